This design comes from an exercise in tuning for a short achievable clock period and few clock cycles per item on the open sky130 flow, not from production work. Where RTL was checked, it was by simulation tests only, not by an equivalence proof against the original. The runs stand in the order in which they began. Some may have run side by side, so a run need not build on the results above it, and the first need not be the original design. The series may have gaps, and a smaller design here may also do less where the tests do not look. Only the layout flow was run in run 3; the RTL was not checked for function there. Power and IR drop assume default switching activity.

[flow/design.v]
package sha1s_pkg;
   localparam int WORD_W      = 32;
   localparam int COUNT_W     = 61;
   localparam int ROUND_W     = 7;
   localparam int SCHED_WORDS = 16;
   localparam int ROUNDS      = 80;
   localparam logic [WORD_W-1:0] H0_INIT = 32'h67452301;
   localparam logic [WORD_W-1:0] H1_INIT = 32'hefcdab89;
   localparam logic [WORD_W-1:0] H2_INIT = 32'h98badcfe;
   localparam logic [WORD_W-1:0] H3_INIT = 32'h10325476;
   localparam logic [WORD_W-1:0] H4_INIT = 32'hc3d2e1f0;
   localparam logic [WORD_W-1:0] K_CH  = 32'h5a827999;
   localparam logic [WORD_W-1:0] K_P1  = 32'h6ed9eba1;
   localparam logic [WORD_W-1:0] K_MAJ = 32'h8f1bbcdc;
   localparam logic [WORD_W-1:0] K_P2  = 32'hca62c1d6;
   localparam logic [7:0] PAD_BYTE = 8'h80;
   typedef struct packed {
      logic              is_final;
      logic [WORD_W-1:0] word;
   } word_entry_type;
endpackage
import sha1s_pkg::*;
module sha1s_front (
   input  logic                    clock,
   input  logic                    reset,
   input  logic                    req_valid,
   output logic                    req_stall,
   input  logic [7:0]              req_data_byte,
   input  logic                    req_has_byte,
   input  logic                    req_last,
   input  logic                    q_full,
   output logic                    q_push,
   output sha1s_pkg::word_entry_type q_push_entry
);
   typedef enum logic [4:0] {
      ST_ACCEPT   = 5'b00001,
      ST_PAD_HEAD = 5'b00010,
      ST_PAD_ZERO = 5'b00100,
      ST_LEN_HI   = 5'b01000,
      ST_LEN_LO   = 5'b10000
   } front_state_type;
   localparam logic [3:0] LEN_HI_SLOT = 4'd14;
   localparam logic [3:0] LAST_ZERO_SLOT = LEN_HI_SLOT - 4'd1;
   front_state_type    state_ff, state_in;
   logic [COUNT_W-1:0] count_ff, count_in;
   logic [23:0]        acc_ff, acc_in;
   logic [3:0]         pad_idx_ff, pad_idx_in;
   logic               accept;
   assign req_stall = (state_ff != ST_ACCEPT) || q_full;
   assign accept    = req_valid && !req_stall;
   always_comb begin
      state_in     = state_ff;
      count_in     = count_ff;
      acc_in       = acc_ff;
      pad_idx_in   = pad_idx_ff;
      q_push       = 1'b0;
      q_push_entry.is_final = 1'b0;
      q_push_entry.word     = '0;
      unique case (state_ff)
         ST_ACCEPT: begin
            if (accept) begin
               if (req_has_byte) begin
                  acc_in   = {acc_ff[15:0], req_data_byte};
                  count_in = count_ff + 1'b1;
                  if (count_ff[1:0] == 2'd3) begin
                     q_push            = 1'b1;
                     q_push_entry.word = {acc_ff, req_data_byte};
                  end
               end
               if (req_last) begin
                  state_in = ST_PAD_HEAD;
               end
            end
         end
         ST_PAD_HEAD: begin
            if (!q_full) begin
               q_push = 1'b1;
               case (count_ff[1:0])
                  2'd0: q_push_entry.word = {PAD_BYTE, 24'h0};
                  2'd1: q_push_entry.word = {acc_ff[7:0], PAD_BYTE, 16'h0};
                  2'd2: q_push_entry.word = {acc_ff[15:0], PAD_BYTE, 8'h0};
                  default: q_push_entry.word = {acc_ff, PAD_BYTE};
               endcase
               if (count_ff[5:2] == LAST_ZERO_SLOT) begin
                  state_in = ST_LEN_HI;
               end else begin
                  pad_idx_in = count_ff[5:2] + 4'd1;
                  state_in   = ST_PAD_ZERO;
               end
            end
         end
         ST_PAD_ZERO: begin
            if (!q_full) begin
               q_push = 1'b1;
               if (pad_idx_ff == LAST_ZERO_SLOT) begin
                  state_in = ST_LEN_HI;
               end else begin
                  pad_idx_in = pad_idx_ff + 4'd1;
               end
            end
         end
         ST_LEN_HI: begin
            if (!q_full) begin
               q_push            = 1'b1;
               q_push_entry.word = count_ff[60:29];
               state_in          = ST_LEN_LO;
            end
         end
         ST_LEN_LO: begin
            if (!q_full) begin
               q_push       = 1'b1;
               q_push_entry.is_final = 1'b1;
               q_push_entry.word     = {count_ff[28:0], 3'b000};
               count_in     = '0;
               state_in     = ST_ACCEPT;
            end
         end
         default: begin
            state_in = ST_ACCEPT;
         end
      endcase
   end
   always_ff @(posedge clock) begin
      if (reset) begin
         state_ff <= ST_ACCEPT;
         count_ff <= '0;
      end else begin
         state_ff <= state_in;
         count_ff <= count_in;
      end
   end
   always_ff @(posedge clock) begin
      acc_ff     <= acc_in;
      pad_idx_ff <= pad_idx_in;
   end
endmodule
import sha1s_pkg::*;
module sha1s_queue #(
   parameter int DEPTH = 4
) (
   input  logic                      clock,
   input  logic                      reset,
   input  logic                      push,
   input  sha1s_pkg::word_entry_type push_entry,
   output logic                      full,
   input  logic                      pop,
   output logic                      pop_valid,
   output sha1s_pkg::word_entry_type pop_entry
);
   localparam int PTR_W = (DEPTH > 1) ? $clog2(DEPTH) : 1;
   localparam int CNT_W = $clog2(DEPTH + 1);
   localparam logic [PTR_W-1:0] PTR_LAST = (DEPTH - 1);
   localparam logic [CNT_W-1:0] CNT_FULL = (DEPTH);
   logic [WORD_W:0]  entries_ff [DEPTH];
   logic [PTR_W-1:0] wr_ptr_ff, rd_ptr_ff;
   logic [CNT_W-1:0] fill_ff;
   logic             do_push, do_pop;
   assign full      = (fill_ff == CNT_FULL);
   assign pop_valid = (fill_ff != '0);
   assign pop_entry = entries_ff[rd_ptr_ff];
   assign do_push   = push && !full;
   assign do_pop    = pop && pop_valid;
   always_ff @(posedge clock) begin
      if (reset) begin
         wr_ptr_ff <= '0;
         rd_ptr_ff <= '0;
         fill_ff   <= '0;
      end else begin
         if (do_push) begin
            wr_ptr_ff <= (wr_ptr_ff == PTR_LAST) ? '0 : wr_ptr_ff + 1'b1;
         end
         if (do_pop) begin
            rd_ptr_ff <= (rd_ptr_ff == PTR_LAST) ? '0 : rd_ptr_ff + 1'b1;
         end
         if (do_push && !do_pop) begin
            fill_ff <= fill_ff + 1'b1;
         end else if (do_pop && !do_push) begin
            fill_ff <= fill_ff - 1'b1;
         end
      end
   end
   always_ff @(posedge clock) begin
      if (do_push) begin
         entries_ff[wr_ptr_ff] <= push_entry;
      end
   end
endmodule
import sha1s_pkg::*;
module sha1s_core (
   input  logic                      clock,
   input  logic                      reset,
   input  logic                      q_valid,
   input  sha1s_pkg::word_entry_type q_entry,
   output logic                      q_pop,
   output logic                      rsp_valid,
   input  logic                      rsp_stall,
   output logic [31:0]               rsp_digest_word_a,
   output logic [31:0]               rsp_digest_word_b,
   output logic [31:0]               rsp_digest_word_c,
   output logic [31:0]               rsp_digest_word_d,
   output logic [31:0]               rsp_digest_word_e
);
   localparam logic [ROUND_W-1:0] LOAD_END   = (SCHED_WORDS);
   localparam logic [ROUND_W-1:0] LAST_LOAD  = (SCHED_WORDS - 1);
   localparam logic [ROUND_W-1:0] FINISH     = (ROUNDS);
   localparam logic [ROUND_W-1:0] PHASE1_END = (20);
   localparam logic [ROUND_W-1:0] PHASE2_END = (40);
   localparam logic [ROUND_W-1:0] PHASE3_END = (60);
   function automatic logic [WORD_W-1:0] rotl1(input logic [WORD_W-1:0] v);
      rotl1 = {v[WORD_W-2:0], v[WORD_W-1]};
   endfunction
   function automatic logic [WORD_W-1:0] rotl5(input logic [WORD_W-1:0] v);
      rotl5 = {v[WORD_W-6:0], v[WORD_W-1:WORD_W-5]};
   endfunction
   function automatic logic [WORD_W-1:0] rotl30(input logic [WORD_W-1:0] v);
      rotl30 = {v[1:0], v[WORD_W-1:2]};
   endfunction
   logic [ROUND_W-1:0] round_ff;
   logic [WORD_W-1:0]  work_ff   [5];
   logic [WORD_W-1:0]  chain_ff  [5];
   logic [WORD_W-1:0]  window_ff [SCHED_WORDS];
   logic               final_blk_ff;
   logic               rsp_valid_ff;
   logic [WORD_W-1:0]  digest_ff [5];
   logic [WORD_W-1:0]  init_val [5];
   logic [WORD_W-1:0]  sum_val  [5];
   logic [WORD_W-1:0]  w_sched, w_cur, f_val, k_val, t_val;
   logic               loading, rounding, finishing, rsp_free, step;
   assign init_val[0] = H0_INIT;
   assign init_val[1] = H1_INIT;
   assign init_val[2] = H2_INIT;
   assign init_val[3] = H3_INIT;
   assign init_val[4] = H4_INIT;
   assign loading   = (round_ff < LOAD_END);
   assign finishing = (round_ff == FINISH);
   assign rounding  = !finishing;
   assign rsp_free  = !rsp_valid_ff || !rsp_stall;
   always_comb begin
      if (loading) begin
         step = q_valid;
      end else if (finishing) begin
         step = !final_blk_ff || rsp_free;
      end else begin
         step = 1'b1;
      end
   end
   assign q_pop = loading && q_valid;
   assign w_sched = rotl1(window_ff[13] ^ window_ff[8] ^ window_ff[2] ^ window_ff[0]);
   assign w_cur   = loading ? q_entry.word : w_sched;
   always_comb begin
      if (round_ff < PHASE1_END) begin
         f_val = (work_ff[1] & work_ff[2]) | (~work_ff[1] & work_ff[3]);
         k_val = K_CH;
      end else if (round_ff < PHASE2_END) begin
         f_val = work_ff[1] ^ work_ff[2] ^ work_ff[3];
         k_val = K_P1;
      end else if (round_ff < PHASE3_END) begin
         f_val = (work_ff[1] & work_ff[2]) | (work_ff[1] & work_ff[3])
               | (work_ff[2] & work_ff[3]);
         k_val = K_MAJ;
      end else begin
         f_val = work_ff[1] ^ work_ff[2] ^ work_ff[3];
         k_val = K_P2;
      end
   end
   assign t_val = rotl5(work_ff[0]) + f_val + work_ff[4] + k_val + w_cur;
   always_comb begin
      for (int i = 0; i < 5; i++) begin
         sum_val[i] = chain_ff[i] + work_ff[i];
      end
   end
   always_ff @(posedge clock) begin
      if (reset) begin
         round_ff     <= '0;
         final_blk_ff <= 1'b0;
         rsp_valid_ff <= 1'b0;
         for (int i = 0; i < 5; i++) begin
            chain_ff[i] <= init_val[i];
            work_ff[i]  <= init_val[i];
         end
      end else begin
         if (step && finishing && final_blk_ff) begin
            rsp_valid_ff <= 1'b1;
         end else if (rsp_valid_ff && !rsp_stall) begin
            rsp_valid_ff <= 1'b0;
         end
         if (step && rounding) begin
            work_ff[0] <= t_val;
            work_ff[1] <= work_ff[0];
            work_ff[2] <= rotl30(work_ff[1]);
            work_ff[3] <= work_ff[2];
            work_ff[4] <= work_ff[3];
            round_ff   <= round_ff + 1'b1;
            if (round_ff == LAST_LOAD) begin
               final_blk_ff <= q_entry.is_final;
            end
         end
         if (step && finishing) begin
            round_ff <= '0;
            for (int i = 0; i < 5; i++) begin
               chain_ff[i] <= final_blk_ff ? init_val[i] : sum_val[i];
               work_ff[i]  <= final_blk_ff ? init_val[i] : sum_val[i];
            end
         end
      end
   end
   always_ff @(posedge clock) begin
      if (step && rounding) begin
         for (int i = 0; i < SCHED_WORDS - 1; i++) begin
            window_ff[i] <= window_ff[i + 1];
         end
         window_ff[SCHED_WORDS - 1] <= w_cur;
      end
      if (step && finishing && final_blk_ff) begin
         for (int i = 0; i < 5; i++) begin
            digest_ff[i] <= sum_val[i];
         end
      end
   end
   assign rsp_valid         = rsp_valid_ff;
   assign rsp_digest_word_a = digest_ff[0];
   assign rsp_digest_word_b = digest_ff[1];
   assign rsp_digest_word_c = digest_ff[2];
   assign rsp_digest_word_d = digest_ff[3];
   assign rsp_digest_word_e = digest_ff[4];
endmodule
import sha1s_pkg::*;
module sha1_stream_hasher #(
   parameter int QUEUE_DEPTH = 4
) (
   input  logic        clock,
   input  logic        reset,
   input  logic        req_valid,
   output logic        req_stall,
   input  logic [7:0]  req_data_byte,
   input  logic        req_has_byte,
   input  logic        req_last,
   output logic        rsp_valid,
   input  logic        rsp_stall,
   output logic [31:0] rsp_digest_word_a,
   output logic [31:0] rsp_digest_word_b,
   output logic [31:0] rsp_digest_word_c,
   output logic [31:0] rsp_digest_word_d,
   output logic [31:0] rsp_digest_word_e
);
   logic           push, q_full;
   sha1s_pkg::word_entry_type push_entry;
   logic           pop, pop_valid;
   sha1s_pkg::word_entry_type pop_entry;
   sha1s_front u_front (
      .clock         (clock),
      .reset         (reset),
      .req_valid     (req_valid),
      .req_stall     (req_stall),
      .req_data_byte (req_data_byte),
      .req_has_byte  (req_has_byte),
      .req_last      (req_last),
      .q_full        (q_full),
      .q_push        (push),
      .q_push_entry  (push_entry)
   );
   sha1s_queue #(
      .DEPTH (QUEUE_DEPTH)
   ) u_queue (
      .clock      (clock),
      .reset      (reset),
      .push       (push),
      .push_entry (push_entry),
      .full       (q_full),
      .pop        (pop),
      .pop_valid  (pop_valid),
      .pop_entry  (pop_entry)
   );
   sha1s_core u_core (
      .clock             (clock),
      .reset             (reset),
      .q_valid           (pop_valid),
      .q_entry           (pop_entry),
      .q_pop             (pop),
      .rsp_valid         (rsp_valid),
      .rsp_stall         (rsp_stall),
      .rsp_digest_word_a (rsp_digest_word_a),
      .rsp_digest_word_b (rsp_digest_word_b),
      .rsp_digest_word_c (rsp_digest_word_c),
      .rsp_digest_word_d (rsp_digest_word_d),
      .rsp_digest_word_e (rsp_digest_word_e)
   );
endmodule
[flow/run.sh]
#!/bin/bash
# synth_recipe.tcl (not shown) runs the flow's synth.tcl, then flattens the netlist and writes it again
# the make line also repeats each setting of config.mk as NAME=value (left out here)
make -C /OpenROAD-flow-scripts/flow DESIGN_CONFIG=/design/flow/config.mk WORK_HOME=/design/flow/orfs CLKGATE_MAP_FILE= SYNTH_SCRIPT=/design/flow/synth_recipe.tcl finish
[flow/constraint.sdc]
create_clock -name core_clock -period 8.0 [get_ports {clock}]
set_input_delay 1.6000 -clock core_clock [delete_from_list [all_inputs] [get_ports {clock}]]
set_output_delay 1.6000 -clock core_clock [all_outputs]
set_load 0.01 [all_outputs]
[flow/config.mk]
export PLATFORM = sky130hd
export DESIGN_NAME = sha1_stream_hasher
export DESIGN_NICKNAME = sha1_stream_hasher
export VERILOG_FILES = /design/flow/design.v
export SDC_FILE = /design/flow/constraint.sdc
export NUM_CORES = 4
export LEC_CHECK = 0
export CAP_MARGIN = 20
export CORE_MARGIN = 2
export CORE_UTILIZATION = 40
export SLEW_MARGIN = 20
==> results of run 1 <==
[Yosys cell counts, types with 20 or more instances]
cell	instances	share of area, %
a21oi_1	251	2.2
or3_1	33	0.36
ha_1	214	4.7
xnor2_1	227	3.5
o21ai_0	214	1.9
nor2_1	279	1.8
dfxtp_1	404	14
fa_1	118	4.2
a221o_1	30	0.53
a31oi_1	37	0.41
nand3_1	107	0.94
a21o_1	123	1.6
inv_1	312	2.1
a22oi_1	20	0.26
clkbuf_1	159	1.1
mux2i_1	51	0.90
a221oi_1	40	0.62
nand4_1	32	0.35
nor3_1	87	0.77
nor2b_1	24	0.26
o211ai_1	58	0.77
edfxtp_1	832	44
o21a_1	46	0.61
buf_1	23	0.15
xor2_1	102	1.6
mux4_2	33	1.3
and3_1	67	0.74
a22o_1	50	0.77
a211oi_1	41	0.54
nand2b_1	21	0.23
nand2_1	481	3.2
[placed cells by master, fill, tap and decap left out, types with 32 or more instances in the layout]
cell type / count
edfxtp_1: 832
nand2_1: 480
dfxtp_1: 403
inv_1: 310
nor2_1: 274
a21oi_1: 250
xnor2_1: 227
o21ai_0: 214
ha_1: 214
clkdlybuf4s50_1: 174
clkbuf_16: 136
a21o_1: 122
fa_1: 118
nand3_1: 106
xor2_1: 102
nor3_1: 85
and3_1: 66
o211ai_1: 58
mux2i_1: 51
a22o_1: 50
buf_4: 47
o21a_1: 45
a211oi_1: 41
a221oi_1: 40
a31oi_1: 37
or3_1: 33
mux4_2: 33
nand4_1: 32
[worst min path at each step]
stage	endpoint	slack, ns	cells after the start
3_5_place_dp	u_core.window_ff[0][1]	0.40	0
4_1_cts	u_core.window_ff[0][4]	0.41	0
3_3_place_gp	u_core.window_ff[5][3]	0.40	0
6_report	u_core.window_ff[2][3]	0.41	0
5_1_grt	u_core.window_ff[6][13]	0.42	0
2_1_floorplan	u_core.window_ff[0][0]	0.40	0
[sequential cells by signal, summed over array words and instances, names as in the netlist, 3 cells and up, named ones only]
name and count:
u_core.window_ff 512, u_core.chain_ff 160, u_core.digest_ff 160, u_core.work_ff 160, u_queue.entries_ff 132, u_front.count_ff 61
u_front.acc_ff 24, u_core.round_ff 7, u_front.state_ff 5, u_front.pad_idx_ff 4, u_queue.fill_ff 3
[stage by stage]
| stage | hold slack [ns] | worst slack, ns | cell area, um^2 |
|---|---|---|---|
| floorplan | 0.4003 | 1.429 | 56810 |
| global placement | 0.4001 | 1.337 | 60830 |
| detailed placement | 0.4045 | 1.240 | 60830 |
| CTS | 0.4096 | 1.237 | 65360 |
| global route | 0.4194 | 0.6821 | 65360 |
| finish | 0.4095 | 1.124 | 65360 |
[worst max-delay path, cell delays in order, from the launching register on]
cell       delay [ns]
dfxtp_1          0.45
a41oi_2          0.42
nand2_1          0.12
inv_1            0.67
nor2_1           0.11
buf_4            0.26
inv_1            0.50
o21ai_0          0.25
fa_1             0.53
inv_1            0.05
fa_1             0.52
inv_1            0.04
ha_1             0.37
nand3_1          0.16
nor3b_1          0.35
o211ai_1         0.17
o211ai_1         0.24
a2111oi_0        0.22
o31ai_1          0.40
a31o_2           0.25
a2111oi_0        0.10
a41o_1           0.23
a2111oi_2        0.33
[metal layers]
metal,vias up,wire length (um),part of all wire (%),GRT usage [%]
met5,-,20,0.013,0
met4,2,5680,3.6,8.308
met3,257,12600,8.1,4.830
met2,1343,63910,41,28.96
met1,18710,74090,47,31.75
li1,17660,-,-,-
[cells by family (layout without fill, tap and decap cells)]
family	Yosys count	after routing	share of synthesized area (%)
buffers and inverters	506	792	3.403
multiplexers	86	86	2.246
other	0	2	0
AND/OR/NAND/NOR	1201	1201	9.605
adder cells (fa/ha/maj)	332	332	8.871
XOR/XNOR	329	329	5.072
flip-flops	1236	1236	58.22
AO/OA/AOI/OAI	1060	1060	12.59
[cell type report]
type | count | area (um^2)
Fill cell | 12910 | 75880
Antenna cell | 2 | 5.005
Tap cell | 1890 | 2365
Sequential cell | 1236 | 33070
Inverter | 312 | 1184
Timing Repair Buffer | 231 | 2295
Clock inverter | 78 | 948.4
Clock buffer | 171 | 3575
Multi-Input combinational cell | 3008 | 21920
==> results.yml, run 1 <==
outcome:
  status: "timing/DRC/antenna clean"
floorplanning:
  die_w_um: 380.9
  placeableCoreArea_um2: 141200
  ioPinCount: 176
  die_h_um: 380.9
  die_area_um2: 145100
  start_util_pct: 40.22
  row_count: 138
finish:
  nets: 5270
  final_cells: 6928
  areaGrowthSynthToFinish_pct: 15.06
  drive_gt1_share_pct: 6.751
  fin_util_pct: 46.28
worst_setup_path:
  worstPathMaxFanout: 24
  critPathLaunchType: "flip-flop"
  worstPathRequired_ns: 8.69
  reg2reg_slack_ns: 1.12
  reg2reg_to: "u_core.work_ff[0][31]"
  crit_path_start: "u_core.round_ff[4]"
  crit_type: "flip-flop to flip-flop"
  r2r-start: "u_core.round_ff[4]"
  cp-end-kind: "flip-flop"
  rr_worst_depth: 22
  arrival_ns: 7.56
  cp-endpoint: "u_core.work_ff[0][31]"
sta:
  clock.fmax_mhz: 145.4
  period_share_pct: 85.95
  fin_setup_tns_ns: 0
  timing.slew.headroom_pct: 23.84
  slew_viol_final: 0
  setup_viol: 0
  finalHoldViolations: 0
  rsz0062_at_grt: "no"
  period_needed_ns: 6.876
  skew_ns: 0.05036
  worst_slew_pin_slew_ns: 1.140
clock_network:
  htreeDepth: 4
  clk_pin_slew_ns: 0.06
  clock_latency_ns: 0.80
  cts_resized: 0
  post-cts-setup-buffer-count: 0
  numCtsBuffers: 135
  cts_tree: "built"
  cts_root_buf: "clkbuf_16"
  clock_sinks: 1236
  ctsHoldBuffers: 0
  cts_buffer_depth: 3
global_route:
  antenna_found_initial: 8
  grt_max_degree: 150
  track_usage_pct: 21.05
  grt_pass1_wl_um: 229700
  gr-total-overflow: 0
  grt_pass1_vias: 35690
place:
  hpwl_um: 111200
  portBuffers: 175
  post-place-cells: 6677
  gp_congestion: 0.9649
detailed_routing:
  dr.pass1.iters: 5
  routed_wl_um: 156300
  wl_per_cell_um: 22.56
  viasPerCell: 5.481
  antenna_left: 0
  drt_iter0_drc: 3843
  drc: 0
  via_count: 37970
synth:
  ys_async_sr_fraction_pct: 0
  ys_warn_count: 9
  syn_avg_cell_area_um2: 11.96
  synth_fp_nets: 5096
  synth_edf_count: 832
  syn_inst: 4750
  ys_dominant_reg_cell: "edfxtp_1"
  synth_area_um2: 56810
  synth_cell_type_count: 87
  synth-seq-cells: 1236
  ys_seq_area_share_pct: 58.22
flow_run:
  max-cap-violations: 0
worst_hold_path:
  hold_class: "flip-flop to flip-flop"
  worstHoldStart: "u_core.window_ff[3][3]"
Testbench counts, summed over its fixed seeds: cycles 223,196, bytes 118,990.
Power of run 1 is not shown: the default activity estimate is doubtful for this run.
==> run 2: changes to the inputs <==
==> flow/design.v (replaced) <==
package sha1s_pkg;
   localparam int WORD_W  = 32;
   localparam int COUNT_W = 61;
   localparam logic [WORD_W-1:0] H0_INIT = 32'h67452301;
   localparam logic [WORD_W-1:0] H1_INIT = 32'hefcdab89;
   localparam logic [WORD_W-1:0] H2_INIT = 32'h98badcfe;
   localparam logic [WORD_W-1:0] H3_INIT = 32'h10325476;
   localparam logic [WORD_W-1:0] H4_INIT = 32'hc3d2e1f0;
   localparam logic [WORD_W-1:0] K_CH  = 32'h5a827999;
   localparam logic [WORD_W-1:0] K_P1  = 32'h6ed9eba1;
   localparam logic [WORD_W-1:0] K_MAJ = 32'h8f1bbcdc;
   localparam logic [WORD_W-1:0] K_P2  = 32'hca62c1d6;
   localparam logic [7:0] PAD_BYTE = 8'h80;
endpackage
import sha1s_pkg::*;
module sha1s_front (
   input  logic         clock,
   input  logic         reset,
   input  logic         head_valid,
   input  logic [7:0]   head_byte,
   input  logic         head_has,
   input  logic         head_last,
   output logic         pop,
   output logic [511:0] blk_words,
   output logic         blk_ready,
   output logic         blk_final,
   input  logic         blk_take
);
   typedef enum logic [1:0] {
      ST_DATA = 2'd0,
      ST_PAD1 = 2'd1,
      ST_PAD2 = 2'd2
   } front_state_type;
   front_state_type state_ff;
   logic [5:0]      pos_ff;       
   logic [54:0]     blocks_ff;    
   logic [7:0]      buf_ff [64];
   logic            ready_ff, final_ff;
   logic            wr_byte, wr_pad, wr_len, done_msg, blk_full;
   logic [63:0]     len_bits;
   assign pop      = (state_ff == ST_DATA) && !ready_ff;
   assign wr_byte  = pop && head_valid && head_has;
   assign blk_full = wr_byte && (pos_ff == 6'd63);
   assign wr_pad   = (state_ff == ST_PAD1) && !ready_ff;
   assign wr_len   = (wr_pad && (pos_ff < 6'd56)) || ((state_ff == ST_PAD2) && !ready_ff);
   assign done_msg = wr_len;
   assign len_bits = {blocks_ff, pos_ff, 3'b000};
   always_ff @(posedge clock) begin
      if (reset) begin
         state_ff  <= ST_DATA;
         pos_ff    <= '0;
         blocks_ff <= '0;
         ready_ff  <= 1'b0;
         final_ff  <= 1'b0;
      end else begin
         if (blk_take) begin
            ready_ff <= 1'b0;
            final_ff <= 1'b0;
         end
         unique case (state_ff)
            ST_DATA: begin
               if (pop && head_valid) begin
                  if (head_has) begin
                     pos_ff <= pos_ff + 1'b1;
                     if (blk_full) begin
                        blocks_ff <= blocks_ff + 1'b1;
                        ready_ff  <= 1'b1;
                     end
                  end
                  if (head_last) begin
                     state_ff <= ST_PAD1;
                  end
               end
            end
            ST_PAD1: begin
               if (!ready_ff) begin
                  ready_ff <= 1'b1;
                  state_ff <= wr_len ? ST_DATA : ST_PAD2;
               end
            end
            ST_PAD2: begin
               if (!ready_ff) begin
                  ready_ff <= 1'b1;
                  state_ff <= ST_DATA;
               end
            end
            default: begin
               state_ff <= ST_DATA;
            end
         endcase
         if (done_msg) begin
            final_ff  <= 1'b1;
            pos_ff    <= '0;
            blocks_ff <= '0;
         end
      end
   end
   always_ff @(posedge clock) begin
      for (int j = 0; j < 64; j++) begin
         if (reset || blk_take) begin
            buf_ff[j] <= 8'h00;
         end else if (wr_byte && (pos_ff == j)) begin
            buf_ff[j] <= head_byte;
         end else if (wr_pad && (pos_ff == j)) begin
            buf_ff[j] <= PAD_BYTE;
         end else if (wr_len && (j >= 56)) begin
            buf_ff[j] <= len_bits[8*(63-j) +: 8];
         end
      end
   end
   always_comb begin
      for (int j = 0; j < 64; j++) begin
         blk_words[8*(63-j) +: 8] = buf_ff[j];
      end
   end
   assign blk_ready = ready_ff;
   assign blk_final = final_ff;
endmodule
import sha1s_pkg::*;
module sha1s_queue #(
   parameter int DEPTH = 4
) (
   input  logic       clock,
   input  logic       reset,
   input  logic       req_valid,
   output logic       req_stall,
   input  logic [7:0] req_data_byte,
   input  logic       req_has_byte,
   input  logic       req_last,
   input  logic       pop,
   output logic       head_valid,
   output logic [7:0] head_byte,
   output logic       head_has,
   output logic       head_last
);
   localparam int PTR_W = $clog2(DEPTH);
   localparam int CNT_W = $clog2(DEPTH + 1);
   localparam logic [CNT_W:0] STALL_AT = DEPTH;
   logic             in_v_ff, in_has_ff, in_last_ff;
   logic [7:0]       in_byte_ff;
   logic             stall_ff;
   logic [9:0]       entries_ff [DEPTH];
   logic [PTR_W-1:0] wr_ptr_ff, rd_ptr_ff;
   logic [CNT_W-1:0] fill_ff, fill_in;
   logic             push, do_pop;
   assign req_stall = stall_ff;
   assign push       = in_v_ff && (in_has_ff || in_last_ff);
   assign head_valid = (fill_ff != '0);
   assign do_pop     = pop && head_valid;
   assign {head_byte, head_has, head_last} = entries_ff[rd_ptr_ff];
   always_comb begin
      fill_in = fill_ff;
      if (push && !do_pop) begin
         fill_in = fill_ff + 1'b1;
      end else if (do_pop && !push) begin
         fill_in = fill_ff - 1'b1;
      end
   end
   always_ff @(posedge clock) begin
      in_byte_ff <= req_data_byte;
      in_has_ff  <= req_has_byte;
      in_last_ff <= req_last;
      if (push) begin
         entries_ff[wr_ptr_ff] <= {in_byte_ff, in_has_ff, in_last_ff};
      end
   end
   always_ff @(posedge clock) begin
      if (reset) begin
         in_v_ff   <= 1'b0;
         stall_ff  <= 1'b0;
         wr_ptr_ff <= '0;
         rd_ptr_ff <= '0;
         fill_ff   <= '0;
      end else begin
         in_v_ff  <= req_valid && !stall_ff;
         stall_ff <= ({1'b0, fill_in} + {{CNT_W{1'b0}}, !stall_ff}) >= STALL_AT;
         fill_ff  <= fill_in;
         if (push) begin
            wr_ptr_ff <= wr_ptr_ff + 1'b1;
         end
         if (do_pop) begin
            rd_ptr_ff <= rd_ptr_ff + 1'b1;
         end
      end
   end
endmodule
import sha1s_pkg::*;
module sha1s_core (
   input  logic         clock,
   input  logic         reset,
   input  logic [511:0] blk_words,
   input  logic         blk_ready,
   input  logic         blk_final,
   output logic         blk_take,
   output logic         rsp_valid,
   input  logic         rsp_stall,
   output logic [31:0]  rsp_digest_word_a,
   output logic [31:0]  rsp_digest_word_b,
   output logic [31:0]  rsp_digest_word_c,
   output logic [31:0]  rsp_digest_word_d,
   output logic [31:0]  rsp_digest_word_e
);
   localparam logic [WORD_W-1:0] Y_NEW = H4_INIT + K_CH;
   function automatic logic [WORD_W-1:0] rotl1(input logic [WORD_W-1:0] v);
      rotl1 = {v[WORD_W-2:0], v[WORD_W-1]};
   endfunction
   function automatic logic [WORD_W-1:0] rotl5(input logic [WORD_W-1:0] v);
      rotl5 = {v[WORD_W-6:0], v[WORD_W-1:WORD_W-5]};
   endfunction
   function automatic logic [WORD_W-1:0] rotl30(input logic [WORD_W-1:0] v);
      rotl30 = {v[1:0], v[WORD_W-1:2]};
   endfunction
   logic [WORD_W-1:0] a_ff, b_ff, c_ff, d_ff, p_ff;
   logic [WORD_W-1:0] y_ff;
   logic [WORD_W-1:0] h_ff   [5];
   logic [WORD_W-1:0] win_ff [16];    
   logic [WORD_W-1:0] dig_ff [5];
   logic [6:0]        rnd_ff;
   logic              last_ff;        
   logic              idle_ff;        
   logic              fin_ff;         
   logic              ph_ch_ff, ph_maj_ff;
   logic              rsp_valid_ff;
   logic [WORD_W-1:0] f_val, t_val, p_in, y_in, w_next;
   logic [WORD_W-1:0] blk_w [16];
   logic [WORD_W-1:0] sum1, sum2, sum3, sum4;
   logic              round, emit, start, go_idle;
   always_comb begin
      for (int i = 0; i < 16; i++) begin
         blk_w[i] = blk_words[511 - 32*i -: 32];
      end
   end
   assign round   = !last_ff;
   assign emit    = last_ff && !idle_ff && fin_ff && !rsp_valid_ff;
   assign start   = last_ff && blk_ready && (idle_ff || !fin_ff || !rsp_valid_ff);
   assign go_idle = emit && !blk_ready;
   assign blk_take = start;
   always_comb begin
      if (ph_ch_ff) begin
         f_val = (b_ff & c_ff) | (~b_ff & d_ff);
      end else if (ph_maj_ff) begin
         f_val = (b_ff & c_ff) | (b_ff & d_ff) | (c_ff & d_ff);
      end else begin
         f_val = b_ff ^ c_ff ^ d_ff;
      end
   end
   assign t_val  = rotl5(a_ff) + f_val + p_ff;
   assign w_next = rotl1(win_ff[13] ^ win_ff[8] ^ win_ff[2] ^ win_ff[0]);
   assign p_in   = ((last_ff && fin_ff) ? '0 : d_ff) + y_ff + (last_ff ? blk_w[0] : win_ff[1]);
   assign sum1 = h_ff[1] + a_ff;
   assign sum2 = h_ff[2] + rotl30(b_ff);
   assign sum3 = h_ff[3] + c_ff;
   assign sum4 = h_ff[4] + d_ff;
   always_comb begin
      if (rnd_ff < 7'd18) begin
         y_in = K_CH;
      end else if (rnd_ff < 7'd38) begin
         y_in = K_P1;
      end else if (rnd_ff < 7'd58) begin
         y_in = K_MAJ;
      end else if (rnd_ff < 7'd77) begin
         y_in = K_P2;
      end else if (rnd_ff == 7'd77) begin
         y_in = h_ff[0] + K_P2;
      end else begin
         y_in = fin_ff ? Y_NEW : (h_ff[4] + K_CH);
      end
   end
   always_ff @(posedge clock) begin
      if (reset) begin
         last_ff      <= 1'b1;
         idle_ff      <= 1'b1;
         fin_ff       <= 1'b1;
         y_ff         <= Y_NEW;
         rsp_valid_ff <= 1'b0;
      end else begin
         rsp_valid_ff <= emit || (rsp_valid_ff && rsp_stall);
         if (round) begin
            rnd_ff    <= rnd_ff + 1'b1;
            last_ff   <= (rnd_ff == 7'd78);
            ph_ch_ff  <= (rnd_ff < 7'd19);
            ph_maj_ff <= (rnd_ff >= 7'd39) && (rnd_ff < 7'd59);
            y_ff      <= y_in;
         end
         if (go_idle) begin
            idle_ff <= 1'b1;
         end
         if (start) begin
            rnd_ff    <= '0;
            last_ff   <= 1'b0;
            idle_ff   <= 1'b0;
            fin_ff    <= blk_final;
            ph_ch_ff  <= 1'b1;
            ph_maj_ff <= 1'b0;
            y_ff      <= K_CH;
         end
      end
   end
   always_ff @(posedge clock) begin
      if (round) begin
         a_ff <= t_val;
         b_ff <= a_ff;
         c_ff <= rotl30(b_ff);
         d_ff <= c_ff;
         p_ff <= p_in;
         for (int i = 0; i < 15; i++) begin
            win_ff[i] <= win_ff[i + 1];
         end
         win_ff[15] <= w_next;
      end
      if (start) begin
         p_ff <= p_in;
         for (int i = 0; i < 16; i++) begin
            win_ff[i] <= blk_w[i];
         end
         if (fin_ff) begin
            a_ff    <= H0_INIT;
            b_ff    <= H1_INIT;
            c_ff    <= H2_INIT;
            d_ff    <= H3_INIT;
            h_ff[0] <= H0_INIT;
            h_ff[1] <= H1_INIT;
            h_ff[2] <= H2_INIT;
            h_ff[3] <= H3_INIT;
            h_ff[4] <= H4_INIT;
         end else begin
            a_ff    <= t_val;
            b_ff    <= sum1;
            c_ff    <= sum2;
            d_ff    <= sum3;
            h_ff[0] <= t_val;
            h_ff[1] <= sum1;
            h_ff[2] <= sum2;
            h_ff[3] <= sum3;
            h_ff[4] <= sum4;
         end
      end
      if (emit) begin
         dig_ff[0] <= t_val;
         dig_ff[1] <= sum1;
         dig_ff[2] <= sum2;
         dig_ff[3] <= sum3;
         dig_ff[4] <= sum4;
      end
   end
   assign rsp_valid         = rsp_valid_ff;
   assign rsp_digest_word_a = dig_ff[0];
   assign rsp_digest_word_b = dig_ff[1];
   assign rsp_digest_word_c = dig_ff[2];
   assign rsp_digest_word_d = dig_ff[3];
   assign rsp_digest_word_e = dig_ff[4];
endmodule
import sha1s_pkg::*;
module sha1_stream_hasher #(
   parameter int QUEUE_DEPTH = 4
) (
   input  logic        clock,
   input  logic        reset,
   input  logic        req_valid,
   output logic        req_stall,
   input  logic [7:0]  req_data_byte,
   input  logic        req_has_byte,
   input  logic        req_last,
   output logic        rsp_valid,
   input  logic        rsp_stall,
   output logic [31:0] rsp_digest_word_a,
   output logic [31:0] rsp_digest_word_b,
   output logic [31:0] rsp_digest_word_c,
   output logic [31:0] rsp_digest_word_d,
   output logic [31:0] rsp_digest_word_e
);
   logic         pop, head_valid, head_has, head_last;
   logic [7:0]   head_byte;
   logic [511:0] blk_words;
   logic         blk_ready, blk_final, blk_take;
   sha1s_queue #(
      .DEPTH (QUEUE_DEPTH)
   ) u_queue (
      .clock         (clock),
      .reset         (reset),
      .req_valid     (req_valid),
      .req_stall     (req_stall),
      .req_data_byte (req_data_byte),
      .req_has_byte  (req_has_byte),
      .req_last      (req_last),
      .pop           (pop),
      .head_valid    (head_valid),
      .head_byte     (head_byte),
      .head_has      (head_has),
      .head_last     (head_last)
   );
   sha1s_front u_front (
      .clock      (clock),
      .reset      (reset),
      .head_valid (head_valid),
      .head_byte  (head_byte),
      .head_has   (head_has),
      .head_last  (head_last),
      .pop        (pop),
      .blk_words  (blk_words),
      .blk_ready  (blk_ready),
      .blk_final  (blk_final),
      .blk_take   (blk_take)
   );
   sha1s_core u_core (
      .clock             (clock),
      .reset             (reset),
      .blk_words         (blk_words),
      .blk_ready         (blk_ready),
      .blk_final         (blk_final),
      .blk_take          (blk_take),
      .rsp_valid         (rsp_valid),
      .rsp_stall         (rsp_stall),
      .rsp_digest_word_a (rsp_digest_word_a),
      .rsp_digest_word_b (rsp_digest_word_b),
      .rsp_digest_word_c (rsp_digest_word_c),
      .rsp_digest_word_d (rsp_digest_word_d),
      .rsp_digest_word_e (rsp_digest_word_e)
   );
endmodule
==> run 2 against run 1 <==
Area after synthesis increased by 39%. Critical path depth decreased by 14. Die area increased by 39%. Non-clock buffer count increased by 49. Count of clock-buffer cells in the layout increased by 70. Final cell count increased by 56%. Maximum frequency increased by 32%. Worst setup slack improved by 1.7 ns. Sequential cell count increased by 439. Wire length increased by 56%. Design area increased by 37%. Critical endpoint is now u_core.p_ff[12].
==> results.yml, run 2 <==
outcome:
  status: "timing/DRC/antenna clean"
worst_setup_path:
  slowest_delay_ns: 0.67
  reg2reg_slack_ns: 2.78
  cp-end-kind: "flip-flop"
  rr_worst_depth: 8
  cp-endpoint: "u_core.p_ff[12]"
  crit_path_start: "u_core.last_ff"
  slowest_stage: "nor2_1"
  r2r-start: "u_core.last_ff"
  critPathLaunchType: "flip-flop"
  arrival_ns: 5.66
  reg2reg_to: "u_core.p_ff[12]"
  worstPathRequired_ns: 8.44
  crit_type: "flip-flop to flip-flop"
  crit_chain: "buf_4 > clkinv_1 > nor2_1 > o21ai_4 > inv_8 > nor2_1 > clkinv_16 > buf_4"
  worstPathMaxFanout: 283
place:
  portBuffers: 175
  hpwl_um: 165900
  gp_congestion: 0.9281
synth:
  yosysMostFrequentCell: "nand2_1"
  syn_inst: 7927
  yosysTopAreaCell: "edfxtp_1"
  synth_edf_count: 1041
  ys_async_sr_fraction_pct: 0
  synth_fp_nets: 8278
  synth-seq-cells: 1675
  ys_dominant_reg_cell: "edfxtp_1"
  synth_area_um2: 79110
  synth_top_area_share_pct: 39.51
  synth_cell_type_count: 89
  syn_avg_cell_area_um2: 9.980
  ys_seq_area_share_pct: 55.56
  ys_warn_count: 64
  synth_common_cells: "nand2_1, edfxtp_1, nor2_1"
  synth_area_leaders: "edfxtp_1, dfxtp_1, nand2_1"
finish:
  layout_common_cells: "nand2_1, edfxtp_1, nor2_1, dfxtp_1, a22oi_1"
  drive_gt1_share_pct: 6.554
  nets: 8347
  areaGrowthSynthToFinish_pct: 13.53
  reg_top3: "u_core.win_ff x512, u_front.buf_ff x512"
  layout_commonest_cell: "nand2_1"
detailed_routing:
  wl_per_cell_um: 22.65
  drc: 0
  dr.pass1.iters: 8
  viasPerCell: 5.499
  routed_wl_um: 244500
  drt_iter0_drc: 5312
  via_count: 59360
  antenna_left: 0
flow_run:
  max-cap-violations: 0
sta:
  clock.fmax_mhz: 191.7
  slew_viol_final: 0
  finalHoldViolations: 0
  period_share_pct: 65.20
  fin_setup_tns_ns: 0
  period_needed_ns: 5.216
  setup_viol: 0
  timing.slew.headroom_pct: 21.71
  skew_ns: 0.06477
  worst_slew_pin_slew_ns: 1.170
  rsz0062_at_grt: "no"
clock_network:
  post-cts-setup-buffer-count: 0
  ctsHoldBuffers: 0
  cts_tree: "built"
  clock_latency_ns: 0.87
  cts_resized: 0
  htreeDepth: 4
  cts_buffer_depth: 3
  clk_pin_slew_ns: 0.06
  cts_root_buf: "clkbuf_16"
  clock_sinks: 1675
  numCtsBuffers: 178
global_route:
  grt_max_degree: 284
  grt_pass1_vias: 57000
  track_usage_pct: 23.59
  gr-total-overflow: 0
  grt_pass1_wl_um: 362600
  antenna_found_initial: 4
floorplanning:
  die_h_um: 448.7
  die_area_um2: 201400
  ioPinCount: 176
  die_w_um: 448.7
  row_count: 163
  placeableCoreArea_um2: 197000
  start_util_pct: 40.16
worst_hold_path:
  hold_class: "flip-flop to flip-flop"
run 2: changes by cell type in the layout (fill, tap and decap cells not counted), moves of 49 or more:
cell / before / now
a21oi_1: 250 / 351
a22oi_1: 20 / 398
buf_4: 47 / 96
dfxtp_1: 403 / 632
edfxtp_1: 832 / 1041
nand2_1: 480 / 1794
nor2_1: 274 / 878
nor2b_1: 24 / 88
nor3_1: 85 / 29
o21ai_0: 214 / 314
o22ai_1: 6 / 62
or2_2: 7 / 83
run 2: area by class of cell:
class / count / area [um^2]
Fill cell: 18610 / 107200
Sequential cell: 1675 / 43960
Multi-Input combinational cell: 5527 / 32490
Clock buffer: 241 / 4954
Tap cell: 2640 / 3303
Timing Repair Buffer: 280 / 2653
Inverter: 334 / 1287
Clock inverter: 91 / 1150
Antenna cell: 7 / 17.52
run 2: stage by stage:
stage	instances	instance area, um^2	util, %	hold slack (ns)	setup slack, ns
floorplan	7927	79120	-	0.4259	0.4008
global placement	10460	83680	42.48	0.4404	2.855
detailed placement	10460	83690	42.48	0.4488	2.817
CTS	10790	89790	45.58	0.4572	2.778
global route	10790	89800	45.58	0.4777	2.481
finish	10800	89810	45.59	0.4605	2.784
run 2: worst min path at each step:
stage,endpoint,depth (start not counted),startpoint,slack (ns)
2_1_floorplan,u_front.final_ff,2,u_front.final_ff,0.43
3_3_place_gp,u_front.buf_ff[63][7],2,u_front.buf_ff[63][7],0.44
3_5_place_dp,u_front.buf_ff[63][7],2,u_front.buf_ff[63][7],0.45
4_1_cts,u_front.buf_ff[63][7],2,u_front.buf_ff[63][7],0.46
5_1_grt,u_front.buf_ff[63][7],2,u_front.buf_ff[63][7],0.48
6_report,u_front.buf_ff[63][7],2,u_front.buf_ff[63][7],0.46
run 2: cell families (layout without fill, tap and decap cells):
| kind of cell | after synthesis | in the layout | share of synthesized area (%) |
|---|---|---|---|
| xor+xnor | 368 | 368 | 4.074 |
| compound gates | 1559 | 1559 | 12.84 |
| mux | 79 | 79 | 1.101 |
| simple gates | 3184 | 3184 | 16.68 |
| other cells | 0 | 7 | 0 |
| fa+ha+maj | 337 | 337 | 6.279 |
| flops | 1675 | 1675 | 55.56 |
| buf+inv | 725 | 946 | 3.467 |
run 2: worst max-delay path, delay by kind of cell, from the launching register on:
family | cells | cell delay, ns
compound gates | 1 | 0.19
buf+inv | 5 | 2.97
flops | 1 | 0.31
simple gates | 2 | 1.08
run 2: per-layer routing:
layer  track usage (%)  wire (um)
met3             3.217      15280
met5                 0          0
met2             38.39     114800
met1             30.66     100900
met4             12.29      13540
Testbench counts for the RTL of run 2, summed over its fixed seeds: cycles 159,226, bytes 118,990.
Power of run 2 is not shown: the default activity estimate is doubtful for this run.
==> run 3: changes to the inputs <==
--- a/flow/design.v
+++ b/flow/design.v
@@ -200,7 +200,6 @@
    output logic [31:0]  rsp_digest_word_d,
    output logic [31:0]  rsp_digest_word_e
 );
-   localparam logic [WORD_W-1:0] Y_NEW = H4_INIT + K_CH;
    function automatic logic [WORD_W-1:0] rotl1(input logic [WORD_W-1:0] v);
       rotl1 = {v[WORD_W-2:0], v[WORD_W-1]};
    endfunction
@@ -210,133 +209,173 @@
    function automatic logic [WORD_W-1:0] rotl30(input logic [WORD_W-1:0] v);
       rotl30 = {v[1:0], v[WORD_W-1:2]};
    endfunction
-   logic [WORD_W-1:0] a_ff, b_ff, c_ff, d_ff, p_ff;
-   logic [WORD_W-1:0] y_ff;
+   function automatic logic [WORD_W-1:0] f_fn(input logic ch, input logic maj,
+                                              input logic [WORD_W-1:0] x,
+                                              input logic [WORD_W-1:0] y,
+                                              input logic [WORD_W-1:0] z);
+      if (ch) begin
+         f_fn = (x & y) | (~x & z);
+      end else if (maj) begin
+         f_fn = (x & y) | (x & z) | (y & z);
+      end else begin
+         f_fn = x ^ y ^ z;
+      end
+   endfunction
+   function automatic logic [WORD_W-1:0] k_fn(input logic [6:0] r);
+      if (r < 7'd20) begin
+         k_fn = K_CH;
+      end else if (r < 7'd40) begin
+         k_fn = K_P1;
+      end else if (r < 7'd60) begin
+         k_fn = K_MAJ;
+      end else begin
+         k_fn = K_P2;
+      end
+   endfunction
+   localparam logic [WORD_W-1:0] Q_NEW =
+      ((H1_INIT & H2_INIT) | (~H1_INIT & H3_INIT)) + H4_INIT + K_CH;
+   localparam logic [WORD_W-1:0] P1_NEW = H3_INIT + K_CH;
+   localparam logic [WORD_W-1:0] P2_NEW = H2_INIT + K_CH;
+   logic [WORD_W-1:0] a_ff, b_ff, c_ff, d_ff, e_ff;
+   logic [WORD_W-1:0] q_ff;      
+   logic [WORD_W-1:0] p1_ff;     
+   logic [WORD_W-1:0] p2_ff;     
+   logic [WORD_W-1:0] k1_ff;     
+   logic [WORD_W-1:0] k2_ff;     
    logic [WORD_W-1:0] h_ff   [5];
    logic [WORD_W-1:0] win_ff [16];    
    logic [WORD_W-1:0] dig_ff [5];
-   logic [6:0]        rnd_ff;
+   logic [5:0]        j_ff;           
    logic              last_ff;        
-   logic              idle_ff;        
+   logic              prep_ff;        
    logic              fin_ff;         
-   logic              ph_ch_ff, ph_maj_ff;
+   logic              ch1_ff, maj1_ff, ch2_ff, maj2_ff;
    logic              rsp_valid_ff;
-   logic [WORD_W-1:0] f_val, t_val, p_in, y_in, w_next;
    logic [WORD_W-1:0] blk_w [16];
+   logic [WORD_W-1:0] a1, q1, a2, q_next, p1_next, p2_next;
+   logic [WORD_W-1:0] q_load, p1_load, p2_load;
    logic [WORD_W-1:0] sum1, sum2, sum3, sum4;
-   logic              round, emit, start, go_idle;
+   logic [5:0]        j_in;
+   logic [6:0]        r3, r4;
+   logic              step, emit, take;
    always_comb begin
       for (int i = 0; i < 16; i++) begin
          blk_w[i] = blk_words[511 - 32*i -: 32];
       end
    end
-   assign round   = !last_ff;
-   assign emit    = last_ff && !idle_ff && fin_ff && !rsp_valid_ff;
-   assign start   = last_ff && blk_ready && (idle_ff || !fin_ff || !rsp_valid_ff);
-   assign go_idle = emit && !blk_ready;
-   assign blk_take = start;
+   assign step = !prep_ff && (!last_ff || !fin_ff || !rsp_valid_ff);
+   assign emit = !prep_ff && last_ff && fin_ff && !rsp_valid_ff;
+   assign take = prep_ff && blk_ready;
+   assign blk_take = take;
+   assign a1      = rotl5(a_ff) + q_ff;
+   assign q1      = f_fn(ch1_ff, maj1_ff, a_ff, rotl30(b_ff), c_ff) + p1_ff;
+   assign a2      = rotl5(a1) + q1;
+   assign q_next  = f_fn(ch2_ff, maj2_ff, a1, rotl30(a_ff), rotl30(b_ff)) + p2_ff;
+   assign p1_next = rotl30(b_ff) + k1_ff + win_ff[3];
+   assign p2_next = rotl30(a_ff) + k2_ff + win_ff[4];
+   assign sum1 = h_ff[1] + rotl5(a_ff) + q_ff;
+   assign sum2 = h_ff[2] + rotl30(a_ff);
+   assign sum3 = h_ff[3] + rotl30(b_ff);
+   assign sum4 = h_ff[4] + c_ff;
    always_comb begin
-      if (ph_ch_ff) begin
-         f_val = (b_ff & c_ff) | (~b_ff & d_ff);
-      end else if (ph_maj_ff) begin
-         f_val = (b_ff & c_ff) | (b_ff & d_ff) | (c_ff & d_ff);
+      if (fin_ff) begin
+         q_load  = Q_NEW + blk_w[0];
+         p1_load = P1_NEW + blk_w[1];
+         p2_load = P2_NEW + blk_w[2];
       end else begin
-         f_val = b_ff ^ c_ff ^ d_ff;
-      end
-   end
-   assign t_val  = rotl5(a_ff) + f_val + p_ff;
-   assign w_next = rotl1(win_ff[13] ^ win_ff[8] ^ win_ff[2] ^ win_ff[0]);
-   assign p_in   = ((last_ff && fin_ff) ? '0 : d_ff) + y_ff + (last_ff ? blk_w[0] : win_ff[1]);
-   assign sum1 = h_ff[1] + a_ff;
-   assign sum2 = h_ff[2] + rotl30(b_ff);
-   assign sum3 = h_ff[3] + c_ff;
-   assign sum4 = h_ff[4] + d_ff;
-   always_comb begin
-      if (rnd_ff < 7'd18) begin
-         y_in = K_CH;
-      end else if (rnd_ff < 7'd38) begin
-         y_in = K_P1;
-      end else if (rnd_ff < 7'd58) begin
-         y_in = K_MAJ;
-      end else if (rnd_ff < 7'd77) begin
-         y_in = K_P2;
-      end else if (rnd_ff == 7'd77) begin
-         y_in = h_ff[0] + K_P2;
-      end else begin
-         y_in = fin_ff ? Y_NEW : (h_ff[4] + K_CH);
+         q_load  = f_fn(1'b1, 1'b0, b_ff, c_ff, d_ff) + e_ff + K_CH + blk_w[0];
+         p1_load = d_ff + K_CH + blk_w[1];
+         p2_load = c_ff + K_CH + blk_w[2];
       end
    end
+   assign j_in = take ? 6'd0 : j_ff + 1'b1;
+   assign r3   = {j_in, 1'b1} + 7'd2;
+   assign r4   = {j_in, 1'b0} + 7'd4;
    always_ff @(posedge clock) begin
       if (reset) begin
-         last_ff      <= 1'b1;
-         idle_ff      <= 1'b1;
+         prep_ff      <= 1'b1;
+         last_ff      <= 1'b0;
          fin_ff       <= 1'b1;
-         y_ff         <= Y_NEW;
          rsp_valid_ff <= 1'b0;
       end else begin
          rsp_valid_ff <= emit || (rsp_valid_ff && rsp_stall);
-         if (round) begin
-            rnd_ff    <= rnd_ff + 1'b1;
-            last_ff   <= (rnd_ff == 7'd78);
-            ph_ch_ff  <= (rnd_ff < 7'd19);
-            ph_maj_ff <= (rnd_ff >= 7'd39) && (rnd_ff < 7'd59);
-            y_ff      <= y_in;
-         end
-         if (go_idle) begin
-            idle_ff <= 1'b1;
-         end
-         if (start) begin
-            rnd_ff    <= '0;
-            last_ff   <= 1'b0;
-            idle_ff   <= 1'b0;
-            fin_ff    <= blk_final;
-            ph_ch_ff  <= 1'b1;
-            ph_maj_ff <= 1'b0;
-            y_ff      <= K_CH;
+         if (step) begin
+            last_ff <= (j_ff == 6'd38);
+            if (last_ff) begin
+               prep_ff <= 1'b1;
+            end
+         end
+         if (take) begin
+            last_ff <= 1'b0;
+            prep_ff <= 1'b0;
+            fin_ff  <= blk_final;
          end
       end
    end
    always_ff @(posedge clock) begin
-      if (round) begin
-         a_ff <= t_val;
-         b_ff <= a_ff;
-         c_ff <= rotl30(b_ff);
-         d_ff <= c_ff;
-         p_ff <= p_in;
-         for (int i = 0; i < 15; i++) begin
-            win_ff[i] <= win_ff[i + 1];
+      if (step || take) begin
+         j_ff    <= j_in;
+         ch1_ff  <= ({j_in, 1'b1} < 7'd20);
+         maj1_ff <= ({j_in, 1'b1} >= 7'd40) && ({j_in, 1'b1} < 7'd60);
+         ch2_ff  <= ({j_in, 1'b0} + 7'd2 < 7'd20);
+         maj2_ff <= ({j_in, 1'b0} + 7'd2 >= 7'd40) && ({j_in, 1'b0} + 7'd2 < 7'd60);
+         k1_ff   <= (j_in == 6'd38) ? (h_ff[0] + K_P2) : k_fn(r3);
+         k2_ff   <= k_fn(r4);
+      end
+      if (step) begin
+         a_ff  <= a2;
+         q_ff  <= q_next;
+         p1_ff <= p1_next;
+         p2_ff <= p2_next;
+         for (int i = 0; i < 14; i++) begin
+            win_ff[i] <= win_ff[i + 2];
+         end
+         win_ff[14] <= rotl1(win_ff[13] ^ win_ff[8] ^ win_ff[2] ^ win_ff[0]);
+         win_ff[15] <= rotl1(win_ff[14] ^ win_ff[9] ^ win_ff[3] ^ win_ff[1]);
+         if (last_ff) begin
+            b_ff <= sum1;
+            c_ff <= sum2;
+            d_ff <= sum3;
+            e_ff <= sum4;
+         end else begin
+            b_ff <= a1;
+            c_ff <= rotl30(a_ff);
+            d_ff <= rotl30(b_ff);
          end
-         win_ff[15] <= w_next;
       end
-      if (start) begin
-         p_ff <= p_in;
+      if (take) begin
+         q_ff  <= q_load;
+         p1_ff <= p1_load;
+         p2_ff <= p2_load;
          for (int i = 0; i < 16; i++) begin
             win_ff[i] <= blk_w[i];
          end
          if (fin_ff) begin
-            a_ff    <= H0_INIT;
-            b_ff    <= H1_INIT;
-            c_ff    <= H2_INIT;
-            d_ff    <= H3_INIT;
-            h_ff[0] <= H0_INIT;
-            h_ff[1] <= H1_INIT;
-            h_ff[2] <= H2_INIT;
-            h_ff[3] <= H3_INIT;
-            h_ff[4] <= H4_INIT;
-         end else begin
-            a_ff    <= t_val;
-            b_ff    <= sum1;
-            c_ff    <= sum2;
-            d_ff    <= sum3;
-            h_ff[0] <= t_val;
-            h_ff[1] <= sum1;
-            h_ff[2] <= sum2;
-            h_ff[3] <= sum3;
-            h_ff[4] <= sum4;
+            a_ff <= H0_INIT;
+            b_ff <= H1_INIT;
+            c_ff <= H2_INIT;
+            d_ff <= H3_INIT;
          end
       end
+   end
+   always_ff @(posedge clock) begin
+      if (reset || emit) begin
+         h_ff[0] <= H0_INIT;
+         h_ff[1] <= H1_INIT;
+         h_ff[2] <= H2_INIT;
+         h_ff[3] <= H3_INIT;
+         h_ff[4] <= H4_INIT;
+      end else if (step && last_ff) begin
+         h_ff[0] <= a2;
+         h_ff[1] <= sum1;
+         h_ff[2] <= sum2;
+         h_ff[3] <= sum3;
+         h_ff[4] <= sum4;
+      end
+   end
+   always_ff @(posedge clock) begin
       if (emit) begin
-         dig_ff[0] <= t_val;
+         dig_ff[0] <= a2;
          dig_ff[1] <= sum1;
          dig_ff[2] <= sum2;
          dig_ff[3] <= sum3;
@@ -352,7 +391,7 @@
 endmodule
 import sha1s_pkg::*;
 module sha1_stream_hasher #(
-   parameter int QUEUE_DEPTH = 4
+   parameter int QUEUE_DEPTH = 8
 ) (
    input  logic        clock,
    input  logic        reset,
--- a/flow/config.mk
+++ b/flow/config.mk
@@ -5,7 +5,9 @@
 export SDC_FILE = /design/flow/constraint.sdc
 export NUM_CORES = 4
 export LEC_CHECK = 0
+export ABC_CLOCK_PERIOD_IN_PS = 1500
 export CAP_MARGIN = 20
 export CORE_MARGIN = 2
 export CORE_UTILIZATION = 40
+export SETUP_SLACK_MARGIN = 5
 export SLEW_MARGIN = 20
==> run 3 against run 2 <==
Sequential share of layout area down 12 points. Non-clock buffer count up 632. Final cell count up 37%. Area after synthesis up 27%. Utilization up 4.7 points. Count of clock-buffer cells in the layout up 39. Wire length up 77%. Hold slack about the same. Maximum frequency down 14%. Critical path depth up 20. Critical path type unchanged. Largest cell class is now multi-input gates.
==> results.yml, run 3 <==
clock_network:
  cts_tree: "built"
  clock_sinks: 1829
  cts_root_buf: "clkbuf_16"
  htreeDepth: 4
  numCtsBuffers: 206
  clock_latency_ns: 0.90
  cts_buffer_depth: 3
  clk_pin_slew_ns: 0.06
  ctsHoldBuffers: 0
finish:
  areaGrowthSynthToFinish_pct: 24.84
  reg_top3: "u_core.win_ff x512, u_front.buf_ff x512"
  layout_commonest_cell: "nand2_1"
  nets: 12010
  nFillCells: 22710
  drive_gt1_share_pct: 21.42
  layout_common_cells: "nand2_1, nor2_1, edfxtp_1, dfxtp_1, buf_4"
synth:
  synth_fp_nets: 11420
  synth-seq-cells: 1829
  ys_dominant_reg_cell: "edfxtp_1"
  yosysTopAreaCell: "edfxtp_1"
  synth_cell_type_count: 105
  syn_avg_cell_area_um2: 9.370
  ys_seq_area_share_pct: 45.87
  yosysMostFrequentCell: "nand2_1"
  synth_common_cells: "nand2_1, nor2_1, edfxtp_1"
  synth_edf_count: 935
  synth_area_leaders: "edfxtp_1, dfxtp_1, nand2_1"
  syn_inst: 10700
  ys_warn_count: 64
  ys_async_sr_fraction_pct: 0
  synth_area_um2: 100200
  synth_top_area_share_pct: 28.01
sta:
  timing.slew.headroom_pct: 10.93
  rsz0062_at_grt: "yes"
  finalHoldViolations: 0
  hold_ws_ns: 0.4605
  period_needed_ns: 6.092
  period_share_pct: 76.15
  slew_viol_final: 0
  fin_setup_tns_ns: 0
  skew_ns: 0.07803
  setup_ws_ns: 1.908
  worst_slew_pin_slew_ns: 1.336
  setup_viol: 0
  clock.fmax_mhz: 164.2
floorplanning:
  die_area_um2: 254600
  die_h_um: 504.6
  start_util_pct: 40.27
  row_count: 183
  ioPinCount: 176
  die_w_um: 504.6
  placeableCoreArea_um2: 248900
detailed_routing:
  via_count: 85900
  routed_wl_um: 432500
  viasPerCell: 5.801
  drc: 0
  antenna_left: 0
  dr.pass1.iters: 8
  drt_iter0_drc: 9475
  wl_per_cell_um: 29.21
worst_setup_path:
  worstPathRequired_ns: 8.63
  slowest_stage: "o41a_1"
  r2r-start: "u_core.q_ff[3]"
  critPathMostFrequentCell: "buf_4"
  cp-end-kind: "flip-flop"
  slowest_delay_ns: 0.56
  crit_type: "flip-flop to flip-flop"
  crit_path_start: "u_core.q_ff[3]"
  critPathLaunchType: "flip-flop"
  arrival_ns: 6.72
  worstPathMaxFanout: 4
place:
  gp_congestion: 0.9960
  portBuffers: 175
  hpwl_um: 310200
  pre_cts_ws_ns: 0.6207
outcome:
  status: "timing/DRC/antenna clean"
global_route:
  antenna_found_initial: 33
  grt_pass1_vias: 81270
  track_usage_pct: 32.65
  grt_pass1_wl_um: 602300
  gr-total-overflow: 0
  grt_max_degree: 190
flow_run:
  max-cap-violations: 0
worst_hold_path:
  worstHoldStart: "u_front.buf_ff[63][7]"
  hold_class: "flip-flop to flip-flop"
[run 3: path summary, 6_finish.rpt]
check                          endpoint  slack, ns  depth (start not counted)
setup reg to reg   u_core.dig_ff[0][30]       1.91                         28
hold / removal    u_front.buf_ff[63][7]       0.46                          2
hold reg to reg   u_front.buf_ff[63][7]       0.46                          2
setup / recovery   u_core.dig_ff[0][30]       1.91                         28
[run 3: per-layer routing]
metal	routed length, um	vias to the layer above	share of wire (%)	GRT usage (%)
met5	40	-	0.0092	0
met4	30090	6	7.0	18.33
met3	31220	797	7.2	4.725
met2	193000	3651	45	50.98
met1	178100	42840	41	43.42
li1	-	38610	-	-
[run 3: cells by family after synthesis]
| logic type | after synthesis | share of synthesized area, % |
|---|---|---|
| mux | 182 | 2.111 |
| simple gates | 3747 | 15.53 |
| buf+inv | 981 | 3.750 |
| compound gates | 2553 | 16.13 |
| xor+xnor | 692 | 6.047 |
| flops | 1829 | 45.87 |
| fa+ha+maj | 713 | 10.56 |
[run 3: timing repair]
action,in CTS,in global routing
setup buffers,297,201
pin swaps,442,413
gates resized for setup,1941,513
cloned,7,2
endpoints found under the hold margin,0,0
setup endpoints to repair,2347,1173
[run 3: through the flow]
step / cells / cell area (um^2) / utilization [%]
3_3_place_gp: 13900 / 106500 / 42.80
4_1_cts: 14590 / 121000 / 48.61
5_1_grt: 14800 / 125100 / 50.27
2_1_floorplan: 10700 / 100900 / -
3_5_place_dp: 13900 / 106500 / 42.80
6_report: 14810 / 125100 / 50.27
[run 3: final cells by class]
cell class | count | area, um^2 | share of cell area [%]
multi-input combinational | 7893 | 57940 | 46.30
inverter | 441 | 1704 | 1.362
clock inverter | 113 | 1434 | 1.146
tap | 3330 | 4167 | 3.330
timing repair buffer | 912 | 8046 | 6.431
antenna | 9 | 22.52 | 0.01800
sequential | 1829 | 46160 | 36.89
clock buffer | 280 | 5654 | 4.519
[run 3: worst max-delay path, delay by kind of cell, from the launching register on]
kind            cells  cell delay, ns
flops               1            0.41
fa+ha+maj           3            0.75
buf+inv             5            0.71
xor+xnor            3            0.51
simple gates        4            0.59
compound gates     13            2.88
Power of run 3 is not shown: default switching activity piles up to over one toggle a cycle in this logic, so the estimate is an artifact.
==> run 4: changes to the inputs <==
--- a/flow/design.v
+++ b/flow/design.v
@@ -34,28 +34,39 @@
    front_state_type state_ff;
    logic [5:0]      pos_ff;       
    logic [54:0]     blocks_ff;    
-   logic [7:0]      buf_ff [64];
-   logic            ready_ff, final_ff;
-   logic            wr_byte, wr_pad, wr_len, done_msg, blk_full;
+   logic [7:0]      buf_ff [2][64];
+   logic [1:0]      ready_ff, final_ff;
+   logic            wsel_ff;      
+   logic            rsel_ff;      
+   logic            wr_ok, wr_byte, wr_pad, wr_len, blk_full, blk_done;
    logic [63:0]     len_bits;
-   assign pop      = (state_ff == ST_DATA) && !ready_ff;
+   assign wr_ok    = !ready_ff[wsel_ff];
+   assign pop      = (state_ff == ST_DATA) && wr_ok;
    assign wr_byte  = pop && head_valid && head_has;
    assign blk_full = wr_byte && (pos_ff == 6'd63);
-   assign wr_pad   = (state_ff == ST_PAD1) && !ready_ff;
-   assign wr_len   = (wr_pad && (pos_ff < 6'd56)) || ((state_ff == ST_PAD2) && !ready_ff);
-   assign done_msg = wr_len;
+   assign wr_pad   = (state_ff == ST_PAD1) && wr_ok;
+   assign wr_len   = (wr_pad && (pos_ff < 6'd56)) || ((state_ff == ST_PAD2) && wr_ok);
+   assign blk_done = blk_full || wr_pad || wr_len;
    assign len_bits = {blocks_ff, pos_ff, 3'b000};
    always_ff @(posedge clock) begin
       if (reset) begin
          state_ff  <= ST_DATA;
          pos_ff    <= '0;
          blocks_ff <= '0;
-         ready_ff  <= 1'b0;
-         final_ff  <= 1'b0;
+         ready_ff  <= '0;
+         final_ff  <= '0;
+         wsel_ff   <= 1'b0;
+         rsel_ff   <= 1'b0;
       end else begin
          if (blk_take) begin
-            ready_ff <= 1'b0;
-            final_ff <= 1'b0;
+            ready_ff[rsel_ff] <= 1'b0;
+            final_ff[rsel_ff] <= 1'b0;
+            rsel_ff           <= !rsel_ff;
+         end
+         if (blk_done) begin
+            ready_ff[wsel_ff] <= 1'b1;
+            final_ff[wsel_ff] <= wr_len;
+            wsel_ff           <= !wsel_ff;
          end
          unique case (state_ff)
             ST_DATA: begin
@@ -64,7 +75,6 @@
                      pos_ff <= pos_ff + 1'b1;
                      if (blk_full) begin
                         blocks_ff <= blocks_ff + 1'b1;
-                        ready_ff  <= 1'b1;
                      end
                   end
                   if (head_last) begin
@@ -73,14 +83,12 @@
                end
             end
             ST_PAD1: begin
-               if (!ready_ff) begin
-                  ready_ff <= 1'b1;
+               if (wr_ok) begin
                   state_ff <= wr_len ? ST_DATA : ST_PAD2;
                end
             end
             ST_PAD2: begin
-               if (!ready_ff) begin
-                  ready_ff <= 1'b1;
+               if (wr_ok) begin
                   state_ff <= ST_DATA;
                end
             end
@@ -88,33 +96,36 @@
                state_ff <= ST_DATA;
             end
          endcase
-         if (done_msg) begin
-            final_ff  <= 1'b1;
+         if (wr_len) begin
             pos_ff    <= '0;
             blocks_ff <= '0;
          end
       end
    end
    always_ff @(posedge clock) begin
-      for (int j = 0; j < 64; j++) begin
-         if (reset || blk_take) begin
-            buf_ff[j] <= 8'h00;
-         end else if (wr_byte && (pos_ff == j)) begin
-            buf_ff[j] <= head_byte;
-         end else if (wr_pad && (pos_ff == j)) begin
-            buf_ff[j] <= PAD_BYTE;
-         end else if (wr_len && (j >= 56)) begin
-            buf_ff[j] <= len_bits[8*(63-j) +: 8];
+      for (int s = 0; s < 2; s++) begin
+         for (int j = 0; j < 64; j++) begin
+            if (reset || (blk_take && (rsel_ff == s))) begin
+               buf_ff[s][j] <= 8'h00;
+            end else if (wsel_ff == s) begin
+               if (wr_byte && (pos_ff == j)) begin
+                  buf_ff[s][j] <= head_byte;
+               end else if (wr_pad && (pos_ff == j)) begin
+                  buf_ff[s][j] <= PAD_BYTE;
+               end else if (wr_len && (j >= 56)) begin
+                  buf_ff[s][j] <= len_bits[8*(63-j) +: 8];
+               end
+            end
          end
       end
    end
    always_comb begin
       for (int j = 0; j < 64; j++) begin
-         blk_words[8*(63-j) +: 8] = buf_ff[j];
+         blk_words[8*(63-j) +: 8] = buf_ff[rsel_ff][j];
       end
    end
-   assign blk_ready = ready_ff;
-   assign blk_final = final_ff;
+   assign blk_ready = ready_ff[rsel_ff];
+   assign blk_final = final_ff[rsel_ff];
 endmodule
 import sha1s_pkg::*;
 module sha1s_queue #(
@@ -209,18 +220,6 @@
    function automatic logic [WORD_W-1:0] rotl30(input logic [WORD_W-1:0] v);
       rotl30 = {v[1:0], v[WORD_W-1:2]};
    endfunction
-   function automatic logic [WORD_W-1:0] f_fn(input logic ch, input logic maj,
-                                              input logic [WORD_W-1:0] x,
-                                              input logic [WORD_W-1:0] y,
-                                              input logic [WORD_W-1:0] z);
-      if (ch) begin
-         f_fn = (x & y) | (~x & z);
-      end else if (maj) begin
-         f_fn = (x & y) | (x & z) | (y & z);
-      end else begin
-         f_fn = x ^ y ^ z;
-      end
-   endfunction
    function automatic logic [WORD_W-1:0] k_fn(input logic [6:0] r);
       if (r < 7'd20) begin
          k_fn = K_CH;
@@ -232,80 +231,87 @@
          k_fn = K_P2;
       end
    endfunction
+   function automatic logic [2*WORD_W-1:0] f_split(input logic ch, input logic maj,
+                                                   input logic [WORD_W-1:0] y,
+                                                   input logic [WORD_W-1:0] z);
+      if (ch) begin
+         f_split = {y, z};
+      end else if (maj) begin
+         f_split = {y | z, y & z};
+      end else begin
+         f_split = {~(y ^ z), y ^ z};
+      end
+   endfunction
    localparam logic [WORD_W-1:0] Q_NEW =
       ((H1_INIT & H2_INIT) | (~H1_INIT & H3_INIT)) + H4_INIT + K_CH;
-   localparam logic [WORD_W-1:0] P1_NEW = H3_INIT + K_CH;
-   localparam logic [WORD_W-1:0] P2_NEW = H2_INIT + K_CH;
-   logic [WORD_W-1:0] a_ff, b_ff, c_ff, d_ff, e_ff;
-   logic [WORD_W-1:0] q_ff;      
-   logic [WORD_W-1:0] p1_ff;     
-   logic [WORD_W-1:0] p2_ff;     
-   logic [WORD_W-1:0] k1_ff;     
-   logic [WORD_W-1:0] k2_ff;     
+   localparam logic [WORD_W-1:0] P_NEW = H3_INIT + K_CH;
+   logic [WORD_W-1:0] a_ff, b_ff, c_ff, d_ff;
+   logic [WORD_W-1:0] q_ff, p_ff, kw_ff, f1_ff, f0_ff, y_ff;
    logic [WORD_W-1:0] h_ff   [5];
-   logic [WORD_W-1:0] win_ff [16];    
+   logic [WORD_W-1:0] hk3_ff, hk4_ff;    
+   logic [WORD_W-1:0] hw3_ff, hw4_ff;    
+   logic [WORD_W-1:0] win_ff [16];       
    logic [WORD_W-1:0] dig_ff [5];
-   logic [5:0]        j_ff;           
-   logic              last_ff;        
-   logic              prep_ff;        
-   logic              fin_ff;         
-   logic              ch1_ff, maj1_ff, ch2_ff, maj2_ff;
+   logic [6:0]        rnd_ff;
+   logic              r78_ff;            
+   logic              last_ff;           
+   logic              prep_ff;           
+   logic              fin_ff;            
+   logic              ch_ff, maj_ff;     
    logic              rsp_valid_ff;
    logic [WORD_W-1:0] blk_w [16];
-   logic [WORD_W-1:0] a1, q1, a2, q_next, p1_next, p2_next;
-   logic [WORD_W-1:0] q_load, p1_load, p2_load;
+   logic [WORD_W-1:0] t_val, q_next, p_next, kw_next, y_next, f_sel;
    logic [WORD_W-1:0] sum1, sum2, sum3, sum4;
-   logic [5:0]        j_in;
-   logic [6:0]        r3, r4;
+   logic [2*WORD_W-1:0] f_pair, f_pair0;
+   logic [6:0]        rnd_in, r4;
    logic              step, emit, take;
    always_comb begin
       for (int i = 0; i < 16; i++) begin
          blk_w[i] = blk_words[511 - 32*i -: 32];
       end
    end
-   assign step = !prep_ff && (!last_ff || !fin_ff || !rsp_valid_ff);
+   assign step = !prep_ff && (!r78_ff || fin_ff || blk_ready)
+                          && (!last_ff || !fin_ff || !rsp_valid_ff);
    assign emit = !prep_ff && last_ff && fin_ff && !rsp_valid_ff;
    assign take = prep_ff && blk_ready;
    assign blk_take = take;
-   assign a1      = rotl5(a_ff) + q_ff;
-   assign q1      = f_fn(ch1_ff, maj1_ff, a_ff, rotl30(b_ff), c_ff) + p1_ff;
-   assign a2      = rotl5(a1) + q1;
-   assign q_next  = f_fn(ch2_ff, maj2_ff, a1, rotl30(a_ff), rotl30(b_ff)) + p2_ff;
-   assign p1_next = rotl30(b_ff) + k1_ff + win_ff[3];
-   assign p2_next = rotl30(a_ff) + k2_ff + win_ff[4];
-   assign sum1 = h_ff[1] + rotl5(a_ff) + q_ff;
-   assign sum2 = h_ff[2] + rotl30(a_ff);
-   assign sum3 = h_ff[3] + rotl30(b_ff);
-   assign sum4 = h_ff[4] + c_ff;
    always_comb begin
-      if (fin_ff) begin
-         q_load  = Q_NEW + blk_w[0];
-         p1_load = P1_NEW + blk_w[1];
-         p2_load = P2_NEW + blk_w[2];
-      end else begin
-         q_load  = f_fn(1'b1, 1'b0, b_ff, c_ff, d_ff) + e_ff + K_CH + blk_w[0];
-         p1_load = d_ff + K_CH + blk_w[1];
-         p2_load = c_ff + K_CH + blk_w[2];
+      for (int i = 0; i < WORD_W; i++) begin
+         f_sel[i] = a_ff[i] ? f1_ff[i] : f0_ff[i];
       end
    end
-   assign j_in = take ? 6'd0 : j_ff + 1'b1;
-   assign r3   = {j_in, 1'b1} + 7'd2;
-   assign r4   = {j_in, 1'b0} + 7'd4;
+   assign t_val   = rotl5(a_ff) + q_ff;
+   assign q_next  = f_sel + p_ff;
+   assign p_next  = c_ff + kw_ff;
+   assign kw_next = y_ff + win_ff[3];
+   assign f_pair  = f_split(ch_ff, maj_ff, rotl30(a_ff), rotl30(b_ff));
+   assign sum1 = h_ff[1] + a_ff;
+   assign sum2 = h_ff[2] + rotl30(b_ff);
+   assign sum3 = h_ff[3] + c_ff;
+   assign sum4 = h_ff[4] + d_ff;
+   assign rnd_in = take ? 7'd0 : rnd_ff + 1'b1;
+   assign r4     = rnd_in + 7'd3;
+   assign y_next = (rnd_in == 7'd76) ? (h_ff[0] + K_P2) : k_fn(r4);
+   assign f_pair0 = fin_ff ? f_split(1'b1, 1'b0, rotl30(H1_INIT), H2_INIT)
+                           : f_split(1'b1, 1'b0, rotl30(b_ff), c_ff);
    always_ff @(posedge clock) begin
       if (reset) begin
          prep_ff      <= 1'b1;
+         r78_ff       <= 1'b0;
          last_ff      <= 1'b0;
          fin_ff       <= 1'b1;
          rsp_valid_ff <= 1'b0;
       end else begin
          rsp_valid_ff <= emit || (rsp_valid_ff && rsp_stall);
          if (step) begin
-            last_ff <= (j_ff == 6'd38);
+            r78_ff  <= (rnd_ff == 7'd77);
+            last_ff <= r78_ff;
             if (last_ff) begin
                prep_ff <= 1'b1;
             end
          end
          if (take) begin
+            r78_ff  <= 1'b0;
             last_ff <= 1'b0;
             prep_ff <= 1'b0;
             fin_ff  <= blk_final;
@@ -313,48 +319,55 @@
       end
    end
    always_ff @(posedge clock) begin
+      hk3_ff <= h_ff[3] + K_CH;
+      hk4_ff <= h_ff[4] + K_CH;
       if (step || take) begin
-         j_ff    <= j_in;
-         ch1_ff  <= ({j_in, 1'b1} < 7'd20);
-         maj1_ff <= ({j_in, 1'b1} >= 7'd40) && ({j_in, 1'b1} < 7'd60);
-         ch2_ff  <= ({j_in, 1'b0} + 7'd2 < 7'd20);
-         maj2_ff <= ({j_in, 1'b0} + 7'd2 >= 7'd40) && ({j_in, 1'b0} + 7'd2 < 7'd60);
-         k1_ff   <= (j_in == 6'd38) ? (h_ff[0] + K_P2) : k_fn(r3);
-         k2_ff   <= k_fn(r4);
+         rnd_ff <= rnd_in;
+         ch_ff  <= (rnd_in + 7'd2 < 7'd20);
+         maj_ff <= (rnd_in + 7'd2 >= 7'd40) && (rnd_in + 7'd2 < 7'd60);
+         y_ff   <= y_next;
       end
       if (step) begin
-         a_ff  <= a2;
-         q_ff  <= q_next;
-         p1_ff <= p1_next;
-         p2_ff <= p2_next;
-         for (int i = 0; i < 14; i++) begin
-            win_ff[i] <= win_ff[i + 2];
+         a_ff  <= t_val;
+         kw_ff <= kw_next;
+         {f1_ff, f0_ff} <= f_pair;
+         for (int i = 0; i < 15; i++) begin
+            win_ff[i] <= win_ff[i + 1];
+         end
+         win_ff[15] <= rotl1(win_ff[13] ^ win_ff[8] ^ win_ff[2] ^ win_ff[0]);
+         if (r78_ff) begin
+            hw3_ff <= hk3_ff + blk_w[1];
+            hw4_ff <= hk4_ff + blk_w[0];
          end
-         win_ff[14] <= rotl1(win_ff[13] ^ win_ff[8] ^ win_ff[2] ^ win_ff[0]);
-         win_ff[15] <= rotl1(win_ff[14] ^ win_ff[9] ^ win_ff[3] ^ win_ff[1]);
          if (last_ff) begin
             b_ff <= sum1;
             c_ff <= sum2;
             d_ff <= sum3;
-            e_ff <= sum4;
+            q_ff <= hw4_ff + d_ff;    
+            p_ff <= hw3_ff + c_ff;    
          end else begin
-            b_ff <= a1;
-            c_ff <= rotl30(a_ff);
-            d_ff <= rotl30(b_ff);
+            b_ff <= a_ff;
+            c_ff <= rotl30(b_ff);
+            d_ff <= c_ff;
+            q_ff <= q_next;
+            p_ff <= p_next;
          end
       end
       if (take) begin
-         q_ff  <= q_load;
-         p1_ff <= p1_load;
-         p2_ff <= p2_load;
          for (int i = 0; i < 16; i++) begin
             win_ff[i] <= blk_w[i];
          end
+         kw_ff <= K_CH + blk_w[2];
+         {f1_ff, f0_ff} <= f_pair0;
          if (fin_ff) begin
             a_ff <= H0_INIT;
             b_ff <= H1_INIT;
             c_ff <= H2_INIT;
             d_ff <= H3_INIT;
+            q_ff <= Q_NEW + blk_w[0];
+            p_ff <= P_NEW + blk_w[1];
+         end else begin
+            q_ff <= (b_ff & c_ff | ~b_ff & d_ff) + q_ff;
          end
       end
    end
@@ -366,7 +379,7 @@
          h_ff[3] <= H3_INIT;
          h_ff[4] <= H4_INIT;
       end else if (step && last_ff) begin
-         h_ff[0] <= a2;
+         h_ff[0] <= t_val;
          h_ff[1] <= sum1;
          h_ff[2] <= sum2;
          h_ff[3] <= sum3;
@@ -375,7 +388,7 @@
    end
    always_ff @(posedge clock) begin
       if (emit) begin
-         dig_ff[0] <= a2;
+         dig_ff[0] <= t_val;
          dig_ff[1] <= sum1;
          dig_ff[2] <= sum2;
          dig_ff[3] <= sum3;
==> run 4 against run 3 <==
Still clean on timing, DRC and antenna. Clock skew increased by 0.0030 ns. Via count increased by 25%. Maximum frequency increased by 67%. Wire length increased by 13%. Critical path type unchanged. Largest cell class unchanged.
==> results.yml, run 4 <==
synth:
  synth_common_cells: "nor2_1, nand2_1, dfxtp_1"
  ys_warn_count: 120
  synth-seq-cells: 2492
  synth_edf_count: 985
  syn_inst: 13070
  syn_avg_cell_area_um2: 9.250
  yosysMostFrequentCell: "nor2_1"
  synth_area_um2: 120900
  synth_area_leaders: "dfxtp_1, edfxtp_1, a21oi_1"
  ys_async_sr_fraction_pct: 0
  ys_dominant_reg_cell: "dfxtp_1"
  ys_seq_area_share_pct: 49.44
  yosysTopAreaCell: "dfxtp_1"
  synth_cell_type_count: 95
  synth_fp_nets: 13550
  synth_top_area_share_pct: 24.96
finish:
  layout_common_cells: "nor2_1, nand2_1, dfxtp_1, a21oi_1, edfxtp_1"
  nFillCells: 27060
  largest_register: "u_front.buf_ff"
  fin_area_um2: 151700
  multiInputGateArea_um2: 64350
  reg_top3: "u_front.buf_ff x1024, u_core.win_ff x512"
  nets: 14150
  drive_gt1_share_pct: 20.93
  areaGrowthSynthToFinish_pct: 25.52
  largest_reg_flops: 1024
  seq_area_um2: 60000
  layout_commonest_cell: "nor2_1"
  final_cells: 17880
sta:
  fin_setup_tns_ns: 0
  period_needed_ns: 3.642
  timing.slew.headroom_pct: 3.847
  finalHoldViolations: 0
  worst_slew_pin_slew_ns: 1.442
  period_share_pct: 45.52
  clock.fmax_mhz: 274.6
  slew_viol_final: 0
  rsz0062_at_grt: "yes"
  setup_viol: 0
  skew_ns: 0.08105
  hold_ws_ns: 0.4472
worst_setup_path:
  arrival_ns: 4.36
  worstPathRequired_ns: 8.72
  slowest_stage: "dfxtp_1"
  cp-endpoint: "u_core.q_ff[30]"
  crit_type: "flip-flop to flip-flop"
  critPathLaunchType: "flip-flop"
  rr_worst_depth: 11
  crit_chain: "mux2_2 > ha_1 > a21o_1 > a21o_1 > a21oi_1 > o21bai_1 > a21oi_1 > o2111a_2 > o31ai_4 > xnor2_2 > a2111oi_2"
  r2r-start: "u_core.a_ff[19]"
  cp-end-kind: "flip-flop"
  crit_path_start: "u_core.a_ff[19]"
  reg2reg_slack_ns: 4.36
  worstPathMaxFanout: 8
  reg2reg_to: "u_core.q_ff[30]"
  slowest_delay_ns: 0.66
detailed_routing:
  drt_iter0_drc: 15270
  wl_per_cell_um: 27.41
  antenna_left: 0
  viasPerCell: 5.994
  via_count: 107200
  routed_wl_um: 490100
  dr.pass1.iters: 10
  drc: 0
global_route:
  grt_pass1_vias: 97440
  antenna_found_initial: 24
  gr-total-overflow: 0
  grt_max_degree: 172
  track_usage_pct: 29.74
  grt_pass1_wl_um: 681400
clock_network:
  numCtsBuffers: 280
  cts_buffer_depth: 4
  ctsHoldBuffers: 0
  clk_pin_slew_ns: 0.06
  clock_latency_ns: 0.94
  cts_tree: "built"
  htreeDepth: 5
  clock_sinks: 2492
  cts_root_buf: "clkbuf_16"
floorplanning:
  ioPinCount: 176
  start_util_pct: 40.25
  placeableCoreArea_um2: 300300
  die_w_um: 553.7
  die_h_um: 553.7
  die_area_um2: 306600
  row_count: 201
place:
  placed_area_um2: 127200
  post-place-cells: 16670
  hpwl_um: 304900
  portBuffers: 175
  gp_congestion: 0.9753
pwr:
  power_mw: 66.55
  leakagePower_nw: 56.95
  powerDensity_nw_per_um2: 438.7
  ir_worst_vdd_v: 0.0002870
outcome:
  status: "timing/DRC/antenna clean"
worst_hold_path:
  hold_class: "flip-flop to flip-flop"
flow_run:
  max-cap-violations: 0
[run 4: worst max-delay path: cells and delay by family (launching register included)]
family,cells,cell delay [ns]
AO/OA/AOI/OAI,8,1.72
XOR/XNOR,1,0.18
adder cells (fa/ha/maj),1,0.43
flip-flops,1,0.66
multiplexers,1,0.46
[run 4: how the worst min path moves through the flow]
stage / startpoint / end / slack (ns) / cells past startpoint
after floorplan: u_core.h_ff[3][0] / u_core.hk3_ff[0] / 0.41 / 1
after global placement: u_front.buf_ff[25][1] / u_front.buf_ff[25][1] / 0.44 / 2
after detailed placement: u_front.buf_ff[114][3] / u_front.buf_ff[114][3] / 0.45 / 2
after CTS: u_core.h_ff[3][0] / u_core.hk3_ff[0] / 0.44 / 1
after global routing: u_core.h_ff[3][0] / u_core.hk3_ff[0] / 0.46 / 1
final: u_core.h_ff[3][0] / u_core.hk3_ff[0] / 0.45 / 1
[run 4: where the power goes]
part	total, mW	internal [mW]	switching (mW)
Combinational	33.2	13.1	20.2
Clock	13.3	7.64	5.66
Sequential	20.0	17.3	2.69
[run 4: cell type report]
type | count | share of cell area [%]
Sequential cell | 2492 | 39.55
Multi-Input combinational cell | 9208 | 42.42
Antenna cell | 17 | 0.02804
Inverter | 658 | 1.639
Tap cell | 3958 | 3.264
Clock buffer | 396 | 5.318
Timing Repair Buffer | 1030 | 6.918
Clock inverter | 122 | 0.8635
[run 4: what timing repair did]
| action | in CTS | in global routing |
|---|---|---|
| setup buffers | 375 | 230 |
| gates cloned | 41 | 34 |
| setup endpoints to repair | 3291 | 1640 |
| pin swaps | 359 | 394 |
| gates resized for setup | 2029 | 662 |
[run 4: cells by family (layout without fill, tap and decap cells)]
logic type / count (synthesis) / count (layout) / share of synthesized area, %
multiplexers: 349 / 349 / 3.235
AND/OR/NAND/NOR: 4205 / 4224 / 14.58
flip-flops: 2492 / 2492 / 49.44
XOR/XNOR: 627 / 627 / 4.544
other: 0 / 17 / 0
adder cells (fa/ha/maj): 470 / 470 / 4.938
AO/OA/AOI/OAI: 3537 / 3538 / 18.89
buffers and inverters: 1386 / 2206 / 4.385
[run 4: metal layers]
metal / routed length, um / up-vias / track usage, % / share of wire, %
met1: 190800 / 51900 / 39.54 / 39
met2: 213400 / 6131 / 45.32 / 44
met5: 161 / - / 0 / 0.033
met4: 33980 / 26 / 16.76 / 6.9
met3: 51840 / 1262 / 5.614 / 11
li1: - / 47860 / - / -
[run 4: per-stage QoR]
stage | util, % | setup WS, ns
2_1_floorplan | - | 1.148
3_3_place_gp | 42.34 | 2.849
3_5_place_dp | 42.35 | 2.812
4_1_cts | 48.62 | 4.451
5_1_grt | 50.51 | 4.312
6_report | 50.52 | 4.358
Testbench counts for the RTL of run 4, summed over its fixed seeds: cycles 161,202, bytes 118,990.
==> run 5: changes to the inputs <==
--- a/flow/design.v
+++ b/flow/design.v
@@ -250,34 +250,41 @@
    logic [WORD_W-1:0] h_ff   [5];
    logic [WORD_W-1:0] hk3_ff, hk4_ff;    
    logic [WORD_W-1:0] hw3_ff, hw4_ff;    
+   logic [WORD_W-1:0] yh_ff, kwh_ff, ph_ff, qh_ff;
+   logic [WORD_W-1:0] nb_ff, nc_ff, nd_ff, nq_ff, np_ff;
    logic [WORD_W-1:0] win_ff [16];       
+   logic [WORD_W-1:0] bw_ff  [3];
+   logic              rdy_ff;
    logic [WORD_W-1:0] dig_ff [5];
    logic [6:0]        rnd_ff;
-   logic              r78_ff;            
+   logic              r77_ff;            
    logic              last_ff;           
    logic              prep_ff;           
    logic              fin_ff;            
    logic              ch_ff, maj_ff;     
    logic              rsp_valid_ff;
    logic [WORD_W-1:0] blk_w [16];
-   logic [WORD_W-1:0] t_val, q_next, p_next, kw_next, y_next, f_sel;
-   logic [WORD_W-1:0] sum1, sum2, sum3, sum4;
-   logic [2*WORD_W-1:0] f_pair, f_pair0;
+   logic [WORD_W-1:0] t_val, q_next, p_next, kw_next, y_next, f_sel, nf_sel;
+   logic [WORD_W-1:0] sum4;
+   logic [2*WORD_W-1:0] f_pair;
    logic [6:0]        rnd_in, r4;
-   logic              step, emit, take;
+   logic              step, step_last, emit, take, take_cont, take_new;
    always_comb begin
       for (int i = 0; i < 16; i++) begin
          blk_w[i] = blk_words[511 - 32*i -: 32];
       end
    end
-   assign step = !prep_ff && (!r78_ff || fin_ff || blk_ready)
-                          && (!last_ff || !fin_ff || !rsp_valid_ff);
-   assign emit = !prep_ff && last_ff && fin_ff && !rsp_valid_ff;
-   assign take = prep_ff && blk_ready;
-   assign blk_take = take;
+   assign step      = !prep_ff && !last_ff && (!r77_ff || fin_ff || rdy_ff);
+   assign step_last = last_ff && (fin_ff ? !rsp_valid_ff : rdy_ff);
+   assign emit      = step_last && fin_ff;
+   assign take      = (step_last || prep_ff) && rdy_ff;
+   assign take_cont = take && !fin_ff;
+   assign take_new  = take && fin_ff;
+   assign blk_take  = take;
    always_comb begin
       for (int i = 0; i < WORD_W; i++) begin
-         f_sel[i] = a_ff[i] ? f1_ff[i] : f0_ff[i];
+         f_sel[i]  = a_ff[i] ? f1_ff[i] : f0_ff[i];
+         nf_sel[i] = nb_ff[i] ? nc_ff[i] : nd_ff[i];
       end
    end
    assign t_val   = rotl5(a_ff) + q_ff;
@@ -285,33 +292,31 @@
    assign p_next  = c_ff + kw_ff;
    assign kw_next = y_ff + win_ff[3];
    assign f_pair  = f_split(ch_ff, maj_ff, rotl30(a_ff), rotl30(b_ff));
-   assign sum1 = h_ff[1] + a_ff;
-   assign sum2 = h_ff[2] + rotl30(b_ff);
-   assign sum3 = h_ff[3] + c_ff;
-   assign sum4 = h_ff[4] + d_ff;
+   assign sum4    = h_ff[4] + d_ff;
    assign rnd_in = take ? 7'd0 : rnd_ff + 1'b1;
    assign r4     = rnd_in + 7'd3;
    assign y_next = (rnd_in == 7'd76) ? (h_ff[0] + K_P2) : k_fn(r4);
-   assign f_pair0 = fin_ff ? f_split(1'b1, 1'b0, rotl30(H1_INIT), H2_INIT)
-                           : f_split(1'b1, 1'b0, rotl30(b_ff), c_ff);
    always_ff @(posedge clock) begin
       if (reset) begin
          prep_ff      <= 1'b1;
-         r78_ff       <= 1'b0;
+         rdy_ff       <= 1'b0;
+         r77_ff       <= 1'b0;
          last_ff      <= 1'b0;
          fin_ff       <= 1'b1;
          rsp_valid_ff <= 1'b0;
       end else begin
          rsp_valid_ff <= emit || (rsp_valid_ff && rsp_stall);
+         rdy_ff       <= blk_ready && !take;
          if (step) begin
-            r78_ff  <= (rnd_ff == 7'd77);
-            last_ff <= r78_ff;
-            if (last_ff) begin
-               prep_ff <= 1'b1;
-            end
+            r77_ff  <= (rnd_ff == 7'd76);
+            last_ff <= (rnd_ff == 7'd78);
+         end
+         if (step_last && !rdy_ff) begin
+            last_ff <= 1'b0;
+            prep_ff <= 1'b1;
          end
          if (take) begin
-            r78_ff  <= 1'b0;
+            r77_ff  <= 1'b0;
             last_ff <= 1'b0;
             prep_ff <= 1'b0;
             fin_ff  <= blk_final;
@@ -319,6 +324,9 @@
       end
    end
    always_ff @(posedge clock) begin
+      for (int i = 0; i < 3; i++) begin
+         bw_ff[i] <= blk_w[i];
+      end
       hk3_ff <= h_ff[3] + K_CH;
       hk4_ff <= h_ff[4] + K_CH;
       if (step || take) begin
@@ -329,45 +337,52 @@
       end
       if (step) begin
          a_ff  <= t_val;
+         b_ff  <= a_ff;
+         c_ff  <= rotl30(b_ff);
+         d_ff  <= c_ff;
+         q_ff  <= q_next;
+         p_ff  <= p_next;
          kw_ff <= kw_next;
          {f1_ff, f0_ff} <= f_pair;
          for (int i = 0; i < 15; i++) begin
             win_ff[i] <= win_ff[i + 1];
          end
          win_ff[15] <= rotl1(win_ff[13] ^ win_ff[8] ^ win_ff[2] ^ win_ff[0]);
-         if (r78_ff) begin
-            hw3_ff <= hk3_ff + blk_w[1];
-            hw4_ff <= hk4_ff + blk_w[0];
-         end
-         if (last_ff) begin
-            b_ff <= sum1;
-            c_ff <= sum2;
-            d_ff <= sum3;
-            q_ff <= hw4_ff + d_ff;    
-            p_ff <= hw3_ff + c_ff;    
-         end else begin
-            b_ff <= a_ff;
-            c_ff <= rotl30(b_ff);
-            d_ff <= c_ff;
-            q_ff <= q_next;
-            p_ff <= p_next;
-         end
+         yh_ff  <= h_ff[1] + K_P2;
+         kwh_ff <= yh_ff + win_ff[3];
+         ph_ff  <= c_ff + kwh_ff;
+         qh_ff  <= f_sel + ph_ff;
+         if (r77_ff) begin
+            hw3_ff <= hk3_ff + bw_ff[1];
+            hw4_ff <= hk4_ff + bw_ff[0];
+         end
+         nb_ff <= rotl5(a_ff) + qh_ff;
+         nc_ff <= h_ff[2] + rotl30(a_ff);
+         nd_ff <= h_ff[3] + rotl30(b_ff);
+         nq_ff <= hw4_ff + c_ff;
+         np_ff <= hw3_ff + rotl30(b_ff);
       end
       if (take) begin
          for (int i = 0; i < 16; i++) begin
             win_ff[i] <= blk_w[i];
          end
-         kw_ff <= K_CH + blk_w[2];
-         {f1_ff, f0_ff} <= f_pair0;
-         if (fin_ff) begin
+         kw_ff <= K_CH + bw_ff[2];
+         if (take_new) begin
             a_ff <= H0_INIT;
             b_ff <= H1_INIT;
             c_ff <= H2_INIT;
             d_ff <= H3_INIT;
-            q_ff <= Q_NEW + blk_w[0];
-            p_ff <= P_NEW + blk_w[1];
+            q_ff <= Q_NEW + bw_ff[0];
+            p_ff <= P_NEW + bw_ff[1];
+            {f1_ff, f0_ff} <= f_split(1'b1, 1'b0, rotl30(H1_INIT), H2_INIT);
          end else begin
-            q_ff <= (b_ff & c_ff | ~b_ff & d_ff) + q_ff;
+            a_ff <= t_val;
+            b_ff <= nb_ff;
+            c_ff <= nc_ff;
+            d_ff <= nd_ff;
+            q_ff <= nf_sel + nq_ff;
+            p_ff <= np_ff;
+            {f1_ff, f0_ff} <= f_split(1'b1, 1'b0, rotl30(nb_ff), nc_ff);
          end
       end
    end
@@ -378,20 +393,20 @@
          h_ff[2] <= H2_INIT;
          h_ff[3] <= H3_INIT;
          h_ff[4] <= H4_INIT;
-      end else if (step && last_ff) begin
+      end else if (take_cont) begin
          h_ff[0] <= t_val;
-         h_ff[1] <= sum1;
-         h_ff[2] <= sum2;
-         h_ff[3] <= sum3;
+         h_ff[1] <= nb_ff;
+         h_ff[2] <= nc_ff;
+         h_ff[3] <= nd_ff;
          h_ff[4] <= sum4;
       end
    end
    always_ff @(posedge clock) begin
       if (emit) begin
          dig_ff[0] <= t_val;
-         dig_ff[1] <= sum1;
-         dig_ff[2] <= sum2;
-         dig_ff[3] <= sum3;
+         dig_ff[1] <= nb_ff;
+         dig_ff[2] <= nc_ff;
+         dig_ff[3] <= nd_ff;
          dig_ff[4] <= sum4;
       end
    end
--- a/flow/config.mk
+++ b/flow/config.mk
@@ -5,7 +5,6 @@
 export SDC_FILE = /design/flow/constraint.sdc
 export NUM_CORES = 4
 export LEC_CHECK = 0
-export ABC_CLOCK_PERIOD_IN_PS = 1500
 export CAP_MARGIN = 20
 export CORE_MARGIN = 2
 export CORE_UTILIZATION = 40
==> run 5 against run 4 <==
Still clean on timing, DRC and antenna. Sequential power about the same. Final cell count up 9.3%. Sequential share of layout area up 3.7 points. Design area up 9.8%. Critical path depth up 3. Maximum frequency down 12%. Register-to-register slack worse by 0.51 ns. Clock skew down 0.018 ns. Die area up 14%. Non-clock buffer count down 79. Via count up 1.9%. Wire length down 6.2%. Critical path type unchanged.
==> results.yml, run 5 <==
finish:
  nFillCells: 30990
  layout_common_cells: "nor2_1, edfxtp_1, dfxtp_1, a21oi_1, nand2_1"
  drive_gt1_share_pct: 18.64
  areaGrowthSynthToFinish_pct: 21.13
  reg_top3: "u_front.buf_ff x1024, u_core.win_ff x512"
  largest_reg_flops: 1024
  final_cells: 19550
  nets: 15340
  layout_commonest_cell: "nor2_1"
  largest_register: "u_front.buf_ff"
clock_network:
  htreeDepth: 5
  clock_latency_ns: 0.91
  numCtsBuffers: 316
  cts_tree: "built"
  cts_buffer_depth: 4
  cts_root_buf: "clkbuf_16"
  clk_pin_slew_ns: 0.06
  clock_sinks: 2877
sta:
  period_needed_ns: 4.147
  fin_setup_tns_ns: 0
  skew_ns: 0.06308
  period_share_pct: 51.84
  clock.fmax_mhz: 241.1
  worst_slew_pin_slew_ns: 1.097
  finalHoldViolations: 0
  setup_viol: 0
  timing.slew.headroom_pct: 26.87
  rsz0062_at_grt: "yes"
  slew_viol_final: 0
floorplanning:
  die_h_um: 590.3
  row_count: 215
  die_area_um2: 348400
  die_w_um: 590.3
  ioPinCount: 176
  start_util_pct: 40.15
  placeableCoreArea_um2: 342400
worst_setup_path:
  reg2reg_slack_ns: 3.85
  arrival_ns: 4.81
  cp_num_buf_inv: 0
  worstPathRequired_ns: 8.66
  r2r-start: "u_core.nd_ff[7]"
  critPathMostFrequentCell: "a21o_1"
  path_delay_family: "compound AO/OA/AOI/OAI gates"
  slowest_stage: "edfxtp_1"
  critPathLaunchType: "flip-flop"
  crit_chain: "mux2_4 > ha_4 > a21oi_2 > o21ai_2 > a221o_1 > a21oi_4 > a31oi_4 > a211o_1 > a21o_1 > a311o_2 > a21o_1 > a41oi_2 > xnor2_1 > a222oi_1"
  slowest_delay_ns: 0.50
  reg2reg_to: "u_core.q_ff[30]"
  crit_type: "flip-flop to flip-flop"
  cp-end-kind: "flip-flop"
  worstPathMaxFanout: 5
  rr_worst_depth: 14
global_route:
  track_usage_pct: 25.12
  gr-total-overflow: 0
  antenna_found_initial: 15
  grt_pass1_vias: 101500
  grt_pass1_wl_um: 660900
  grt_max_degree: 168
worst_hold_path:
  min_delay_path_depth: 0
  hold_end: "u_core.yh_ff[0]"
  worstHoldStart: "u_core.h_ff[1][0]"
  hold_class: "flip-flop to flip-flop"
synth:
  ys_warn_count: 121
  synth_top_area_share_pct: 31.30
  synth-seq-cells: 2877
  synth_edf_count: 1433
  ys_async_sr_fraction_pct: 0
  synth_cell_type_count: 106
  syn_inst: 14170
  ys_seq_area_share_pct: 52.32
  ys_dominant_reg_cell: "dfxtp_1"
  yosysMostFrequentCell: "nor2_1"
  synth_area_um2: 137500
  synth_area_leaders: "edfxtp_1, dfxtp_1, nor2_1"
  synth_fp_nets: 14780
  syn_avg_cell_area_um2: 9.703
  synth_common_cells: "nor2_1, a21oi_1, nand2_1"
  yosysTopAreaCell: "edfxtp_1"
place:
  portBuffers: 175
  hpwl_um: 300700
  gp_congestion: 0.9551
  post-place-cells: 18320
detailed_routing:
  dr.pass1.iters: 8
  routed_wl_um: 459600
  antenna_left: 0
  wl_per_cell_um: 23.51
  drt_iter0_drc: 11130
  via_count: 109200
  viasPerCell: 5.588
  drc: 0
flow_run:
  max-cap-violations: 0
pwr:
  powerDensity_nw_per_um2: 334.3
  leakagePower_nw: 61.06
  ir_worst_vdd_v: 0.0002226
outcome:
  status: "timing/DRC/antenna clean"
[run 5: cell count changes in the layout (fill, tap and decap cells not counted), sizes merged, moves of 126 or more]
cell / change
nor2: +645
a222oi: -384
ha: +126
mux2i: +285
o21ai: +400
inv: -393
nand2: -133
edfxtp: +448
[run 5: metrics by stage]
| step | setup slack (ns) | hold slack [ns] | util (%) | area, um^2 | total power, mW |
|---|---|---|---|---|---|
| after detailed placement | 2.761 | 0.4190 | 41.95 | 143600 | 35.75 |
| after floorplan | 1.843 | 0.4090 | - | 137500 | 30.28 |
| after global routing | 3.798 | 0.4570 | 48.63 | 166500 | 57.77 |
| after global placement | 2.970 | 0.4128 | 41.94 | 143600 | 35.61 |
| final | 3.853 | 0.4425 | 48.64 | 166600 | 55.68 |
| after CTS | 4.001 | 0.4409 | 47.50 | 162700 | 53.83 |
[run 5: power breakdown]
part           internal (mW)  leakage, nW  switching, mW
clock                   8.62         5.10           6.20
combinational           8.24         31.3           12.7
sequential              18.6         24.6           1.29
total                   35.4         61.1           20.2
[run 5: worst max path at each step]
stage	startpoint	end	slack (ns)	cells past startpoint
2_1_floorplan	u_core.fin_ff	u_core.hw3_ff[0]	1.84	6
3_3_place_gp	u_front.wsel_ff	u_front.buf_ff[49][7]	2.97	10
3_5_place_dp	u_front.wsel_ff	u_front.buf_ff[50][7]	2.76	10
4_1_cts	u_core.nb_ff[0]	u_core.q_ff[30]	4.00	17
5_1_grt	u_core.nb_ff[0]	u_core.q_ff[30]	3.80	17
6_report	u_core.nd_ff[7]	u_core.q_ff[30]	3.85	14
[run 5: layout make-up]
cell class / instances / area, um^2 / area share (%)
sequential: 2877 / 72060 / 43.27
antenna: 6 / 15.01 / 0.009015
timing repair buffer: 951 / 8438 / 5.066
inverter: 270 / 1041 / 0.6250
clock inverter: 125 / 1240 / 0.7445
multi-input combinational: 10310 / 68930 / 41.39
clock buffer: 449 / 9124 / 5.478
tap: 4557 / 5702 / 3.423
[run 5: kinds of logic after synthesis]
family                     count (synthesis)  synth area share (%)
and+or+nand+nor                         4758                 14.38
AOI/OAI and AO/OA                       3488                 14.74
DFF                                     2877                 52.32
buffers and inverters                    989                 2.772
xor gates and xnor gates                 783                 4.988
muxes                                    675                 5.254
adders and majority gates                600                 5.545
[run 5: timing repair]
item	4_1_cts	5_1_grt
hold buffers	0	0
resized for setup	1978	497
endpoints found under the setup margin	3007	1762
pin swaps	502	442
gates cloned	12	6
setup buffers	419	212
[run 5: metal layers]
metal	global-route usage [%]	share of wire, %
met5	0	0.0094
met4	9.731	4.3
met3	3.380	7.9
met2	39.53	45
met1	35.02	43
Testbench counts for the RTL of run 5, summed over its fixed seeds: cycles 159,234, bytes 118,990.
==> run 6: changes to the inputs <==
--- a/flow/design.v
+++ b/flow/design.v
@@ -251,20 +251,22 @@
    logic [WORD_W-1:0] hk3_ff, hk4_ff;    
    logic [WORD_W-1:0] hw3_ff, hw4_ff;    
    logic [WORD_W-1:0] yh_ff, kwh_ff, ph_ff, qh_ff;
-   logic [WORD_W-1:0] nb_ff, nc_ff, nd_ff, nq_ff, np_ff;
+   logic [WORD_W-1:0] s_ff, nc_ff, nd_ff, np_ff;
    logic [WORD_W-1:0] win_ff [16];       
    logic [WORD_W-1:0] bw_ff  [3];
    logic              rdy_ff;
    logic [WORD_W-1:0] dig_ff [5];
    logic [6:0]        rnd_ff;
    logic              r77_ff;            
+   logic              r78_ff;            
    logic              last_ff;           
    logic              prep_ff;           
    logic              fin_ff;            
    logic              ch_ff, maj_ff;     
    logic              rsp_valid_ff;
    logic [WORD_W-1:0] blk_w [16];
-   logic [WORD_W-1:0] t_val, q_next, p_next, kw_next, y_next, f_sel, nf_sel;
+   logic [WORD_W-1:0] t_val, q_next, p_next, kw_next, y_next, f_sel;
+   logic [WORD_W-1:0] nc_next, nd_next;
    logic [WORD_W-1:0] sum4;
    logic [2*WORD_W-1:0] f_pair;
    logic [6:0]        rnd_in, r4;
@@ -283,12 +285,13 @@
    assign blk_take  = take;
    always_comb begin
       for (int i = 0; i < WORD_W; i++) begin
-         f_sel[i]  = a_ff[i] ? f1_ff[i] : f0_ff[i];
-         nf_sel[i] = nb_ff[i] ? nc_ff[i] : nd_ff[i];
+         f_sel[i] = s_ff[i] ? f1_ff[i] : f0_ff[i];
       end
    end
    assign t_val   = rotl5(a_ff) + q_ff;
    assign q_next  = f_sel + p_ff;
+   assign nc_next = h_ff[2] + rotl30(a_ff);
+   assign nd_next = h_ff[3] + rotl30(b_ff);
    assign p_next  = c_ff + kw_ff;
    assign kw_next = y_ff + win_ff[3];
    assign f_pair  = f_split(ch_ff, maj_ff, rotl30(a_ff), rotl30(b_ff));
@@ -301,6 +304,7 @@
          prep_ff      <= 1'b1;
          rdy_ff       <= 1'b0;
          r77_ff       <= 1'b0;
+         r78_ff       <= 1'b0;
          last_ff      <= 1'b0;
          fin_ff       <= 1'b1;
          rsp_valid_ff <= 1'b0;
@@ -309,6 +313,7 @@
          rdy_ff       <= blk_ready && !take;
          if (step) begin
             r77_ff  <= (rnd_ff == 7'd76);
+            r78_ff  <= (rnd_ff == 7'd77);
             last_ff <= (rnd_ff == 7'd78);
          end
          if (step_last && !rdy_ff) begin
@@ -317,6 +322,7 @@
          end
          if (take) begin
             r77_ff  <= 1'b0;
+            r78_ff  <= 1'b0;
             last_ff <= 1'b0;
             prep_ff <= 1'b0;
             fin_ff  <= blk_final;
@@ -337,13 +343,18 @@
       end
       if (step) begin
          a_ff  <= t_val;
+         s_ff  <= rotl5(a_ff) + (r78_ff ? qh_ff : q_ff);
          b_ff  <= a_ff;
          c_ff  <= rotl30(b_ff);
          d_ff  <= c_ff;
-         q_ff  <= q_next;
-         p_ff  <= p_next;
          kw_ff <= kw_next;
-         {f1_ff, f0_ff} <= f_pair;
+         if (r78_ff) begin
+            {f1_ff, f0_ff} <= {nc_next, nd_next};
+            p_ff <= hw4_ff + c_ff;
+         end else begin
+            {f1_ff, f0_ff} <= f_pair;
+            p_ff <= p_next;
+         end
          for (int i = 0; i < 15; i++) begin
             win_ff[i] <= win_ff[i + 1];
          end
@@ -356,12 +367,15 @@
             hw3_ff <= hk3_ff + bw_ff[1];
             hw4_ff <= hk4_ff + bw_ff[0];
          end
-         nb_ff <= rotl5(a_ff) + qh_ff;
-         nc_ff <= h_ff[2] + rotl30(a_ff);
-         nd_ff <= h_ff[3] + rotl30(b_ff);
-         nq_ff <= hw4_ff + c_ff;
+         nc_ff <= nc_next;
+         nd_ff <= nd_next;
          np_ff <= hw3_ff + rotl30(b_ff);
       end
+      if (step || take_cont) begin
+         q_ff <= q_next;
+      end else if (take_new) begin
+         q_ff <= Q_NEW + bw_ff[0];
+      end
       if (take) begin
          for (int i = 0; i < 16; i++) begin
             win_ff[i] <= blk_w[i];
@@ -369,20 +383,20 @@
          kw_ff <= K_CH + bw_ff[2];
          if (take_new) begin
             a_ff <= H0_INIT;
+            s_ff <= H0_INIT;
             b_ff <= H1_INIT;
             c_ff <= H2_INIT;
             d_ff <= H3_INIT;
-            q_ff <= Q_NEW + bw_ff[0];
             p_ff <= P_NEW + bw_ff[1];
             {f1_ff, f0_ff} <= f_split(1'b1, 1'b0, rotl30(H1_INIT), H2_INIT);
          end else begin
             a_ff <= t_val;
-            b_ff <= nb_ff;
+            s_ff <= t_val;
+            b_ff <= s_ff;
             c_ff <= nc_ff;
             d_ff <= nd_ff;
-            q_ff <= nf_sel + nq_ff;
             p_ff <= np_ff;
-            {f1_ff, f0_ff} <= f_split(1'b1, 1'b0, rotl30(nb_ff), nc_ff);
+            {f1_ff, f0_ff} <= f_split(1'b1, 1'b0, rotl30(s_ff), nc_ff);
          end
       end
    end
@@ -395,7 +409,7 @@
          h_ff[4] <= H4_INIT;
       end else if (take_cont) begin
          h_ff[0] <= t_val;
-         h_ff[1] <= nb_ff;
+         h_ff[1] <= s_ff;
          h_ff[2] <= nc_ff;
          h_ff[3] <= nd_ff;
          h_ff[4] <= sum4;
@@ -404,7 +418,7 @@
    always_ff @(posedge clock) begin
       if (emit) begin
          dig_ff[0] <= t_val;
-         dig_ff[1] <= nb_ff;
+         dig_ff[1] <= s_ff;
          dig_ff[2] <= nc_ff;
          dig_ff[3] <= nd_ff;
          dig_ff[4] <= sum4;
==> run 6 against run 5 <==
Maximum frequency is 11% higher. Sequential share of layout area shrank 0.42 points. Critical path type unchanged. Total power is 4.3% lower. Global-route usage increased by 0.69 points. Final cell count fell by 1.5%. Critical path depth stayed put. Design area decreased by 0.33%. Area after synthesis decreased by 1.7%. Wire length increased by 0.77%. Sequential cell count fell by 31.
==> results.yml, run 6 <==
place:
  hpwl_um: 295500
  gp_congestion: 0.9283
  placed_area_um2: 141000
  portBuffers: 175
  pre_cts_ws_ns: 2.855
pwr:
  powerDensity_nw_per_um2: 321.1
  leakagePower_nw: 60.88
  ir_worst_vdd_v: 0.0002211
  power_mw: 53.30
worst_setup_path:
  crit_chain: "mux2i_4 > inv_2 > ha_4 > a211oi_2 > nor2_2 > o31ai_2 > o211ai_1 > a211o_1 > nand4_1 > a311oi_2 > o21a_1 > o21a_1 > o41ai_2 > xnor2_1"
  slowest_stage: "a211o_1"
  r2r-start: "u_core.s_ff[1]"
  critPathMostFrequentCell: "o21a_1"
  cp-end-kind: "flip-flop"
  critPathLaunchType: "flip-flop"
  cp-endpoint: "u_core.qh_ff[31]"
  crit_path_start: "u_core.s_ff[1]"
  slowest_delay_ns: 0.45
  reg2reg_slack_ns: 4.27
  rr_worst_depth: 14
  arrival_ns: 4.40
  crit_type: "flip-flop to flip-flop"
  reg2reg_to: "u_core.qh_ff[31]"
  worstPathMaxFanout: 2
  worstPathRequired_ns: 8.67
clock_network:
  htreeDepth: 5
  cts_buffer_depth: 4
  cts_tree: "built"
  cts_root_buf: "clkbuf_16"
  clock_sinks: 2846
  clock_latency_ns: 0.95
  ctsHoldBuffers: 0
  numCtsBuffers: 317
  clk_pin_slew_ns: 0.06
sta:
  fin_setup_tns_ns: 0
  slew_viol_final: 0
  skew_ns: 0.05997
  timing.slew.headroom_pct: 28.07
  period_needed_ns: 3.727
  setup_viol: 0
  period_share_pct: 46.59
  rsz0062_at_grt: "yes"
  finalHoldViolations: 0
  clock.fmax_mhz: 268.3
  setup_ws_ns: 4.273
  worst_slew_pin_slew_ns: 1.058
outcome:
  status: "timing/DRC/antenna clean"
detailed_routing:
  dr.pass1.iters: 6
  wl_per_cell_um: 24.06
  antenna_left: 0
  routed_wl_um: 463200
  drt_iter0_drc: 10100
  drc: 0
  via_count: 107600
  viasPerCell: 5.590
floorplanning:
  die_area_um2: 342600
  die_w_um: 585.3
  ioPinCount: 176
  placeableCoreArea_um2: 336600
  start_util_pct: 40.16
  die_h_um: 585.3
  row_count: 213
finish:
  drive_gt1_share_pct: 19.95
  fin_area_um2: 166000
  largest_reg_flops: 1024
  largest_register: "u_front.buf_ff"
  layout_common_cells: "nor2_1, edfxtp_1, dfxtp_1, a21oi_1, nand2_1"
  layout_commonest_cell: "nor2_1"
  areaGrowthSynthToFinish_pct: 22.79
  fin_util_pct: 49.32
  nets: 15010
  reg_top3: "u_front.buf_ff x1024, u_core.win_ff x512"
global_route:
  grt_max_degree: 138
  grt_pass1_wl_um: 663800
  grt_pass1_vias: 99970
  track_usage_pct: 25.81
  gr-total-overflow: 0
  antenna_found_initial: 7
synth:
  ys_async_sr_fraction_pct: 0
  yosysTopAreaCell: "edfxtp_1"
  synth_common_cells: "nor2_1, a21oi_1, dfxtp_1"
  synth_edf_count: 1401
  synth_top_area_share_pct: 31.12
  synth_cell_type_count: 102
  synth_area_um2: 135200
  ys_dominant_reg_cell: "dfxtp_1"
  ys_warn_count: 121
  ys_seq_area_share_pct: 52.52
  yosysMostFrequentCell: "nor2_1"
  syn_avg_cell_area_um2: 9.723
  synth_fp_nets: 14450
  synth-seq-cells: 2846
  synth_area_leaders: "edfxtp_1, dfxtp_1, nor2_1"
  syn_inst: 13900
worst_hold_path:
  hold_class: "flip-flop to flip-flop"
flow_run:
  max-cap-violations: 0
run 6: cell count changes after synthesis, moves of 29 or more:
cell / change
nor2_1: -86
edfxtp_1: -32
nand2_1: -29
buf_2: +30
a21oi_1: -69
xor2_1: -31
xnor2_1: -39
ha_1: -61
a211oi_1: +47
run 6: worst max-delay path: cells and delay by family, from the launching register on:
kind                       cells  cell delay, ns
adders and majority gates      1            0.23
xor gates and xnor gates       1            0.09
DFF                            1            0.44
buffers and inverters          1            0.10
muxes                          1            0.32
and+or+nand+nor                2            0.29
AOI/OAI and AO/OA              8            2.02
run 6: final cells by class:
| class | instances | area, um^2 |
|---|---|---|
| inverter | 250 | 950.9 |
| tap | 4515 | 5649 |
| clock inverter | 125 | 1214 |
| multi-input combinational | 10060 | 68010 |
| clock buffer | 460 | 9183 |
| timing repair buffer | 980 | 9837 |
| fill | 30310 | 170600 |
| antenna | 9 | 22.52 |
| sequential | 2846 | 71130 |
run 6: worst min-delay path by stage:
| stage | depth (start not counted) | start | end |
|---|---|---|---|
| CTS | 0 | u_core.nc_ff[4] | u_core.dig_ff[2][4] |
| detailed placement | 0 | u_core.nc_ff[4] | u_core.dig_ff[2][4] |
| global placement | 0 | u_core.nc_ff[23] | u_core.dig_ff[2][23] |
| floorplan | 0 | u_core.h_ff[1][0] | u_core.yh_ff[0] |
| global route | 0 | u_core.nc_ff[4] | u_core.dig_ff[2][4] |
| finish | 0 | u_core.nc_ff[4] | u_core.dig_ff[2][4] |
run 6: kinds of logic (layout without fill, tap and decap cells):
| group | count (synthesis) | in the layout | share of synthesized area (%) |
|---|---|---|---|
| DFF | 2846 | 2846 | 52.52 |
| buffers and inverters | 1004 | 1815 | 2.929 |
| and+or+nand+nor | 4650 | 4656 | 14.30 |
| adders and majority gates | 537 | 537 | 5.046 |
| other | 0 | 9 | 0 |
| AOI/OAI and AO/OA | 3444 | 3448 | 14.95 |
| muxes | 709 | 709 | 5.631 |
| xor gates and xnor gates | 713 | 713 | 4.620 |
run 6: routing by layer:
layer / wire length [um] / part of all wire (%) / GRT usage (%) / up-vias
met3: 33880 / 7.3 / 3.028 / 867
met4: 22550 / 4.9 / 11.02 / 6
met1: 196900 / 43 / 35.56 / 52440
met5: 45 / 0.0097 / 0 / -
li1: - / - / - / 50120
met2: 209800 / 45 / 41.01 / 4163
run 6: power breakdown:
part | switching, mW | internal (mW) | total (mW)
sequential | 1.15 | 18.1 | 19.2
clock | 6.24 | 8.58 | 14.8
combinational | 11.6 | 7.66 | 19.2
run 6: what timing repair did:
item                                   in CTS  in global routing
pin swaps                                 521                482
setup endpoints to repair                3601               1543
setup buffers                             426                226
gates resized for setup                  2092                664
endpoints found under the hold margin       0                  0
gates cloned                               26                  7
run 6: through the flow:
| step | std cells | hold WS (ns) |
|---|---|---|
| after global routing | 19240 | 0.4570 |
| after CTS | 19010 | 0.4483 |
| after detailed placement | 17970 | 0.4349 |
| after floorplan | 13900 | 0.4090 |
| final | 19250 | 0.4455 |
| after global placement | 17970 | 0.4357 |
Testbench counts for the RTL of run 6, summed over its fixed seeds: cycles 159,234, bytes 118,990.
==> run 7: changes to the inputs <==
--- a/flow/config.mk
+++ b/flow/config.mk
@@ -8,5 +8,6 @@
 export CAP_MARGIN = 20
 export CORE_MARGIN = 2
 export CORE_UTILIZATION = 40
+export PLACE_DENSITY = 0.72
 export SETUP_SLACK_MARGIN = 5
 export SLEW_MARGIN = 20
==> run 7 against run 6 <==
Wire length decreased by 3.3%. Largest power group is now combinational cells. Sequential share of layout area increased by 0.37 points. Global-route usage decreased by 1.3 points. Clock power decreased by 4%. Clock skew increased by 0.014 ns. Worst setup slack got worse by 0.12 ns. Final cell count decreased by 0.21%. Area after synthesis unchanged. Critical path type unchanged.
==> results.yml, run 7 <==
synth:
  yosysMostFrequentCell: "nor2_1"
  ys_warn_count: 121
  synth_common_cells: "nor2_1, a21oi_1, dfxtp_1"
  syn_inst: 13900
  syn_avg_cell_area_um2: 9.723
  synth_edf_count: 1401
  ys_seq_area_share_pct: 52.52
  ys_dominant_reg_cell: "dfxtp_1"
  synth_area_leaders: "edfxtp_1, dfxtp_1, nor2_1"
  synth_top_area_share_pct: 31.12
  synth_area_um2: 135200
  ys_async_sr_fraction_pct: 0
  yosysTopAreaCell: "edfxtp_1"
  synth_cell_type_count: 102
  synth_fp_nets: 14450
  synth-seq-cells: 2846
worst_setup_path:
  r2r-start: "u_core.s_ff[1]"
  reg2reg_slack_ns: 4.16
  arrival_ns: 4.48
  worstPathMaxFanout: 3
  critPathLaunchType: "flip-flop"
  worstPathRequired_ns: 8.64
  cp-end-kind: "flip-flop"
  reg2reg_to: "u_core.qh_ff[31]"
  rr_worst_depth: 15
  crit_type: "flip-flop to flip-flop"
detailed_routing:
  viasPerCell: 5.759
  via_count: 110600
  top_layer: "met4"
  dr.pass1.iters: 10
  wl_met2_um: 199800
  routed_wl_um: 448100
  drc: 0
  route.met3.wl_um: 46480
  antenna_left: 0
  wl_met1_um: 177700
  wl_per_cell_um: 23.33
  drt_iter0_drc: 13660
floorplanning:
  start_util_pct: 40.16
  ioPinCount: 176
  die_area_um2: 342600
  placeableCoreArea_um2: 336600
  die_w_um: 585.3
  die_h_um: 585.3
  row_count: 213
finish:
  layout_commonest_cell: "nor2_1"
  layout_common_cells: "nor2_1, edfxtp_1, dfxtp_1, a21oi_1, nand2_1"
  fin_area_um2: 164600
  largest_reg_flops: 1024
  reg_top3: "u_front.buf_ff x1024, u_core.win_ff x512"
  areaGrowthSynthToFinish_pct: 21.75
  largest_register: "u_front.buf_ff"
  drive_gt1_share_pct: 19.28
  nets: 14990
sta:
  skew_ns: 0.07350
  period_share_pct: 48.06
  setup_viol: 0
  clock.fmax_mhz: 260.1
  period_needed_ns: 3.844
  slew_viol_final: 0
  worst_slew_pin_slew_ns: 1.190
  finalHoldViolations: 0
  rsz0062_at_grt: "yes"
  timing.slew.headroom_pct: 19.08
  setup_ws_ns: 4.156
  fin_setup_tns_ns: 0
clock_network:
  cts_tree: "built"
  clk_pin_slew_ns: 0.06
  cts_root_buf: "clkbuf_16"
  clock_latency_ns: 0.95
  htreeDepth: 5
  cts_buffer_depth: 4
  numCtsBuffers: 303
  ctsHoldBuffers: 0
  clock_sinks: 2846
outcome:
  status: "timing/DRC/antenna clean"
pwr:
  ir_worst_vdd_v: 0.0003063
  sw_frac_of_total_pct: 35.79
  power_switching_mw: 18.87
  p_int_mw: 33.86
  comb_power_share_pct: 36.6
  p_clk_share_pct: 26.9
  powerDensity_nw_per_um2: 320.4
  seqPwrFrac_pct: 36.5
  power_mw: 52.73
  leakagePower_nw: 60.05
global_route:
  grt_pass1_vias: 102500
  grt_max_degree: 156
  gr-total-overflow: 0
  antenna_found_initial: 7
  grt_pass1_wl_um: 642400
  track_usage_pct: 24.54
worst_hold_path:
  hold_end: "u_queue.in_v_ff"
  min_delay_path_depth: 1
  worstHoldStart: "u_queue.stall_ff"
  hold_class: "flip-flop to flip-flop"
place:
  pre_cts_ws_ns: 2.900
  portBuffers: 175
  placed_area_um2: 141000
  hpwl_um: 282300
  gp_congestion: 0.9703
flow_run:
  max-cap-violations: 0
## run 7: cell counts after synthesis
Identical to the previous run, type by type.
## run 7: power groups by stage
| stage | combinational (mW) | sequential, mW | clock (mW) |
|---|---|---|---|
| final | 19.3 | 19.2 | 14.2 |
| after global routing | 20.3 | 19.3 | 14.8 |
| after CTS | 16.6 | 19.2 | 14.2 |
| after detailed placement | 13.7 | 19.6 | 0 |
| after global placement | 13.5 | 19.5 | 0 |
| after floorplan | 9.62 | 19.1 | 0 |
## run 7: how the worst max path moves through the flow
stage / startpoint / end / slack [ns] / depth (start not counted)
after floorplan: u_core.fin_ff / u_core.hw3_ff[0] / 2.71 / 6
after global placement: u_core.r78_ff / u_core.s_ff[30] / 2.88 / 15
after detailed placement: u_core.r78_ff / u_core.s_ff[30] / 2.90 / 15
after CTS: u_core.s_ff[1] / u_core.qh_ff[31] / 4.31 / 14
after global routing: u_core.s_ff[1] / u_core.qh_ff[31] / 4.17 / 15
final: u_core.s_ff[1] / u_core.qh_ff[31] / 4.16 / 15
## run 7: per-stage QoR
step / instances / util, % / hold slack [ns]
floorplan: 13900 / - / 0.4090
global placement: 17970 / 41.89 / 0.4329
detailed placement: 17970 / 41.89 / 0.4438
CTS: 18940 / 47.28 / 0.4486
global route: 19200 / 48.89 / 0.4671
finish: 19210 / 48.90 / 0.4490
## run 7: final cells by class
cell class / instances / area [um^2]
fillers: 29220 / 172000
flip-flops and latches: 2846 / 71130
multi-input cells: 10060 / 67600
repair buffers: 972 / 9295
clock buffers: 436 / 8757
well taps: 4515 / 5649
clock inverters: 118 / 1175
inverters: 250 / 968.4
diodes: 6 / 15.01
## run 7: kinds of logic (layout without fill, tap and decap cells)
kind of cell | after synthesis | in the layout | share of synthesized area [%]
other | 0 | 6 | 0
multiplexers | 709 | 709 | 5.631
flip-flops | 2846 | 2846 | 52.52
AO/OA/AOI/OAI | 3444 | 3446 | 14.95
adder cells (fa/ha/maj) | 537 | 537 | 5.046
AND/OR/NAND/NOR | 4650 | 4659 | 14.30
XOR/XNOR | 713 | 713 | 4.620
buffers and inverters | 1004 | 1776 | 2.929
## run 7: critical path, cell delays in order, from the launching register on
cell and delay, ns:
edfxtp_1 0.45, mux2i_4 0.32, inv_2 0.09, ha_4 0.24, a211oi_4 0.29, nor2_4 0.07, o31ai_4 0.23, o211ai_1 0.15
buf_4 0.18, a211o_1 0.36, nand4_1 0.23, a311oi_2 0.16, o21a_1 0.22, o21a_1 0.22, o41ai_2 0.26, xnor2_1 0.12
## run 7: routing by layer
| layer | vias up | global-route usage [%] |
|---|---|---|
| met5 | - | 0 |
| met4 | 0 | 11.56 |
| met3 | 1091 | 3.726 |
| met2 | 5878 | 38.35 |
| met1 | 53660 | 33.39 |
| li1 | 49980 | - |
## run 7: timing repair
item,4_1_cts,5_1_grt
resized for setup,1920,732
endpoints found under the setup margin,3148,1852
pin swaps,463,443
setup buffers,405,245
cloned,19,12

separate check: timing with driven ports:
The flow's constraints put no driver on any port. The routed layouts listed below were extracted and timed again, unchanged, in two steps. Step 1 (the two cells are an assumption about what drives the block):
set clk [get_ports {clock}]
set_driving_cell -lib_cell sky130_fd_sc_hd__clkbuf_16 $clk
set_driving_cell -lib_cell sky130_fd_sc_hd__buf_2 [delete_from_list [all_inputs] $clk]
Step 2 also shifts input and output timing later by t, the mid clock arrival at the registers, as if the neighbouring blocks saw the same clock. a / b / c = ideal / step 1 / step 2; a / b = the first two.
run	t (ns)	setup WS [ns]	latest minus earliest clock arrival (ns)	worst slew at a driven data input, ns	pins driven straight from the clock port
run 1	0.841	1.124 / 1.124 / 1.124	0.055 / 0.055	0.03	1
run 2	0.922	2.784 / 2.784 / 2.784	0.069 / 0.069	0.03	1
run 3	0.951	1.908 / 1.908 / 1.908	0.080 / 0.080	0.07	1
run 4	1.003	4.358 / 4.358 / 4.127	0.083 / 0.084	0.09	1
run 5	0.978	3.853 / 3.853 / 3.853	0.074 / 0.074	0.03	1
run 6	1.014	4.273 / 4.273 / 4.180	0.072 / 0.072	0.11	1
run 7	1.020	4.156 / 4.156 / 4.093	0.076 / 0.076	0.04	1
After both steps every run listed still meets setup and hold. For run 4, which loses most, drivers alone change the setup slack by 0.000 ns; drivers and shift together by -0.231 ns.
